Context: an optimization exercise on an open-source flow, tuned for small area, a short achievable clock period and few clock cycles per item. The choices shown serve that exercise and are no tape-out recipe.
At most, simulation tests tie the RTL to the original design; equivalence was not proved.
Runs are listed by start time; runs that overlapped did not see each other's results, and the first one shown may already differ from the original design.
Not every run is shown, and edits may drop behaviour that the tests do not exercise.
No functional check of the RTL was part of run 4.
Power is estimated from default activity; no workload was simulated.

<file path="flow/design.v">
`default_nettype none
package piece_pkg;
	typedef logic [2:0] shape_t;
	typedef logic [1:0] ofs_t;
	typedef struct packed {
		logic [2:0] col;
		logic [4:0] row;
	} cell_t;
	typedef cell_t [4-1:0] piece_cells_t;
	localparam logic [63:0] CELL_COL_T = {
		8'b10_01_01_00, 8'b01_01_00_00, 8'b01_00_00_00, 8'b10_01_00_00,
		8'b01_01_01_00, 8'b11_10_01_00, 8'b00_00_00_00, 8'b01_00_01_00};
	localparam logic [63:0] CELL_ROW_T = {
		8'b01_01_00_00, 8'b01_00_10_01, 8'b00_10_01_00, 8'b01_01_01_00,
		8'b10_01_00_10, 8'b00_00_00_00, 8'b11_10_01_00, 8'b01_01_00_00};
	localparam logic [63:0] COL_BOTTOM_T = {
		8'b00_01_00_00, 8'b00_00_00_01, 8'b00_00_00_00, 8'b00_01_01_00,
		8'b00_00_00_10, 8'b00_00_00_00, 8'b00_00_00_00, 8'b00_00_00_00};
	localparam logic [23:0] SHAPE_WIDTH_T = {
		3'd3, 3'd2, 3'd2, 3'd3, 3'd2, 3'd4, 3'd1, 3'd2};
	function automatic logic [1:0] cell_col(input logic [2:0] s, input int i);
		cell_col = CELL_COL_T[(s*4+i)*2 +: 2];
	endfunction
	function automatic logic [1:0] cell_row(input logic [2:0] s, input int i);
		cell_row = CELL_ROW_T[(s*4+i)*2 +: 2];
	endfunction
	function automatic logic [1:0] col_bottom(input logic [2:0] s, input int c);
		col_bottom = COL_BOTTOM_T[(s*4+c)*2 +: 2];
	endfunction
	function automatic logic [2:0] shape_width(input logic [2:0] s);
		shape_width = SHAPE_WIDTH_T[s*3 +: 3];
	endfunction
endpackage
`default_nettype wire
`timescale 1ns/1ps
`default_nettype none
module column_height (
	input logic clk,
	input logic rst_n,
	input logic [16*6-1:0] board,
	output logic [6*5-1:0] heights
);
	logic [6*5-1:0] top;
	always_comb begin
		for (int c = 0; c < 6; c++) begin
			top[c*5 +: 5] = 5'd0;
			for (int r = 1; r <= 16; r++) begin
				if (board[(r-1)*6 + c])
					top[c*5 +: 5] = r;
			end
		end
	end
	always_ff @(posedge clk or negedge rst_n) begin
		if (!rst_n)
			heights <= '0;
		else
			heights <= top;
	end
endmodule
`default_nettype wire
`timescale 1ns/1ps
`default_nettype none
module piece_drop (
	input logic [6*5-1:0] heights,
	input logic [2:0] shape,
	input logic [2:0] position,
	output logic [4*8-1:0] cells
);
	logic [2:0] col;
	logic signed [6:0] cand;
	logic signed [6:0] base;
	always_comb begin
		col = position;
		cand = '0;
		base = '0;
		for (int c = 0; c < 4; c++) begin
			col = position + c;
			if (c < piece_pkg::shape_width(shape)) begin
				cand = $signed({2'b00, heights[col*5 +: 5]})
					- $signed({5'b00000, piece_pkg::col_bottom(shape, c)}) + 7'sd1;
				if (cand > base)
					base = cand;
			end
		end
	end
	always_comb begin
		for (int i = 0; i < 4; i++) begin
			cells[i*8+5 +: 3] = position + {1'b0, piece_pkg::cell_col(shape, i)};
			cells[i*8 +: 5] = base[4:0] + {3'b000, piece_pkg::cell_row(shape, i)};
		end
	end
endmodule
`default_nettype wire
`timescale 1ns/1ps
`default_nettype none
module board_store (
	input logic clk,
	input logic rst_n,
	input logic [4*8-1:0] cells,
	input logic place,
	input logic settle,
	input logic compact,
	input logic game_clear,
	output logic [16*6-1:0] board,
	output logic [2:0] clear_count
);
	logic [16:1] full_rows;
	logic [16:1] kill_mask;
	logic [16*6-1:0] packed_board;
	logic [4:0] dst;
	always_comb begin
		clear_count = '0;
		for (int r = 1; r <= 16; r++) begin
			full_rows[r] = &board[(r-1)*6 +: 6];
			clear_count = clear_count + {2'b00, full_rows[r]};
		end
	end
	always_ff @(posedge clk or negedge rst_n) begin
		if (!rst_n)
			kill_mask <= '0;
		else if (settle)
			kill_mask <= full_rows;
	end
	always_comb begin
		packed_board = '0;
		dst = 5'd1;
		for (int r = 1; r <= 16; r++) begin
			if (!kill_mask[r]) begin
				for (int d = 1; d <= 16; d++)
					if (dst == d)
						packed_board[(d-1)*6 +: 6] =
							board[(r-1)*6 +: 6];
				dst = dst + 5'd1;
			end
		end
	end
	always_ff @(posedge clk or negedge rst_n) begin
		if (!rst_n) begin
			board <= '0;
		end else if (game_clear) begin
			board <= '0;
		end else if (compact) begin
			board <= packed_board;
		end else if (place) begin
			for (int i = 0; i < 4; i++)
				for (int r = 1; r <= 16; r++)
					for (int c = 0; c < 6; c++)
						if (cells[i*8 +: 5] == r && cells[i*8+5 +: 3] == c)
							board[(r-1)*6 + c] <= 1'b1;
		end
	end
endmodule
`default_nettype wire
`timescale 1ns/1ps
`default_nettype none
module tetris_game (
	input logic clk,
	input logic rst_n,
	input logic in_valid,
	input logic [2:0] tetromino,
	input logic [2:0] position,
	output logic score_valid,
	output logic tetris_valid,
	output logic [3:0] score,
	output logic fail,
	output logic [12*6-1:0] tetris
);
	localparam logic [2:0] IDLE = 3'd0, LAND = 3'd1, PLACE = 3'd2, SETTLE = 3'd3,
		CLEAR = 3'd4, REPORT = 3'd5;
	logic [2:0] state, state_nxt;
	logic [2:0] shape_q;
	logic [2:0] pos_q;
	logic [4*8-1:0] cells, cells_q;
	logic [6*5-1:0] heights;
	logic [16*6-1:0] board;
	logic [2:0] clear_count;
	logic [4:0] round_cnt;
	logic [3:0] score_acc;
	logic fail_now, game_clear;
	logic [12*6-1:0] report_tetris;
	logic [3:0] report_score;
	logic report_fail;
	logic report_valid;
	always_comb begin
		state_nxt = state;
		case (state)
			IDLE:    if (in_valid) state_nxt = LAND;
			LAND:    state_nxt = PLACE;
			PLACE:   state_nxt = SETTLE;
			SETTLE:  state_nxt = (clear_count != 3'd0) ? CLEAR : REPORT;
			CLEAR:   state_nxt = REPORT;
			default: state_nxt = IDLE;
		endcase
	end
	always_ff @(posedge clk or negedge rst_n) begin
		if (!rst_n)
			state <= IDLE;
		else
			state <= state_nxt;
	end
	always_ff @(posedge clk) begin
		if (state == IDLE && in_valid) begin
			shape_q <= tetromino;
			pos_q <= position;
		end
		if (state == LAND)
			cells_q <= cells;
	end
	column_height column_height_i (.clk, .rst_n, .board, .heights);
	piece_drop piece_drop_i (.heights, .shape(shape_q), .position(pos_q), .cells);
	board_store board_store_i (
		.clk,
		.rst_n,
		.cells(cells_q),
		.place(state == PLACE),
		.settle(state == SETTLE),
		.compact(state == CLEAR),
		.game_clear,
		.board,
		.clear_count
	);
	assign fail_now = |board[16*6-1:12*6];
	assign game_clear = (state == REPORT)
		&& (fail_now || round_cnt == 5'(16));
	always_ff @(posedge clk or negedge rst_n) begin
		if (!rst_n) begin
			round_cnt <= '0;
			score_acc <= '0;
		end else if (game_clear) begin
			round_cnt <= '0;
			score_acc <= '0;
		end else begin
			if (state == IDLE && in_valid)
				round_cnt <= round_cnt + 5'd1;
			if (state == SETTLE)
				score_acc <= score_acc + {1'b0, clear_count};
		end
	end
	always_ff @(posedge clk or negedge rst_n) begin
		if (!rst_n) begin
			report_tetris <= '0;
			report_score <= '0;
			report_fail <= 1'b0;
			report_valid <= 1'b0;
		end else if (state == REPORT) begin
			report_tetris <= board[12*6-1:0];
			report_score <= score_acc;
			report_fail <= fail_now;
			report_valid <= 1'b1;
		end else begin
			report_tetris <= '0;
			report_score <= '0;
			report_fail <= 1'b0;
			report_valid <= 1'b0;
		end
	end
	assign score_valid = report_valid;
	assign tetris_valid = report_valid;
	assign score = report_score;
	assign fail = report_fail;
	assign tetris = report_tetris;
endmodule
`default_nettype wire
</file>
<file path="flow/run.sh">
#!/bin/bash
# synth_recipe.tcl (not shown) runs the flow's synth.tcl, then flattens the netlist and writes it again
# the make line also repeats each setting of config.mk as NAME=value (left out here)
make -C /OpenROAD-flow-scripts/flow DESIGN_CONFIG=/design/flow/config.mk WORK_HOME=/design/flow/orfs CLKGATE_MAP_FILE= SYNTH_SCRIPT=/design/flow/synth_recipe.tcl finish
</file>
<file path="flow/config.mk">
export PLATFORM = sky130hd
export DESIGN_NAME = tetris_game
export DESIGN_NICKNAME = tetris_game
export VERILOG_FILES = /design/flow/design.v
export SDC_FILE = /design/flow/constraint.sdc
export NUM_CORES = 4
export LEC_CHECK = 0
export CAP_MARGIN = 20
export CORE_MARGIN = 2
export CORE_UTILIZATION = 30
export SLEW_MARGIN = 20
</file>
<file path="flow/constraint.sdc">
create_clock -name core_clock -period 11.0 [get_ports {clk}]
set_input_delay 2.2000 -clock core_clock [delete_from_list [all_inputs] [get_ports {clk}]]
set_output_delay 2.2000 -clock core_clock [all_outputs]
set_load 0.01 [all_outputs]
</file>
==> results of run 1 <==
==> sequential cells by signal, indices dropped and copies added, names as in the netlist <==
register	flops
board_store_i.board	96
board_store_i.kill_mask	16
cells_q	32
column_height_i.heights	30
pos_q	3
report_fail	1
report_score	4
report_tetris	72
report_valid	1
round_cnt	5
score_acc	4
shape_q	3
state	3
==> critical path, delay by kind of cell, from the launching register on <==
family                   cells  cell delay (ns)
adder cells (fa/ha/maj)     11             3.03
AO/OA/AOI/OAI               10             2.45
AND/OR/NAND/NOR             14             2.34
multiplexers                 3             1.17
buffers and inverters        6             1.02
flip-flops                   1             0.39
==> final cells by class <==
class | count | area share, %
timing repair buffer | 289 | 6.52
sequential | 270 | 18.9
tap | 1414 | 4.81
clock inverter | 16 | 0.564
inverter | 122 | 1.24
antenna | 5 | 0.0340
multi-input combinational | 3549 | 65.3
clock buffer | 46 | 2.63
==> worst max-delay path by stage <==
stage                     slack, ns                      end                       start  cells past startpoint
final                          0.49   board_store_i.board[0]  board_store_i.kill_mask[1]                     44
after global routing         0.0003  board_store_i.board[55]  board_store_i.kill_mask[1]                     52
after CTS                      0.09  board_store_i.board[16]  board_store_i.kill_mask[2]                     49
after detailed placement      -0.06  board_store_i.board[63]  board_store_i.kill_mask[2]                     50
after global placement         0.10  board_store_i.board[64]  board_store_i.kill_mask[2]                     50
after floorplan                0.09  board_store_i.board[26]  board_store_i.kill_mask[1]                     51
==> placed cells by master, fill, tap and decap left out, types with 124 or more instances in the layout <==
cell,count
mux2i_1,124
nor3_1,180
nand3_1,164
buf_4,199
nand2_1,366
dfrtp_1,230
a21oi_1,283
o211ai_1,176
o21ai_0,202
nor2_1,418
==> kinds of logic after synthesis <==
group / share of synthesized area (%)
xor gates and xnor gates: 3.83
AOI/OAI and AO/OA: 30.3
buffers and inverters: 6.26
muxes: 7.75
and+or+nand+nor: 25.0
other: 0.0230
DFF: 21.2
adders and majority gates: 5.63
==> metrics by stage <==
stage	instance area (um^2)	util (%)	setup TNS (ns)
after floorplan	32700	-	0
after global placement	35300	32.5	0
after detailed placement	35300	32.6	-0.194
after CTS	36500	33.7	0
after global routing	36800	33.9	0
final	36800	34.0	0
==> timing repair <==
action / in CTS / in global routing
setup endpoints to repair: 18 / 102
resized for setup: 4 / 47
hold buffers: 0 / 0
pin swaps: 0 / 2
setup buffers: 0 / 4
==> layer usage <==
metal / share of wire, % / track usage, % / vias to the layer above
met1: 40 / 42.2 / 18384
met2: 41 / 46.2 / 3051
met5: 0.12 / 0 / -
met3: 13 / 8.94 / 697
li1: - / - / 16212
met4: 6.3 / 16.1 / 8
==> flow_summary.json, run 1 <==
{
  "status": "timing/DRC/antenna clean",
  "crit_required_ns": 11.47,
  "grt_start_max_net_pins": 80,
  "wl_per_cell_um": 32.4,
  "multi_input_area_um2": 24000,
  "synth_common_cells": "423 x nor2_1, 370 x nand2_1, 362 x clkbuf_1, 285 x a21oi_1, 232 x dfrtp_1",
  "grt_pass1_vias": 34683,
  "clk_latency_ns": 0.57,
  "fin_ws_ns": 0.492,
  "die-area_um2": 112000,
  "die_h_um": 334,
  "vias": 38352,
  "cts_htree_levels": 2,
  "nets": 4411,
  "cts_buffers": 35,
  "ys_types": 107,
  "min_from": "score_acc[3]",
  "syn_avg_cell_area_um2": 7.51,
  "gp_congestion": 1.06,
  "path_max_fanout": 15,
  "cp_common_cell": "ha_1",
  "drt_iter0_drc": 7103,
  "area_growth_pct": 12.6,
  "synth_area_um2": 32700,
  "cts.sinks": 270,
  "timing.rr.start": "board_store_i.kill_mask[1]",
  "synth.ff_latch_count": 270,
  "final_cells": 5711,
  "initial_core_util_pct": 30.2,
  "seqCellArea_um2": 6950,
  "dp.cells": 5638,
  "worst-setup-path-type": "flip-flop to flip-flop",
  "clockBufferDepth": 3,
  "yosysTopAreaCell": "dfrtp_1",
  "via_per_inst": 6.72,
  "core_area_um2": 108000,
  "n_fill_cell": 11462,
  "rr_endpoint": "board_store_i.board[0]",
  "routed_wl_um": 185000,
  "grt_pass1_wl_um": 258000,
  "synth_most_common_cell": "nor2_1",
  "synth_top_area_share_pct": 17.8,
  "r2r_cells": 44,
  "ys.flop_type": "dfrtp_1",
  "io_buffers": 87,
  "dieWidth_um": 334,
  "drive_above_1_share_pct": 11.3,
  "drt_first_pass_iters": 7,
  "setup_violations": 0,
  "crit_path_start_kind": "flip-flop",
  "synth_enable_flop_cells": 38,
  "drc": 0,
  "clkTransAtPathRegs_ns": 0.07,
  "synthCells": 4354,
  "worstMarginPinSlew_ns": 1.39,
  "hold_ws_ns": 0.507,
  "holdPathStages": 1,
  "fmax_mhz": 95.2,
  "grt-ovfl-total": 0,
  "dp_hpwl_um": 139000,
  "rsz0062_at_grt": "no",
  "async_reset_ff_share_pct": 85.9,
  "hold_path_end": "report_score[3]",
  "finalHoldViolations": 0,
  "end_kind": "flip-flop",
  "antenna_found_initial": 12,
  "synth_seq_area_share_pct": 21.2,
  "cpPeakStageDelay_ns": 0.86,
  "synth_area_leaders": "dfrtp_1 18%, nor2_1 4.9%, ha_1 4.6%, a21oi_1 4.4%, nand2_1 4.2%",
  "slew_viol_final": 0,
  "cts_tree": "done",
  "cpMaxStageDelayCell": "mux2i_2",
  "post-place-ws_ns": -0.0551,
  "io_pins": 88,
  "cts_root_buffer": "clkbuf_16",
  "drv_cap": 0,
  "hold_class": "flip-flop to flip-flop",
  "rows": 121,
  "worstPathArrival_ns": 10.98,
  "max-slew-margin-rel_pct": 6.75,
  "grt_usage_pct": 31.6,
  "period_needed_ns": 10.51,
  "fin_skew_ns": 0.0333,
  "synth.yosys.warnings": 4,
  "final.period_utilization_pct": 95.5,
  "rrSetupSlack_ns": 0.49,
  "ant_nets": 0
}
Testbench counts, summed over its fixed seeds: cycles 16,425, pieces 3,200.
Power of run 1 is left out: the tool's default activity adds up to more than one toggle a clock period on the data nets, which glitch-free logic cannot reach.
==> run 2: changes to the inputs <==
==> flow/design.v (replaced) <==
`timescale 1ns/1ps
`default_nettype none
module tetris_game (
	input logic clk,
	input logic rst_n,
	input logic in_valid,
	input logic [2:0] tetromino,
	input logic [2:0] position,
	output logic score_valid,
	output logic tetris_valid,
	output logic [3:0] score,
	output logic fail,
	output logic [71:0] tetris
);
	localparam int COLS = 6;
	localparam int VIS = 12;
	localparam int ROWS = 16;
	logic [VIS*COLS-1:0] board;
	logic [3:0] score_q;
	logic [3:0] cnt_q;
	logic clr_q;    
	logic vld_q;
	logic fail_q;
	function automatic logic [3:0] col_mask(input logic [2:0] s, input logic [2:0] c);
		col_mask = 4'b0000;
		case (s)
			3'd0: if (c < 3'd2) col_mask = 4'b0011;
			3'd1: if (c == 3'd0) col_mask = 4'b1111;
			3'd2: if (c < 3'd4) col_mask = 4'b0001;
			3'd3: if (c == 3'd0) col_mask = 4'b0100;
			      else if (c == 3'd1) col_mask = 4'b0111;
			3'd4: if (c == 3'd0) col_mask = 4'b0011;
			      else if (c < 3'd3) col_mask = 4'b0010;
			3'd5: if (c == 3'd0) col_mask = 4'b0111;
			      else if (c == 3'd1) col_mask = 4'b0001;
			3'd6: if (c == 3'd0) col_mask = 4'b0110;
			      else if (c == 3'd1) col_mask = 4'b0011;
			default: if (c == 3'd0) col_mask = 4'b0001;
			      else if (c == 3'd1) col_mask = 4'b0011;
			      else if (c == 3'd2) col_mask = 4'b0010;
		endcase
	endfunction
	logic [VIS*COLS-1:0] be;
	logic [4*COLS-1:0] pm;          
	logic [3*COLS-1:0] bsel;        
	logic [16*COLS-1:0] th;         
	logic [13:0] mgt;               
	logic [13:1] bhot;              
	logic [ROWS*COLS-1:0] nb;       
	logic [ROWS:1] full;
	logic [3*(ROWS+1)-1:0] cbl;     
	logic [(VIS+1)*COLS-1:0] outr;  
	logic [2:0] cleared;
	logic [3:0] score_e, cnt_e;
	logic fail_new, game_end;
	always_comb begin
		be = clr_q ? '0 : board;
		score_e = clr_q ? 4'd0 : score_q;
		cnt_e = clr_q ? 4'd0 : cnt_q;
		for (int j = 0; j < COLS; j++) begin
			pm[j*4 +: 4] = (in_valid && 3'(j) >= position)
				? col_mask(tetromino, 3'(j) - position) : 4'b0000;
			bsel[j*3 + 0] = pm[j*4 + 0];
			bsel[j*3 + 1] = pm[j*4 + 1] && !pm[j*4 + 0];
			bsel[j*3 + 2] = pm[j*4 + 2] && !pm[j*4 + 1] && !pm[j*4 + 0];
		end
		th = '0;
		for (int j = 0; j < COLS; j++) begin
			th[j*16] = 1'b1;
			for (int r = VIS; r >= 1; r--)
				th[j*16 + r] = th[j*16 + r + 1] | be[(r-1)*COLS + j];
		end
		mgt = '0;
		for (int k = 0; k <= VIS; k++)
			for (int j = 0; j < COLS; j++)
				for (int b = 0; b < 3; b++)
					mgt[k] = mgt[k] | (bsel[j*3 + b] & th[j*16 + k + b]);
		for (int k = 1; k <= 13; k++)
			bhot[k] = mgt[k-1] & !mgt[k];
		for (int r = 1; r <= ROWS; r++)
			for (int j = 0; j < COLS; j++) begin
				nb[(r-1)*COLS + j] = (r <= VIS) ? be[(r-1)*COLS + j] : 1'b0;
				for (int o = 0; o < 4; o++)
					if (r - o >= 1 && r - o <= 13)
						nb[(r-1)*COLS + j] = nb[(r-1)*COLS + j] | (bhot[r-o] & pm[j*4 + o]);
			end
		cbl[2:0] = 3'd0;
		for (int r = 1; r <= ROWS; r++) begin
			full[r] = &nb[(r-1)*COLS +: COLS];
			cbl[r*3 +: 3] = cbl[(r-1)*3 +: 3] + {2'b00, full[r]};
		end
		cleared = cbl[ROWS*3 +: 3];
		outr = '0;
		for (int d = 1; d <= VIS + 1; d++)
			for (int k = 0; k <= 4; k++)
				if (d + k <= ROWS)
					if (!full[d+k] && cbl[(d+k)*3 +: 3] == k)
						outr[(d-1)*COLS +: COLS] = outr[(d-1)*COLS +: COLS] | nb[(d+k-1)*COLS +: COLS];
		fail_new = |outr[VIS*COLS +: COLS];
		game_end = fail_new || cnt_e == 4'd15;
	end
	always_ff @(posedge clk) begin
		for (int d = 1; d <= VIS; d++)
			board[(d-1)*COLS +: COLS] <= outr[(d-1)*COLS +: COLS];
		score_q <= score_e + {1'b0, cleared};
		cnt_q <= cnt_e + {3'b000, in_valid};
	end
	always_ff @(posedge clk or negedge rst_n) begin
		if (!rst_n) begin
			clr_q <= 1'b1;
			vld_q <= 1'b0;
			fail_q <= 1'b0;
		end else begin
			if (in_valid)
				clr_q <= game_end;
			vld_q <= in_valid;
			fail_q <= fail_new;
		end
	end
	assign score_valid = vld_q;
	assign tetris_valid = vld_q;
	assign score = score_q & {4{vld_q}};
	assign fail = fail_q;
	assign tetris = board & {72{vld_q}};
endmodule
`default_nettype wire
==> flow_summary.json, run 2 <==
{
  "synth_most_common_cell": "nor2_1",
  "vias": 17374,
  "dp.cells": 2585,
  "leakagePower_nw": 6.61,
  "synthCells": 1729,
  "synth_area_leaders": "dfxtp_1 13%, ha_1 5.0%, nor2_1 4.9%, and2_1 4.6%, o221ai_1 4.2%",
  "synth_common_cells": "161 x nor2_1, 137 x nand2_1, 90 x and2_1, 80 x dfxtp_1",
  "dr_wl_met2_um": 31700,
  "largest-register": "board",
  "synth.yosys.warnings": 1,
  "grt-ovfl-total": 0,
  "grt_pass1_vias": 16736,
  "nets": 2149,
  "routed_wl_um": 76100,
  "synth_area_um2": 12400,
  "cpPeakStageDelay_ns": 0.60,
  "worstPathArrival_ns": 10.98,
  "crit_required_ns": 11.30,
  "top_layer": "met4",
  "hold_ws_ns": 0.506,
  "min_from": "cnt_q[2]",
  "cts_root_buffer": "clkbuf_16",
  "final_cells": 2626,
  "synth_enable_flop_cells": 0,
  "synth_seq_area_share_pct": 13.6,
  "n_fill_cell": 4232,
  "area_growth_pct": 39.7,
  "cts_buffers": 9,
  "dieWidth_um": 207,
  "cp_common_cell": "ha_4",
  "path_max_fanout": 22,
  "wl_per_cell_um": 29.0,
  "rows": 74,
  "startpoint": "tetromino[1]",
  "status": "timing/DRC/antenna clean",
  "synth.ff_latch_count": 83,
  "cts_tree": "done",
  "grt_usage_pct": 34.6,
  "rsz0062_at_grt": "no",
  "ys_types": 112,
  "met1_length_um": 31600,
  "grt_start_max_net_pins": 79,
  "clkTransAtPathRegs_ns": 0.06,
  "fin_ws_ns": 0.322,
  "worstMarginPinSlew_ns": 1.04,
  "cts.sinks": 83,
  "end_kind": "flip-flop",
  "core_area_um2": 40700,
  "via_per_inst": 6.62,
  "io_pins": 88,
  "ant_nets": 0,
  "drt_iter0_drc": 2786,
  "final.period_utilization_pct": 97.1,
  "gp_congestion": 1.03,
  "drv_cap": 0,
  "period_needed_ns": 10.68,
  "max-slew-margin-rel_pct": 30.5,
  "yosysTopAreaCell": "dfxtp_1",
  "cts_htree_levels": 3,
  "top_regs": "board x72, cnt_q x4, score_q x4",
  "io_buffers": 87,
  "drive_above_1_share_pct": 26.7,
  "wl_met3_um": 8020,
  "slew_viol_final": 0,
  "layout_commonest_cell": "buf_4",
  "cpMaxStageDelayCell": "nor4b_4",
  "hold_class": "flip-flop to flip-flop",
  "setup_violations": 0,
  "synth_top_area_share_pct": 13.0,
  "holdBufCountCts": 0,
  "layout_common_cells": "376 x buf_4, 159 x nor2_1, 135 x nand2_1, 90 x and2_1, 82 x clkdlybuf4s50_1",
  "post-place-ws_ns": -0.721,
  "antenna_found_initial": 0,
  "crit_path_start_kind": "input pin",
  "p_per_area_nw_per_um2": 116,
  "dp_hpwl_um": 58500,
  "clockBufferDepth": 2,
  "clk_latency_ns": 0.38,
  "grt_pass1_wl_um": 109000,
  "fin_skew_ns": 0.0106,
  "worst-setup-path-type": "input pin to flip-flop",
  "ir_drop_mv": 0.0796,
  "multi_input_area_um2": 10600,
  "ys.flop_type": "dfxtp_1",
  "timing.rr.start": "board[71]",
  "finalHoldViolations": 0,
  "async_reset_ff_share_pct": 3.61,
  "die-area_um2": 42800,
  "largest_reg_flops": 72,
  "fmax_mhz": 93.6,
  "drc": 0,
  "drt_first_pass_iters": 8,
  "seqCellArea_um2": 1680,
  "die_h_um": 207,
  "initial_core_util_pct": 30.3,
  "syn_avg_cell_area_um2": 7.15,
  "finalPower_mw": 2.00
}
-- run 2: stage by stage --
step / setup TNS (ns) / utilization, % / area, um^2
after detailed placement: -12.10 / 40.2 / 16400
after floorplan: 0 / - / 12700
after global routing: 0 / 42.4 / 17300
after global placement: -10.83 / 40.2 / 16400
final: 0 / 42.4 / 17300
after CTS: 0 / 41.5 / 16900
-- run 2: worst paths after layout --
kind / to / slack [ns] / cells past startpoint
max: score_q[3] / 0.32 / 37
min: cnt_q[2] / 0.51 / 2
max reg2reg: score_q[3] / 1.50 / 34
min reg2reg: cnt_q[2] / 0.51 / 2
max in group asynchronous: clr_q / 8.78 / 1
min in group asynchronous: vld_q / 2.00 / 1
-- run 2: what timing repair did --
item | 4_1_cts | 5_1_grt
setup buffers | 10 | 15
pin swaps | 11 | 32
cloned | 0 | 0
gates resized for setup | 28 | 56
setup endpoints to repair | 17 | 23
-- run 2: layout make-up --
class                           count  area share [%]
Multi-Input combinational cell   1475            61.4
Timing Repair Buffer              470            22.0
Sequential cell                    83            9.74
Tap cell                          532            3.86
Clock buffer                       12            1.49
Inverter                           49            1.07
Clock inverter                      4           0.420
Antenna cell                        1          0.0145
-- run 2: critical path, delay by kind of cell --
family	cells	cell delay [ns]
AND/OR/NAND/NOR	4	1.20
XOR/XNOR	3	0.50
buffers and inverters	7	1.34
adder cells (fa/ha/maj)	14	4.24
AO/OA/AOI/OAI	9	1.47
-- run 2: cells by family (layout without fill, tap and decap cells) --
logic type	Yosys count	in the layout	synth area share, %
simple gates	762	762	33.9
flops	83	83	13.6
compound gates	611	611	36.7
mux	10	10	0.830
fa+ha+maj	52	52	5.45
other cells	1	5	0.0303
buf+inv	174	535	6.21
xor+xnor	36	36	3.36
-- run 2: report_power, final --
group / internal [mW] / switching [mW]
combinational: 0.469 / 0.743
sequential: 0.351 / 0.0858
clock: 0.211 / 0.142
-- run 2: layer usage --
layer / vias up / track usage (%)
met5: - / 0
met4: 0 / 18.4
met3: 303 / 6.33
met2: 1327 / 52.5
met1: 8252 / 46.3
li1: 7492 / -
Testbench counts for the RTL of run 2, summed over its fixed seeds: cycles 3,208, pieces 3,200.
==> run 3: changes to the inputs <==
--- a/flow/design.v
+++ b/flow/design.v
@@ -49,6 +49,9 @@
 	logic [ROWS*COLS-1:0] nb;       
 	logic [ROWS:1] full;
-	logic [3*(ROWS+1)-1:0] cbl;     
-	logic [(VIS+1)*COLS-1:0] outr;  
+	logic [5*(ROWS+1)-1:0] ct;
+	logic [5*(ROWS+4)-1:0] pc;
+	logic [4:0] tot;
+	logic f0, f1, f2, f3;
+	logic [VIS*COLS-1:0] outr;      
 	logic [2:0] cleared;
 	logic [3:0] score_e, cnt_e;
@@ -58,7 +61,10 @@
 		score_e = clr_q ? 4'd0 : score_q;
 		cnt_e = clr_q ? 4'd0 : cnt_q;
+		pm = '0;
+		for (int q = 0; q < COLS; q++)
+			if (in_valid && position == 3'(q))
+				for (int j = q; j < COLS; j++)
+					pm[j*4 +: 4] = col_mask(tetromino, 3'(j - q));
 		for (int j = 0; j < COLS; j++) begin
-			pm[j*4 +: 4] = (in_valid && 3'(j) >= position)
-				? col_mask(tetromino, 3'(j) - position) : 4'b0000;
 			bsel[j*3 + 0] = pm[j*4 + 0];
 			bsel[j*3 + 1] = pm[j*4 + 1] && !pm[j*4 + 0];
@@ -85,17 +91,32 @@
 						nb[(r-1)*COLS + j] = nb[(r-1)*COLS + j] | (bhot[r-o] & pm[j*4 + o]);
 			end
-		cbl[2:0] = 3'd0;
-		for (int r = 1; r <= ROWS; r++) begin
+		for (int r = 1; r <= ROWS; r++)
 			full[r] = &nb[(r-1)*COLS +: COLS];
-			cbl[r*3 +: 3] = cbl[(r-1)*3 +: 3] + {2'b00, full[r]};
+		for (int r = 1; r <= ROWS + 3; r++) begin
+			f0 = (r <= ROWS) ? full[r] : 1'b0;
+			f1 = (r - 1 >= 1 && r - 1 <= ROWS) ? full[r-1] : 1'b0;
+			f2 = (r - 2 >= 1 && r - 2 <= ROWS) ? full[r-2] : 1'b0;
+			f3 = (r - 3 >= 1 && r - 3 <= ROWS) ? full[r-3] : 1'b0;
+			pc[r*5 + 0] = 1'b1;
+			pc[r*5 + 1] = f0 | f1 | f2 | f3;
+			pc[r*5 + 2] = (f0 & (f1 | f2 | f3)) | (f1 & (f2 | f3)) | (f2 & f3);
+			pc[r*5 + 3] = (f0 & f1 & (f2 | f3)) | (f2 & f3 & (f0 | f1));
+			pc[r*5 + 4] = f0 & f1 & f2 & f3;
 		end
-		cleared = cbl[ROWS*3 +: 3];
+		tot = 5'b00001;
+		for (int k = 1; k <= 13; k++)
+			tot = tot | (bhot[k] ? pc[(k+3)*5 +: 5] : 5'b0);
+		ct = '0;
+		for (int r = 1; r <= ROWS; r++)
+			ct[r*5 +: 5] = (r >= 4 && !mgt[r-3]) ? tot : pc[r*5 +: 5];
+		cleared = {tot[4], tot[2] & !tot[4], (tot[1] & !tot[2]) | (tot[3] & !tot[4])};
 		outr = '0;
-		for (int d = 1; d <= VIS + 1; d++)
+		for (int d = 1; d <= VIS; d++)
 			for (int k = 0; k <= 4; k++)
-				if (d + k <= ROWS)
-					if (!full[d+k] && cbl[(d+k)*3 +: 3] == k)
-						outr[(d-1)*COLS +: COLS] = outr[(d-1)*COLS +: COLS] | nb[(d+k-1)*COLS +: COLS];
-		fail_new = |outr[VIS*COLS +: COLS];
+				if (!full[d+k] && ct[(d+k)*5 + k] && (k == 4 || !ct[(d+k)*5 + k + 1]))
+					outr[(d-1)*COLS +: COLS] = outr[(d-1)*COLS +: COLS] | nb[(d+k-1)*COLS +: COLS];
+		fail_new = 1'b0;
+		for (int r = VIS + 1; r <= ROWS; r++)
+			fail_new = fail_new | ((|nb[(r-1)*COLS +: COLS]) & !ct[r*5 + r - VIS]);
 		game_end = fail_new || cnt_e == 4'd15;
 	end
@@ -103,5 +124,11 @@
 		for (int d = 1; d <= VIS; d++)
 			board[(d-1)*COLS +: COLS] <= outr[(d-1)*COLS +: COLS];
-		score_q <= score_e + {1'b0, cleared};
+		case (1'b1)
+			tot[4]: score_q <= score_e + 4'd4;
+			tot[3]: score_q <= score_e + 4'd3;
+			tot[2]: score_q <= score_e + 4'd2;
+			tot[1]: score_q <= score_e + 4'd1;
+			default: score_q <= score_e;
+		endcase
 		cnt_q <= cnt_e + {3'b000, in_valid};
 	end
==> flow_summary.json, run 3 <==
{
  "finalHoldViolations": 0,
  "post-place-ws_ns": 0.768,
  "clkTransAtPathRegs_ns": 0.06,
  "dp_hpwl_um": 78700,
  "fin_skew_ns": 0.0177,
  "synth.ff_latch_count": 83,
  "ys.flop_type": "dfxtp_1",
  "nets": 2169,
  "yosysTopAreaCell": "dfxtp_1",
  "syn_avg_cell_area_um2": 6.78,
  "drv_cap": 0,
  "initial_core_util_pct": 30.4,
  "drt_iter0_drc": 3430,
  "antenna_found_initial": 1,
  "worst-setup-path-type": "input pin to flip-flop",
  "grt_pass1_vias": 18843,
  "clockBufferDepth": 2,
  "die_h_um": 219,
  "synth_seq_area_share_pct": 12.1,
  "cts_buffers": 9,
  "fin_area_um2": 16400,
  "clk_latency_ns": 0.38,
  "worstPathArrival_ns": 10.48,
  "async_reset_ff_share_pct": 3.61,
  "io_buffers": 87,
  "area_growth_pct": 18.7,
  "worstMarginPinSlew_ns": 1.31,
  "wl_per_cell_um": 36.9,
  "path_max_fanout": 25,
  "final.period_utilization_pct": 93.1,
  "ir_drop_mv": 0.112,
  "setup_violations": 0,
  "synth_area_um2": 13800,
  "period_needed_ns": 10.24,
  "dieWidth_um": 219,
  "ys_types": 127,
  "routed_wl_um": 102000,
  "synth_area_leaders": "dfxtp_1 12%, nand2_1 6.4%, nor2_1 5.5%, and2_1 4.6%, a21oi_1 3.8%",
  "grt-ovfl-total": 0,
  "fmax_mhz": 97.6,
  "hold_ws_ns": 0.488,
  "synth_top_area_share_pct": 11.6,
  "synth_enable_flop_cells": 0,
  "cts.sinks": 83,
  "io_pins": 88,
  "cts_root_buffer": "clkbuf_16",
  "cts_htree_levels": 3,
  "largest-register": "board",
  "grt_pass1_wl_um": 142000,
  "slew_viol_final": 0,
  "drive_above_1_share_pct": 14.4,
  "vias": 20498,
  "final_cells": 2762,
  "synthCells": 2040,
  "synth.yosys.warnings": 4,
  "layout_commonest_cell": "nand2_1",
  "place_area_um2": 16100,
  "cts_tree": "done",
  "grt_start_max_net_pins": 79,
  "max-slew-margin-rel_pct": 12.4,
  "fin_util_pct": 36.1,
  "dp.cells": 2743,
  "holdBufCountCts": 0,
  "synth_common_cells": "235 x nand2_1, 203 x nor2_1, 106 x a21oi_1, 101 x and2_1, 81 x clkbuf_1",
  "rows": 78,
  "ant_nets": 0,
  "drc": 0,
  "crit_required_ns": 11.24,
  "rsz0062_at_grt": "no",
  "p_per_area_nw_per_um2": 280,
  "layout_common_cells": "235 x nand2_1, 203 x nor2_1, 186 x buf_4, 106 x a21oi_1, 101 x and2_1",
  "synth_most_common_cell": "nand2_1",
  "grt_usage_pct": 41.2,
  "postCtsSetupRepairBufs": 0,
  "crit_path_start_kind": "input pin",
  "final.setup.tns_ns": 0,
  "cts_resized": 0,
  "largest_reg_flops": 72,
  "core_area_um2": 45500,
  "finalPower_mw": 4.60,
  "drt_first_pass_iters": 10,
  "via_per_inst": 7.42,
  "leakagePower_nw": 5.71,
  "top_regs": "board x72, cnt_q x4, score_q x4",
  "fin_ws_ns": 0.758,
  "gp_congestion": 1.06,
  "status": "timing/DRC/antenna clean",
  "die-area_um2": 47900,
  "hold_class": "flip-flop to flip-flop",
  "end_kind": "flip-flop"
}
## run 3: cell types whose count changed in the layout (fill, tap and decap cells not counted), sizes merged, moves of 18 or more
cell	previous run	this run
buf	383	186
a21oi	72	110
ha	49	6
a221oi	49	25
o21ai	81	103
nand3	54	77
o2111ai	2	25
a222oi	30	7
a32oi	6	39
nand2	137	236
nor2	165	208
o211ai	23	46
o22ai	73	55
## run 3: logic make-up (layout without fill, tap and decap cells)
logic type               Yosys count  count (layout)  synth area share (%)
adder cells (fa/ha/maj)           10              10                 0.832
AO/OA/AOI/OAI                    757             757                  41.9
buffers and inverters            210             329                  6.96
flip-flops                        83              83                  12.1
other                              0               3                     0
AND/OR/NAND/NOR                  948             948                  35.8
XOR/XNOR                          20              20                  1.43
multiplexers                      12              12                 0.886
## run 3: critical path, stage by stage
cell	delay [ns]
clkdlybuf4s50_1	1.07
nand4bb_1	0.77
a21oi_1	0.62
or3_1	0.64
nor4_1	0.19
or4_1	0.71
o211ai_4	0.61
o32ai_1	0.15
a211o_1	0.41
o2111a_2	0.31
nand2_2	0.40
a21oi_1	0.28
a32oi_1	0.29
and4_1	0.40
nand3_1	0.28
nor2b_1	0.27
buf_4	0.16
a21oi_1	0.52
o211ai_1	0.17
## run 3: report_power, final
group / total, mW / internal [mW] / switching, mW
Combinational: 3.53 / 1.05 / 2.48
Sequential: 0.720 / 0.412 / 0.309
Clock: 0.355 / 0.211 / 0.144
## run 3: layer usage
metal	wire length, um	share of wire (%)	vias up	global-route usage, %
li1	-	-	8242	-
met1	37900	37	9678	51.9
met2	41600	41	1996	60.8
met3	12900	13	582	10.1
met4	9480	9.3	0	30.3
met5	0	0	-	0
## run 3: cell type report
type / count / area (um^2)
repair buffers: 273 / 2270
fillers: 5064 / 29100
diodes: 3 / 7.51
clock inverters: 4 / 72.6
flip-flops and latches: 83 / 1680
multi-input cells: 1747 / 11200
well taps: 600 / 751
clock buffers: 12 / 256
inverters: 40 / 150
## run 3: worst paths after layout
check / startpoint / end / slack, ns / cells after the start
max: in_valid / board[53] / 0.76 / 19
min: cnt_q[2] / cnt_q[2] / 0.49 / 2
max reg2reg: board[50] / board[21] / 3.33 / 18
min reg2reg: cnt_q[2] / cnt_q[2] / 0.49 / 2
max in group asynchronous: rst_n / clr_q / 8.79 / 1
min in group asynchronous: rst_n / vld_q / 1.99 / 1
Testbench counts for the RTL of run 3, summed over its fixed seeds: cycles 3,208, pieces 3,200.
==> run 4: changes to the inputs <==
--- a/flow/design.v
+++ b/flow/design.v
@@ -16,9 +16,10 @@
 	localparam int VIS = 12;
 	localparam int ROWS = 16;
-	logic [VIS*COLS-1:0] board;
+	logic [VIS*COLS-1:0] board_n;   
 	logic [3:0] score_q;
 	logic [3:0] cnt_q;
 	logic clr_q;    
 	logic vld_q;
+	logic idle_q;   
 	logic fail_q;
 	function automatic logic [3:0] col_mask(input logic [2:0] s, input logic [2:0] c);
@@ -58,5 +59,5 @@
 	logic fail_new, game_end;
 	always_comb begin
-		be = clr_q ? '0 : board;
+		be = clr_q ? '0 : ~board_n;
 		score_e = clr_q ? 4'd0 : score_q;
 		cnt_e = clr_q ? 4'd0 : cnt_q;
@@ -123,5 +124,5 @@
 	always_ff @(posedge clk) begin
 		for (int d = 1; d <= VIS; d++)
-			board[(d-1)*COLS +: COLS] <= outr[(d-1)*COLS +: COLS];
+			board_n[(d-1)*COLS +: COLS] <= ~outr[(d-1)*COLS +: COLS];
 		case (1'b1)
 			tot[4]: score_q <= score_e + 4'd4;
@@ -137,4 +138,5 @@
 			clr_q <= 1'b1;
 			vld_q <= 1'b0;
+			idle_q <= 1'b1;
 			fail_q <= 1'b0;
 		end else begin
@@ -142,4 +144,5 @@
 				clr_q <= game_end;
 			vld_q <= in_valid;
+			idle_q <= !in_valid;
 			fail_q <= fail_new;
 		end
@@ -149,5 +152,5 @@
 	assign score = score_q & {4{vld_q}};
 	assign fail = fail_q;
-	assign tetris = board & {72{vld_q}};
+	assign tetris = ~(board_n | {72{idle_q}});
 endmodule
 `default_nettype wire
--- a/flow/config.mk
+++ b/flow/config.mk
@@ -8,4 +8,5 @@
 export CAP_MARGIN = 20
 export CORE_MARGIN = 2
-export CORE_UTILIZATION = 30
+export CORE_UTILIZATION = 60
+export SETUP_SLACK_MARGIN = 4
 export SLEW_MARGIN = 20
==> flow_summary.json, run 4 <==
{
  "synth_top_area_share_pct": 11.8,
  "grt_pass1_vias": 26389,
  "gp_congestion": 1.23,
  "grt_pass1_wl_um": 171000,
  "die_h_um": 155,
  "synth_seq_area_share_pct": 12.5,
  "grt_usage_pct": 91.3,
  "grt_start_max_net_pins": 77,
  "ys.flop_type": "dfxtp_1",
  "initial_core_util_pct": 60.6,
  "io_buffers": 87,
  "cts_htree_levels": 3,
  "dp.cells": 2364,
  "haltStage": "global routing (5_1_grt)",
  "rows": 55,
  "synth.yosys.warnings": 4,
  "cts_buffers": 9,
  "clockBufferDepth": 2,
  "synth_most_common_cell": "nor2_1",
  "post-place-ws_ns": 0.506,
  "dp_hpwl_um": 57900,
  "syn_avg_cell_area_um2": 6.52,
  "dieWidth_um": 155,
  "ys_types": 108,
  "synthCells": 2085,
  "async_reset_ff_share_pct": 4.76,
  "cts_root_buffer": "clkbuf_16",
  "cts.sinks": 84,
  "synth.ff_latch_count": 84,
  "synth_area_um2": 13600,
  "synth_common_cells": "284 x nor2_1, 203 x nand2_1, 132 x a21oi_1, 99 x nor3_1, 89 x o21ai_0",
  "synth_enable_flop_cells": 0,
  "status": "stopped before the end",
  "synth_area_leaders": "dfxtp_1 12%, nor2_1 7.8%, nand2_1 5.6%, a21oi_1 4.9%, nor3_1 3.6%",
  "grt-ovfl-total": 528,
  "error_line": "[ERROR GRT-0116] Global routing finished with congestion. Check the congestion regions in the DRC Viewer.",
  "yosysTopAreaCell": "dfxtp_1",
  "io_pins": 88
}
-- run 4: cell count changes after synthesis, sizes merged, moves of 22 or more --
cell    delta
a211oi    +38
a32oi     -27
nand2     -32
a21oi     +22
and2      -73
nor2      +78
-- run 4: worst max-delay path by stage --
stage | cells past startpoint | slack (ns) | to
2_1_floorplan | 20 | 3.97 | score_q[1]
3_3_place_gp | 19 | 0.60 | board_n[64]
3_5_place_dp | 19 | 0.51 | board_n[71]
4_1_cts | 25 | 3.99 | board_n[47]
-- run 4: kinds of logic after synthesis --
| kind of cell | count (synthesis) | share of synthesized area, % |
|---|---|---|
| multiplexers | 11 | 0.874 |
| AO/OA/AOI/OAI | 787 | 42.2 |
| flip-flops | 84 | 12.5 |
| buffers and inverters | 217 | 7.10 |
| XOR/XNOR | 22 | 1.42 |
| adder cells (fa/ha/maj) | 13 | 1.08 |
| AND/OR/NAND/NOR | 951 | 34.8 |
-- run 4: per-layer routing --
metal  overflow  GRT usage, %
met2        295           103
met1         19          90.4
met5          2          63.1
met4        178          93.1
met3         34          80.8
-- run 4: what timing repair did --
item | CTS
setup buffers | 238
cloned | 15
gates resized for setup | 551
pin swaps | 168
setup endpoints to repair | 78
hold buffers | 0
-- run 4: stage by stage --
step / utilization (%) / cell area [um^2]
after detailed placement: 66.3 / 14900
after CTS: 88.2 / 19800
after floorplan: - / 13800
after global placement: 66.3 / 14900
==> run 5: changes to the inputs <==
--- a/flow/design.v
+++ b/flow/design.v
@@ -64,5 +64,5 @@
 		pm = '0;
 		for (int q = 0; q < COLS; q++)
-			if (in_valid && position == 3'(q))
+			if (position == 3'(q))
 				for (int j = q; j < COLS; j++)
 					pm[j*4 +: 4] = col_mask(tetromino, 3'(j - q));
@@ -84,5 +84,5 @@
 					mgt[k] = mgt[k] | (bsel[j*3 + b] & th[j*16 + k + b]);
 		for (int k = 1; k <= 13; k++)
-			bhot[k] = mgt[k-1] & !mgt[k];
+			bhot[k] = in_valid & mgt[k-1] & !mgt[k];
 		for (int r = 1; r <= ROWS; r++)
 			for (int j = 0; j < COLS; j++) begin
==> flow/flow/run.sh (new file) <==
#!/bin/bash
# Own flow: the standard layout, with Yosys's ABC step using flow/map.abc
# (an area-oriented mapping; sizing is left to OpenROAD) in place of ORFS's speed script. Everything else,
# registers included, comes from the standard synthesis script.
set -euo pipefail
W=$(pwd)
cat > "$W/own_synth.tcl" <<EOT
proc abc {args} {
  set i [lsearch -exact \$args -script]
  if {\$i >= 0} { set args [lreplace \$args \$i [expr {\$i + 1}] -script $W/flow/map.abc] }
  yosys abc {*}\$args
}
source $W/synth_recipe.tcl
EOT
sed "s#$W/synth_recipe.tcl#$W/own_synth.tcl#g" standard.sh > own_standard.sh
grep -q own_synth.tcl own_standard.sh
bash own_standard.sh > "$W/flow.log" 2>&1
==> flow/flow/map.abc (new file) <==
strash
&get -n
&fraig -x
&put
scorr
dc2
strash
&get -n
&dch -f
&nf
&put
topo
stime -c
upsize -c
dnsize -c
==> flow/standard.sh (new file) <==
#!/bin/bash
# synth_recipe.tcl (not shown) runs the flow's synth.tcl, then flattens the netlist and writes it again
# the make line also repeats each setting of config.mk as NAME=value (left out here)
make -C /OpenROAD-flow-scripts/flow DESIGN_CONFIG=/design/flow/config.mk WORK_HOME=/design/flow/orfs CLKGATE_MAP_FILE= SYNTH_SCRIPT=/design/flow/synth_recipe.tcl "${@:-finish}"
--- a/flow/config.mk
+++ b/flow/config.mk
@@ -8,5 +8,5 @@
 export CAP_MARGIN = 20
 export CORE_MARGIN = 2
-export CORE_UTILIZATION = 60
-export SETUP_SLACK_MARGIN = 4
+export CORE_UTILIZATION = 38
+export SETUP_SLACK_MARGIN = 3
 export SLEW_MARGIN = 20
removed: flow/run.sh
==> flow_summary.json, run 5 <==
{
  "crit_required_ns": 11.25,
  "rr_endpoint": "board_n[45]",
  "combPwrFrac_pct": 78.8,
  "synth_compound_area_share_pct": 43.1,
  "p_clk_share_pct": 7.6,
  "final.setup.tns_ns": 0,
  "rsz0062_at_grt": "no",
  "end_kind": "flip-flop",
  "path_max_fanout": 12,
  "dp_hpwl_um": 55700,
  "io_pins": 88,
  "layout_common_cells": "241 x nor2_1, 213 x buf_4, 106 x nand2_1, 95 x nand3_1, 92 x a21oi_1",
  "initial_core_util_pct": 38.7,
  "grt_pass1_vias": 15897,
  "routed_wl_um": 75500,
  "via_per_inst": 7.82,
  "p_per_area_nw_per_um2": 281,
  "leakagePower_nw": 5.54,
  "drc": 0,
  "clkTransAtPathRegs_ns": 0.08,
  "p_switching_mw": 2.56,
  "worstMarginPinSlew_ns": 1.30,
  "crit_path_start_kind": "input pin",
  "synth_fa_ha_area_share_pct": 0.787,
  "ys_types": 99,
  "yosysTopAreaCell": "dfxtp_1",
  "synth.ff_latch_count": 84,
  "synth_enable_flop_cells": 0,
  "antenna_found_initial": 1,
  "ant_nets": 0,
  "grt-ovfl-total": 0,
  "nets": 1887,
  "critical_path_depth": 25,
  "fmax_mhz": 125,
  "drive_above_1_share_pct": 24.2,
  "grt_start_max_net_pins": 77,
  "core_area_um2": 27900,
  "cts_tree": "done",
  "syn_avg_cell_area_um2": 7.01,
  "layout_commonest_cell": "nor2_1",
  "diodes": 0,
  "cpMaxStageDelayCell": "or4_4",
  "async_reset_ff_share_pct": 4.76,
  "io_buffers": 87,
  "synth-xor-area-share_pct": 0.567,
  "hold_class": "flip-flop to flip-flop",
  "die_h_um": 173,
  "cts_htree_levels": 3,
  "die-area_um2": 29800,
  "ir_drop_mv": 0.114,
  "swShare_pct": 59.5,
  "rrSetupSlack_ns": 3.06,
  "cts.sinks": 84,
  "ys.flop_type": "dfxtp_1",
  "holdBufCountCts": 0,
  "timing.rr.start": "clr_q",
  "wl_per_cell_um": 33.5,
  "vias": 17634,
  "worstPathArrival_ns": 8.26,
  "largest_reg_flops": 72,
  "synth_top_area_share_pct": 14.8,
  "synth_area_um2": 10800,
  "rows": 61,
  "fin_util_pct": 54.8,
  "synthMuxAreaShare_pct": 0.278,
  "startpoint": "tetromino[2]",
  "synth_area_leaders": "dfxtp_1 15%, nor2_1 8.8%, a21oi_1 4.8%, nand3_1 4.6%, nand2_1 4.0%",
  "drt_iter0_drc": 4074,
  "status": "timing/DRC/antenna clean",
  "seq_power_share_pct": 13.6,
  "path_buf_inv": 7,
  "synth_comb_area_leader": "compound AO/OA/AOI/OAI gates",
  "cts_root_buffer": "clkbuf_16",
  "synth_common_cells": "253 x nor2_1, 115 x nand2_1, 103 x a21oi_1, 99 x nand3_1, 80 x dfxtp_1",
  "synth.yosys.warnings": 4,
  "worst-setup-path-type": "input pin to flip-flop",
  "cp_common_cell": "buf_4",
  "top_regs": "board_n x72, cnt_q x4, score_q x4",
  "gp_congestion": 1.09,
  "synth_most_common_cell": "nor2_1",
  "r2r_cells": 22,
  "setup_violations": 0,
  "holdPathStages": 2,
  "p_int_mw": 1.74,
  "fin_skew_ns": 0.0119,
  "grt_usage_pct": 47.0,
  "largest-register": "board_n",
  "synthCells": 1542,
  "cts_buffers": 9,
  "max-slew-margin-rel_pct": 13.3,
  "area_growth_pct": 41.5,
  "clockBufferDepth": 2,
  "endpoint": "board_n[19]",
  "dieWidth_um": 173,
  "slew_viol_final": 0,
  "final.period_utilization_pct": 72.8,
  "drv_cap": 0,
  "drt_first_pass_iters": 15,
  "path_delay_family": "compound AO/OA/AOI/OAI gates",
  "finalHoldViolations": 0,
  "period_needed_ns": 8.01,
  "yosys.area_share.simple_pct": 38.3,
  "clk_latency_ns": 0.37,
  "synth_seq_area_share_pct": 15.8,
  "cpPeakStageDelay_ns": 0.50,
  "grt_pass1_wl_um": 106000
}
==> run 5: final cells by class <==
class	instances	area [um^2]
well taps	378	473
flip-flops and latches	84	1710
multi-input cells	1425	9940
clock buffers	9	225
repair buffers	318	2760
clock inverters	7	73.8
fillers	2809	12600
inverters	34	130
==> run 5: through the flow <==
| step | instances | setup WS, ns | hold slack, ns | area (um^2) | total power, mW |
|---|---|---|---|---|---|
| 6_report | 2255 | 2.99 | 0.522 | 15300 | 4.30 |
| 5_1_grt | 2255 | 2.92 | 0.555 | 15300 | 4.35 |
| 4_1_cts | 2197 | 3.00 | 0.524 | 14300 | 3.80 |
| 3_5_place_dp | 2145 | 0.350 | 0.515 | 13200 | 3.27 |
| 3_3_place_gp | 2145 | 0.372 | 0.497 | 13200 | 3.31 |
| 2_1_floorplan | 1542 | 3.01 | 0.481 | 10800 | 2.03 |
==> run 5: tightest hold or removal path, stage by stage, from the launching register on <==
cell and delay, ns:
dfxtp_1 0.32, nand3_1 0.09, xnor2_1 0.07
==> run 5: how the worst min path moves through the flow <==
stage               slack [ns]      from  endpoint
floorplan                 0.48  cnt_q[1]  cnt_q[3]
global route              0.56  cnt_q[1]  cnt_q[3]
finish                    0.52  cnt_q[1]  cnt_q[3]
global placement          0.50  cnt_q[1]  cnt_q[3]
CTS                       0.52  cnt_q[1]  cnt_q[3]
detailed placement        0.52  cnt_q[1]  cnt_q[3]
==> run 5: kinds of logic after synthesis <==
logic type / count (synthesis)
and+or+nand+nor: 787
AOI/OAI and AO/OA: 619
DFF: 84
buffers and inverters: 35
xor gates and xnor gates: 7
adders and majority gates: 7
muxes: 3
==> run 5: power by group through the flow <==
| stage | Sequential, mW | Clock [mW] | Combinational (mW) |
|---|---|---|---|
| 3_3_place_gp | 0.591 | 0 | 2.72 |
| 3_5_place_dp | 0.589 | 0 | 2.68 |
| 2_1_floorplan | 0.511 | 0 | 1.52 |
| 4_1_cts | 0.581 | 0.324 | 2.89 |
| 6_report | 0.585 | 0.327 | 3.39 |
| 5_1_grt | 0.582 | 0.331 | 3.43 |
==> run 5: per-layer routing <==
metal | part of all wire [%] | GRT usage [%]
met5 | 0.098 | 0
met4 | 8.3 | 27.4
met3 | 17 | 19.0
met2 | 39 | 65.7
met1 | 36 | 60.6
==> run 5: what timing repair did <==
item | CTS | global route
resized for setup | 136 | 119
endpoints found under the setup margin | 78 | 65
pin swaps | 25 | 51
cloned | 2 | 0
setup buffers | 34 | 58
endpoints found under the hold margin | 0 | 0
Testbench counts for the RTL of run 5, summed over its fixed seeds: cycles 3,208, pieces 3,200.
==> run 6: changes to the inputs <==
==> flow/flow/run.sh (replaced) <==
#!/bin/bash
# Own flow: the standard layout with two changes.
#  - Yosys's ABC step maps with flow/map.abc (deep AIG resynthesis, then an area-oriented mapping;
#    sizing is left to OpenROAD's repair) in place of ORFS's speed script.
#    Everything else, registers included, is the standard synthesis script.
#  - Port buffers are sky130_fd_sc_hd__buf_1 cells (every port still gets one).
set -euo pipefail
W=$(pwd)
cat > "$W/own_synth.tcl" <<EOT
proc abc {args} {
  set i [lsearch -exact \$args -script]
  if {\$i >= 0} { set args [lreplace \$args \$i [expr {\$i + 1}] -script $W/flow/map.abc] }
  yosys abc {*}\$args
}
source $W/synth_recipe.tcl
EOT
sed "s#$W/synth_recipe.tcl#$W/own_synth.tcl#g" standard.sh > own_standard.sh
grep -q own_synth.tcl own_standard.sh
bash own_standard.sh "BUFFER_PORTS_ARGS=-buffer_cell sky130_fd_sc_hd__buf_1" finish > "$W/flow.log" 2>&1
--- a/flow/flow/map.abc
+++ b/flow/flow/map.abc
@@ -5,4 +5,8 @@
 scorr
 dc2
+strash
+&get -n
+&deepsyn -T 40
+&put
 strash
 &get -n
--- a/flow/config.mk
+++ b/flow/config.mk
@@ -8,5 +8,6 @@
 export CAP_MARGIN = 20
 export CORE_MARGIN = 2
-export CORE_UTILIZATION = 38
+export CORE_UTILIZATION = 40
+export CTS_BUF_LIST = sky130_fd_sc_hd__clkbuf_4 sky130_fd_sc_hd__clkbuf_8
 export SETUP_SLACK_MARGIN = 3
 export SLEW_MARGIN = 20
==> flow_summary.json, run 6 <==
{
  "status": "timing/DRC/antenna clean",
  "synth_area_leaders": "dfxtp_1 15%, nor2_1 8.1%, a21oi_1 4.7%, a221oi_1 4.7%, nor3_1 4.6%",
  "drc": 0,
  "endpoint": "board_n[44]",
  "grt_pass1_wl_um": 93800,
  "final.period_utilization_pct": 73.5,
  "layout_common_cells": "218 x nor2_1, 132 x buf_4, 116 x nand2_1, 91 x a21oi_1, 86 x nor3_1",
  "routed_wl_um": 66300,
  "area_growth_pct": 25.5,
  "yosysTopAreaCell": "dfxtp_1",
  "n_fill_cell": 2593,
  "synth_most_common_cell": "nor2_1",
  "drt_iter0_drc": 3723,
  "place_area_um2": 11800,
  "synth.yosys.warnings": 4,
  "largest-register": "board_n",
  "wl_per_cell_um": 32.9,
  "worst-setup-path-type": "input pin to flip-flop",
  "ys.flop_type": "dfxtp_1",
  "cpPeakStageDelay_ns": 0.63,
  "synth.ff_latch_count": 84,
  "worstMarginPinSlew_ns": 1.30,
  "grt_usage_pct": 46.9,
  "synth_seq_area_share_pct": 16.5,
  "crit_path_start_kind": "input pin",
  "cts_root_buffer": "clkbuf_8",
  "diodes": 0,
  "finalPower_mw": 3.79,
  "dieWidth_um": 165,
  "via_per_inst": 7.95,
  "rr_endpoint": "board_n[44]",
  "cts.sinks": 84,
  "synth_common_cells": "224 x nor2_1, 119 x nand2_1, 98 x a21oi_1, 95 x nor3_1, 80 x dfxtp_1",
  "ys_types": 102,
  "fin_skew_ns": 0.0258,
  "drt_first_pass_iters": 11,
  "gp_congestion": 1.12,
  "cts_buffers": 9,
  "io_buffers": 87,
  "synth_enable_flop_cells": 0,
  "max-slew-margin-rel_pct": 12.3,
  "initial_core_util_pct": 41.0,
  "ant_nets": 0,
  "rsz0062_at_grt": "yes",
  "post-place-ws_ns": 1.06,
  "grt_start_max_net_pins": 51,
  "period_needed_ns": 8.08,
  "timing.rr.start": "clr_q",
  "die_h_um": 165,
  "synth_top_area_share_pct": 15.5,
  "end_kind": "flip-flop",
  "clkTransAtPathRegs_ns": 0.11,
  "core_area_um2": 25300,
  "fin_util_pct": 51.4,
  "fmax_mhz": 124,
  "worstPathArrival_ns": 8.34,
  "cts_htree_levels": 3,
  "synthCells": 1453,
  "slew_viol_final": 0,
  "clockBufferDepth": 2,
  "drive_above_1_share_pct": 17.9,
  "final_cells": 2019,
  "ir_drop_mv": 0.233,
  "crit_required_ns": 11.26,
  "finalHoldViolations": 0,
  "leakagePower_nw": 4.42,
  "holdBufCountCts": 0,
  "vias": 16044,
  "antenna_found_initial": 3,
  "synth_area_um2": 10300,
  "fin_area_um2": 13000,
  "top_regs": "board_n x72, cnt_q x4, score_q x4",
  "hold_ws_ns": 0.498,
  "dp_hpwl_um": 48400,
  "rows": 58,
  "layout_commonest_cell": "nor2_1",
  "r2r_cells": 20,
  "die-area_um2": 27200,
  "syn_avg_cell_area_um2": 7.12,
  "clk_latency_ns": 0.41,
  "cp_common_cell": "buf_4",
  "cts_tree": "done",
  "hold_class": "flip-flop to flip-flop",
  "async_reset_ff_share_pct": 4.76,
  "grt-ovfl-total": 0,
  "rrSetupSlack_ns": 2.99,
  "p_per_area_nw_per_um2": 292,
  "io_pins": 88,
  "drv_cap": 0,
  "cpMaxStageDelayCell": "or4_1",
  "startpoint": "tetromino[0]",
  "grt_pass1_vias": 14131,
  "largest_reg_flops": 72,
  "path_max_fanout": 9,
  "cp_cell_sequence": "buf_2 -> xor2_2 -> nand2_1 -> a221o_2 -> buf_4 -> a22o_1 -> or4_1 -> o21ai_1 -> buf_4 -> nor2_4 -> buf_4 -> a221oi_1 -> o221ai_2 -> nand4_1 -> buf_4 -> nand2_1 -> a211oi_4 -> o22ai_1 -> a2111oi_4 -> a21boi_1 -> or3_4 -> o211ai_1 -> a221oi_1",
  "nets": 1699,
  "dp.cells": 1958,
  "setup_violations": 0,
  "final.setup.tns_ns": 0,
  "fin_ws_ns": 2.92
}
[run 6: critical path: cells and delay by family]
kind            cells  cell delay, ns
compound gates     11            3.10
xor+xnor            1            0.26
buf+inv             5            1.11
simple gates        6            1.68
[run 6: final cells by class]
cell class,count,area [um^2],area share [%]
multi-input cells,1319,9140,70.4
clock buffers,9,124,0.954
well taps,330,413,3.18
repair buffers,220,1340,10.3
flip-flops and latches,84,1710,13.2
inverters,50,188,1.45
clock inverters,7,67.6,0.520
[run 6: cell families after synthesis]
family | Yosys count | share of synthesized area, %
muxes | 4 | 0.399
DFF | 84 | 16.5
adders and majority gates | 7 | 0.822
and+or+nand+nor | 694 | 34.8
AOI/OAI and AO/OA | 607 | 45.1
xor gates and xnor gates | 6 | 0.508
buffers and inverters | 51 | 1.89
[run 6: power by group]
| group | total [mW] | internal (mW) | switching (mW) |
|---|---|---|---|
| logic | 2.98 | 0.906 | 2.07 |
| clock network | 0.245 | 0.0879 | 0.157 |
| registers | 0.565 | 0.406 | 0.159 |
| total | 3.79 | 1.40 | 2.39 |
[run 6: how the worst min path moves through the flow]
stage | start | end | slack (ns) | cells past startpoint
final | cnt_q[2] | cnt_q[2] | 0.50 | 2
after global routing | cnt_q[2] | cnt_q[2] | 0.55 | 2
after CTS | cnt_q[2] | cnt_q[2] | 0.50 | 2
after detailed placement | cnt_q[2] | cnt_q[2] | 0.48 | 2
after global placement | cnt_q[2] | cnt_q[2] | 0.48 | 2
after floorplan | cnt_q[2] | cnt_q[2] | 0.46 | 2
[run 6: metal layers]
metal	part of all wire, %	vias to the layer above	global-route usage [%]
li1	-	6526	-
met1	37	7462	60.5
met5	0	-	0
met3	17	430	18.8
met4	8.0	0	27.2
met2	39	1626	65.5
[run 6: timing repair]
action | in CTS | in global routing
setup endpoints to repair | 77 | 69
gates cloned | 0 | 1
setup buffers | 22 | 22
gates resized for setup | 68 | 64
pin swaps | 10 | 14
==> run 7: changes to the inputs <==
--- a/flow/config.mk
+++ b/flow/config.mk
@@ -9,5 +9,4 @@
 export CORE_MARGIN = 2
 export CORE_UTILIZATION = 40
-export CTS_BUF_LIST = sky130_fd_sc_hd__clkbuf_4 sky130_fd_sc_hd__clkbuf_8
 export SETUP_SLACK_MARGIN = 3
 export SLEW_MARGIN = 20
==> flow_summary.json, run 7 <==
{
  "status": "timing/DRC/antenna clean",
  "syn_avg_cell_area_um2": 7.12,
  "synthCells": 1453,
  "end_kind": "flip-flop",
  "drt_iter0_drc": 3847,
  "largest_reg_flops": 72,
  "p_switching_mw": 2.41,
  "ir_drop_mv": 0.229,
  "synth_enable_flop_cells": 0,
  "wl_per_cell_um": 32.8,
  "vias": 16018,
  "drv_cap": 0,
  "path_max_fanout": 15,
  "drive_above_1_share_pct": 18.6,
  "yosysTopAreaCell": "dfxtp_1",
  "cts_tree": "done",
  "combPwrFrac_pct": 77.1,
  "layout_commonest_cell": "nor2_1",
  "final.setup.tns_ns": 0,
  "rsz0062_at_grt": "yes",
  "nets": 1702,
  "die_h_um": 165,
  "p_per_area_nw_per_um2": 295,
  "multi_input_area_um2": 9220,
  "die-area_um2": 27200,
  "holdBufCountCts": 0,
  "startpoint": "position[0]",
  "synth_most_common_cell": "nor2_1",
  "crit_path_start_kind": "input pin",
  "seq_power_share_pct": 14.5,
  "clk_latency_ns": 0.37,
  "final_cells": 2022,
  "drc": 0,
  "synth_area_um2": 10300,
  "endpoint": "board_n[41]",
  "fin_skew_ns": 0.0138,
  "via_per_inst": 7.92,
  "initial_core_util_pct": 41.0,
  "slew_viol_final": 0,
  "finalHoldViolations": 0,
  "max-slew-margin-rel_pct": 8.79,
  "cts.sinks": 84,
  "io_buffers": 87,
  "grt_usage_pct": 47.0,
  "antenna_found_initial": 0,
  "grt_pass1_vias": 14226,
  "timing.rr.start": "clr_q",
  "worstMarginPinSlew_ns": 1.35,
  "fmax_mhz": 125,
  "rrSetupSlack_ns": 3.07,
  "rows": 58,
  "synth_seq_area_share_pct": 16.5,
  "dp.cells": 1958,
  "top_regs": "board_n x72, cnt_q x4, score_q x4",
  "layout_common_cells": "218 x nor2_1, 136 x buf_4, 116 x nand2_1, 92 x a21oi_1, 84 x nor3_1",
  "gp_congestion": 1.12,
  "core_area_um2": 25300,
  "leakagePower_nw": 4.51,
  "seqCellArea_um2": 1710,
  "synth.yosys.warnings": 4,
  "hold_class": "flip-flop to flip-flop",
  "synth.ff_latch_count": 84,
  "synth_common_cells": "224 x nor2_1, 119 x nand2_1, 98 x a21oi_1, 95 x nor3_1, 80 x dfxtp_1",
  "n_fill_cell": 2550,
  "period_needed_ns": 7.99,
  "synth_area_leaders": "dfxtp_1 15%, nor2_1 8.1%, a21oi_1 4.7%, a221oi_1 4.7%, nor3_1 4.6%",
  "fin_util_pct": 52.2,
  "largest-register": "board_n",
  "grt-ovfl-total": 0,
  "ys.flop_type": "dfxtp_1",
  "final.period_utilization_pct": 72.6,
  "worst-setup-path-type": "input pin to flip-flop",
  "drt_first_pass_iters": 11,
  "area_growth_pct": 27.5,
  "rr_endpoint": "board_n[41]",
  "worstPathArrival_ns": 8.23,
  "io_pins": 88,
  "cts_root_buffer": "clkbuf_16",
  "routed_wl_um": 66400,
  "p_int_mw": 1.49,
  "dp_hpwl_um": 48400,
  "synth_top_area_share_pct": 15.5,
  "async_reset_ff_share_pct": 4.76,
  "dieWidth_um": 165,
  "clkTransAtPathRegs_ns": 0.08,
  "grt_pass1_wl_um": 93900,
  "clockBufferDepth": 2,
  "setup_violations": 0,
  "grt_start_max_net_pins": 51,
  "r2r_cells": 19,
  "p_clk_share_pct": 8.3,
  "ant_nets": 0,
  "crit_required_ns": 11.24,
  "cts_htree_levels": 3,
  "cts_buffers": 9,
  "ys_types": 102,
  "diodes": 0,
  "swShare_pct": 61.8
}
-- run 7: power by group through the flow --
stage / Sequential [mW] / Combinational, mW / Clock, mW
finish: 0.565 / 3.00 / 0.325
global route: 0.565 / 3.06 / 0.333
CTS: 0.549 / 2.66 / 0.323
detailed placement: 0.556 / 2.54 / 0
global placement: 0.559 / 2.57 / 0
floorplan: 0.502 / 1.52 / 0
-- run 7: critical path, stage by stage --
cell and delay, ns:
clkbuf_2 0.21, or3b_4 0.51, a2111oi_0 0.48, buf_4 0.23, or3_4 0.30, o21ai_0 0.15
nor4b_2 0.19, and3_2 0.30, a21o_1 0.46, o221ai_1 0.53, nand3_2 0.39, nand2_1 0.41
a22oi_1 0.19, o2111a_1 0.36, o211a_2 0.26, mux2i_2 0.26, nand2_1 0.14, a311oi_4 0.47
a211oi_1 0.15
-- run 7: how the worst min path moves through the flow --
| stage | cells after the start | slack (ns) | start | to |
|---|---|---|---|---|
| final | 2 | 0.49 | cnt_q[2] | cnt_q[2] |
| after detailed placement | 2 | 0.48 | cnt_q[2] | cnt_q[2] |
| after global routing | 2 | 0.54 | cnt_q[2] | cnt_q[2] |
| after global placement | 2 | 0.48 | cnt_q[2] | cnt_q[2] |
| after CTS | 2 | 0.50 | cnt_q[2] | cnt_q[2] |
| after floorplan | 2 | 0.46 | cnt_q[2] | cnt_q[2] |
-- run 7: metal layers --
layer  track usage [%]  share of wire, %  vias up
met5                 0                 0        -
met4              26.8               7.7        0
met3              19.5                17      414
met2              65.8                39     1608
met1              60.3                36     7456
li1                  -                 -     6540
-- run 7: cell type report --
type	instances	area share, %
clock buffer	9	1.71
clock inverter	7	0.512
inverter	50	1.42
multi-input combinational	1319	69.9
sequential	84	12.9
tap	330	3.13
timing repair buffer	223	10.4
-- run 7: timing repair --
action | 4_1_cts | 5_1_grt
endpoints found under the setup margin | 78 | 70
gates resized for setup | 73 | 77
pin swaps | 10 | 25
gates cloned | 0 | 1
setup buffers | 22 | 25
-- run 7: stage by stage --
step	setup WS (ns)	hold WS, ns	total power [mW]	instance area [um^2]
CTS	2.98	0.498	3.54	12600
detailed placement	1.06	0.482	3.10	11800
finish	3.01	0.494	3.89	13200
floorplan	3.06	0.462	2.03	10400
global placement	1.03	0.476	3.13	11800
global route	2.92	0.545	3.96	13200
-- run 7: logic make-up after synthesis --
logic type	share of synthesized area, %
buffers and inverters	1.89
flip-flops	16.5
adder cells (fa/ha/maj)	0.822
AND/OR/NAND/NOR	34.8
AO/OA/AOI/OAI	45.1
multiplexers	0.399
XOR/XNOR	0.508
==> run 8: changes to the inputs <==
--- a/flow/design.v
+++ b/flow/design.v
@@ -46,5 +46,6 @@
 	logic [3*COLS-1:0] bsel;        
 	logic [16*COLS-1:0] th;         
-	logic [13:0] mgt;               
+	logic [16:0] mgt;               
+	logic [1:0] ptop;               
 	logic [13:1] bhot;              
 	logic [ROWS*COLS-1:0] nb;       
@@ -72,4 +73,10 @@
 			bsel[j*3 + 2] = pm[j*4 + 2] && !pm[j*4 + 1] && !pm[j*4 + 0];
 		end
+		case (tetromino)
+			3'd0, 3'd4, 3'd7: ptop = 2'd1;
+			3'd1: ptop = 2'd3;
+			3'd2: ptop = 2'd0;
+			default: ptop = 2'd2;
+		endcase
 		th = '0;
 		for (int j = 0; j < COLS; j++) begin
@@ -118,6 +125,8 @@
 					outr[(d-1)*COLS +: COLS] = outr[(d-1)*COLS +: COLS] | nb[(d+k-1)*COLS +: COLS];
 		fail_new = 1'b0;
-		for (int r = VIS + 1; r <= ROWS; r++)
-			fail_new = fail_new | ((|nb[(r-1)*COLS +: COLS]) & !ct[r*5 + r - VIS]);
+		for (int t = 0; t <= 4; t++)
+			for (int p = 0; p < 4; p++)
+				if (tot[t] && (t == 4 || !tot[t+1]) && ptop == 2'(p))
+					fail_new = mgt[12 + t - p] & in_valid;
 		game_end = fail_new || cnt_e == 4'd15;
 	end
==> flow_summary.json, run 8 <==
{
  "worst-setup-path-type": "input pin to flip-flop",
  "gp_congestion": 1.03,
  "leakagePower_nw": 4.58,
  "cts_root_buffer": "clkbuf_16",
  "period_needed_ns": 7.99,
  "cpMaxStageDelayCell": "and3_1",
  "nets": 1657,
  "synth.ff_latch_count": 84,
  "cts_htree_levels": 3,
  "clkTransAtPathRegs_ns": 0.07,
  "hold_ws_ns": 0.494,
  "grt_usage_pct": 46.2,
  "max-slew-margin-rel_pct": 26.2,
  "place_area_um2": 11400,
  "drc": 0,
  "async_reset_ff_share_pct": 4.76,
  "path_max_fanout": 13,
  "cp_cell_sequence": "buf_2 -> nor3b_4 -> o21ai_0 -> and3_1 -> a2bb2oi_1 -> nand4_1 -> or3_4 -> nand2_1 -> o22ai_1 -> a2111oi_4 -> or4_4 -> nand2_2 -> a211oi_4 -> o211ai_1 -> a2111oi_4 -> nand3_2 -> buf_4 -> a21o_1 -> nor3b_2 -> buf_4 -> a221oi_1",
  "cpPeakStageDelay_ns": 0.78,
  "synth_enable_flop_cells": 0,
  "rsz0062_at_grt": "no",
  "end_kind": "flip-flop",
  "routed_wl_um": 65300,
  "final.setup.tns_ns": 0,
  "largest_reg_flops": 72,
  "status": "timing/DRC/antenna clean",
  "dieWidth_um": 164,
  "synthCells": 1411,
  "ys_types": 107,
  "synth_top_area_share_pct": 15.7,
  "io_pins": 88,
  "finalPower_mw": 3.74,
  "hold_class": "flip-flop to flip-flop",
  "layout_commonest_cell": "nor2_1",
  "synth_common_cells": "223 x nor2_1, 152 x nand2_1, 82 x a221oi_1, 80 x dfxtp_1, 67 x o21ai_0",
  "antenna_found_initial": 2,
  "ys.flop_type": "dfxtp_1",
  "ant_nets": 0,
  "dp_hpwl_um": 45900,
  "yosysTopAreaCell": "dfxtp_1",
  "vias": 15827,
  "io_buffers": 87,
  "crit_path_start_kind": "input pin",
  "fin_area_um2": 13500,
  "drive_above_1_share_pct": 21.1,
  "top_regs": "board_n x72, cnt_q x4, score_q x4",
  "cts_tree": "done",
  "fmax_mhz": 125,
  "grt_pass1_wl_um": 91800,
  "finalHoldViolations": 0,
  "worstPathArrival_ns": 8.25,
  "ir_drop_mv": 0.194,
  "clockBufferDepth": 2,
  "initial_core_util_pct": 40.7,
  "via_per_inst": 8.01,
  "slew_viol_final": 0,
  "synth_area_um2": 10200,
  "holdBufCountCts": 0,
  "rows": 58,
  "drt_first_pass_iters": 14,
  "fin_util_pct": 53.7,
  "synth_seq_area_share_pct": 16.7,
  "crit_required_ns": 11.25,
  "die_h_um": 164,
  "drt_iter0_drc": 3975,
  "drv_cap": 0,
  "largest-register": "board_n",
  "grt-ovfl-total": 0,
  "die-area_um2": 26800,
  "core_area_um2": 25100,
  "diodes": 0,
  "syn_avg_cell_area_um2": 7.24,
  "worstMarginPinSlew_ns": 1.10,
  "grt_start_max_net_pins": 66,
  "cts_buffers": 9,
  "final.period_utilization_pct": 72.7,
  "area_growth_pct": 32.0,
  "n_fill_cell": 2499,
  "cts.sinks": 84,
  "fin_skew_ns": 0.0130,
  "layout_common_cells": "209 x nor2_1, 141 x nand2_1, 120 x buf_4, 81 x buf_1, 80 x dfxtp_1",
  "grt_pass1_vias": 14143,
  "synth_most_common_cell": "nor2_1",
  "synth.yosys.warnings": 8,
  "wl_per_cell_um": 33.1,
  "clk_latency_ns": 0.37,
  "p_per_area_nw_per_um2": 277,
  "setup_violations": 0,
  "synth_area_leaders": "dfxtp_1 16%, nor2_1 8.2%, a221oi_1 7.0%, nand2_1 5.6%, a221o_1 3.4%"
}
==> run 8: changes by cell type in the layout (fill, tap and decap cells not counted), moves of 15 or more <==
cell	delta
a21oi_1	-47
nor3_1	-42
o221ai_1	-33
nand2_1	+25
a221o_1	+23
o211ai_1	+20
a221oi_1	+19
buf_4	-16
o31ai_1	-15
==> run 8: timing repair <==
| action | in CTS | in global routing |
|---|---|---|
| setup endpoints to repair | 78 | 72 |
| setup buffers | 26 | 46 |
| resized for setup | 112 | 128 |
| pin swaps | 16 | 34 |
| cloned | 2 | 3 |
==> run 8: power by group <==
| group | leakage, nW | internal [mW] | total [mW] | switching [mW] |
|---|---|---|---|---|
| clock | 0.137 | 0.162 | 0.312 | 0.150 |
| sequential | 0.704 | 0.405 | 0.577 | 0.172 |
| combinational | 3.74 | 0.923 | 2.85 | 1.92 |
==> run 8: routing by layer <==
metal  global-route usage (%)  vias to the layer above  part of all wire (%)
li1                         -                     6388                     -
met1                     61.4                     7253                    36
met2                     63.1                     1713                    38
met3                     18.0                      473                    18
met4                     25.8                        0                   7.6
met5                        0                        -                     0
==> run 8: area by class of cell <==
class	instances	area (um^2)	share of cell area, %
flip-flops and latches	84	1710	12.7
clock buffers	11	243	1.80
multi-input cells	1292	9580	71.0
repair buffers	215	1350	10.0
clock inverters	5	42.5	0.316
inverters	39	146	1.09
well taps	330	413	3.06
==> run 8: through the flow <==
stage                     setup WS, ns  std cells
final                             3.01       1976
after global routing              2.91       1976
after CTS                         3.00       1927
after detailed placement         0.630       1883
after global placement           0.748       1881
after floorplan                   3.03       1411
==> run 8: cells by family after synthesis <==
logic type,share of synthesized area (%)
AO/OA/AOI/OAI,45.4
XOR/XNOR,0.600
adder cells (fa/ha/maj),1.03
buffers and inverters,1.51
flip-flops,16.7
multiplexers,1.00
AND/OR/NAND/NOR,33.7
==> run 8: worst paths after layout <==
check	startpoint	endpoint	slack (ns)	cells past startpoint
setup / recovery	position[0]	board_n[42]	3.01	21
hold / removal	cnt_q[2]	cnt_q[2]	0.49	2
setup reg to reg	clr_q	board_n[51]	3.17	20
hold reg to reg	cnt_q[2]	cnt_q[2]	0.49	2
max in group asynchronous	rst_n	idle_q	9.11	1
min in group asynchronous	rst_n	vld_q	1.64	1
==> run 8: worst max-delay path, delay by kind of cell <==
family,cells,cell delay [ns]
buf+inv,3,0.56
compound gates,9,2.77
simple gates,9,2.68
Testbench counts for the RTL of run 8, summed over its fixed seeds: cycles 3,208, pieces 3,200.
==> run 9: changes to the inputs <==
--- a/flow/design.v
+++ b/flow/design.v
@@ -46,6 +46,5 @@
 	logic [3*COLS-1:0] bsel;        
 	logic [16*COLS-1:0] th;         
-	logic [16:0] mgt;               
-	logic [1:0] ptop;               
+	logic [13:0] mgt;               
 	logic [13:1] bhot;              
 	logic [ROWS*COLS-1:0] nb;       
@@ -73,10 +72,4 @@
 			bsel[j*3 + 2] = pm[j*4 + 2] && !pm[j*4 + 1] && !pm[j*4 + 0];
 		end
-		case (tetromino)
-			3'd0, 3'd4, 3'd7: ptop = 2'd1;
-			3'd1: ptop = 2'd3;
-			3'd2: ptop = 2'd0;
-			default: ptop = 2'd2;
-		endcase
 		th = '0;
 		for (int j = 0; j < COLS; j++) begin
@@ -125,8 +118,6 @@
 					outr[(d-1)*COLS +: COLS] = outr[(d-1)*COLS +: COLS] | nb[(d+k-1)*COLS +: COLS];
 		fail_new = 1'b0;
-		for (int t = 0; t <= 4; t++)
-			for (int p = 0; p < 4; p++)
-				if (tot[t] && (t == 4 || !tot[t+1]) && ptop == 2'(p))
-					fail_new = mgt[12 + t - p] & in_valid;
+		for (int r = VIS + 1; r <= ROWS; r++)
+			fail_new = fail_new | ((|nb[(r-1)*COLS +: COLS]) & !ct[r*5 + r - VIS]);
 		game_end = fail_new || cnt_e == 4'd15;
 	end
--- a/flow/flow/run.sh
+++ b/flow/flow/run.sh
@@ -1,5 +1,5 @@
 #!/bin/bash
 # Own flow: the standard layout with two changes.
-#  - Yosys's ABC step maps with flow/map.abc (deep AIG resynthesis, then an area-oriented mapping;
+#  - Yosys's ABC step maps with flow/map.abc (deep AIG resynthesis, then a mapping that trades delay for area;
 #    sizing is left to OpenROAD's repair) in place of ORFS's speed script.
 #    Everything else, registers included, is the standard synthesis script.
--- a/flow/flow/map.abc
+++ b/flow/flow/map.abc
@@ -12,5 +12,5 @@
 &get -n
 &dch -f
-&nf
+&nf -R 200
 &put
 topo
==> flow_summary.json, run 9 <==
{
  "final.setup.tns_ns": 0,
  "finalHoldViolations": 0,
  "holdBufCountCts": 0,
  "gp_congestion": 1.06,
  "layout_common_cells": "215 x nor2_1, 177 x buf_4, 142 x a21oi_1, 126 x o22ai_1, 103 x nand2_1",
  "clk_latency_ns": 0.37,
  "finalPower_mw": 3.83,
  "ant_nets": 0,
  "clockBufferDepth": 2,
  "worst-setup-path-type": "input pin to flip-flop",
  "drv_cap": 0,
  "async_reset_ff_share_pct": 4.76,
  "wl_per_cell_um": 30.4,
  "synth_area_leaders": "dfxtp_1 18%, nor2_1 10%, o22ai_1 8.8%, a21oi_1 8.7%, o21ai_0 5.2%",
  "vias": 14530,
  "largest-register": "board_n",
  "ir_drop_mv": 0.123,
  "cts.sinks": 84,
  "rsz0062_at_grt": "no",
  "dp_hpwl_um": 40700,
  "cpPeakStageDelay_ns": 0.41,
  "fin_util_pct": 57.3,
  "end_kind": "flip-flop",
  "ys.flop_type": "dfxtp_1",
  "place_area_um2": 10500,
  "p_per_area_nw_per_um2": 305,
  "die_h_um": 153,
  "die-area_um2": 23500,
  "grt_pass1_vias": 12821,
  "synth_common_cells": "244 x nor2_1, 156 x a21oi_1, 126 x o22ai_1, 121 x nand2_1, 93 x o21ai_0",
  "fin_ws_ns": 3.10,
  "final_cells": 1926,
  "post-place-ws_ns": 0.141,
  "dp.cells": 1815,
  "setup_violations": 0,
  "drt_iter0_drc": 3319,
  "syn_avg_cell_area_um2": 6.64,
  "fin_skew_ns": 0.0159,
  "status": "timing/DRC/antenna clean",
  "antenna_found_initial": 0,
  "path_max_fanout": 10,
  "max-slew-margin-rel_pct": 24.3,
  "cts_buffers": 9,
  "crit_path_start_kind": "input pin",
  "hold_class": "flip-flop to flip-flop",
  "synth_top_area_share_pct": 17.9,
  "nets": 1656,
  "worstMarginPinSlew_ns": 1.14,
  "grt_usage_pct": 46.3,
  "synth_enable_flop_cells": 0,
  "via_per_inst": 7.54,
  "fmax_mhz": 127,
  "synth_most_common_cell": "nor2_1",
  "core_area_um2": 21900,
  "diodes": 0,
  "worstPathArrival_ns": 8.18,
  "synthCells": 1344,
  "cts_root_buffer": "clkbuf_16",
  "synth.yosys.warnings": 4,
  "grt-ovfl-total": 0,
  "synth_area_um2": 8930,
  "ys_types": 71,
  "leakagePower_nw": 4.33,
  "crit_required_ns": 11.28,
  "slew_viol_final": 0,
  "layout_commonest_cell": "nor2_1",
  "yosysTopAreaCell": "dfxtp_1",
  "initial_core_util_pct": 40.8,
  "largest_reg_flops": 72,
  "cts_htree_levels": 3,
  "cts_tree": "done",
  "grt_pass1_wl_um": 82900,
  "drc": 0,
  "drive_above_1_share_pct": 26.1,
  "clkTransAtPathRegs_ns": 0.08,
  "top_regs": "board_n x72, cnt_q x4, score_q x4",
  "grt_start_max_net_pins": 78,
  "fin_area_um2": 12500,
  "period_needed_ns": 7.90,
  "cp_common_cell": "buf_4",
  "synth_seq_area_share_pct": 19.1,
  "routed_wl_um": 58500,
  "hold_ws_ns": 0.496,
  "drt_first_pass_iters": 14,
  "cpMaxStageDelayCell": "a2111oi_4",
  "synth.ff_latch_count": 84,
  "io_buffers": 87,
  "dieWidth_um": 153,
  "final.period_utilization_pct": 71.8,
  "io_pins": 88,
  "area_growth_pct": 40.5,
  "rows": 54
}
==> run 9: cell types whose count changed after synthesis, moves of 15 or more <==
cell / before / now
o22ai_1: 52 / 126
nor3_1: 46 / 31
or2_0: 18 / 3
o2111ai_1: 17 / 2
o21ai_0: 67 / 93
o221ai_1: 15 / 53
a21oi_1: 51 / 156
a221oi_1: 82 / 35
o32ai_1: 15 / 0
or4_1: 20 / 2
nand2_1: 152 / 121
o211ai_1: 35 / 6
nor2_1: 223 / 244
a221o_1: 35 / 2
==> run 9: timing repair <==
| action | in CTS | in global routing |
|---|---|---|
| endpoints found under the setup margin | 71 | 64 |
| setup buffers | 23 | 66 |
| pin swaps | 9 | 35 |
| gates cloned | 3 | 3 |
| gates resized for setup | 107 | 138 |
==> run 9: path summary, 6_finish.rpt <==
check                           cells past startpoint    startpoint     endpoint  slack (ns)
worst max-delay path                               32  tetromino[2]  board_n[56]        3.10
worst min register to register                      2      cnt_q[2]     cnt_q[2]        0.50
min in group asynchronous                           1         rst_n        vld_q        1.66
worst max register to register                     28         clr_q  board_n[46]        3.21
max in group asynchronous                           1         rst_n        clr_q        9.07
worst min-delay path                                2      cnt_q[2]     cnt_q[2]        0.50
==> run 9: layout make-up <==
type | count | area, um^2
tap | 280 | 350
timing repair buffer | 282 | 1960
clock buffer | 9 | 225
multi-input combinational | 1215 | 8030
fill | 2167 | 9350
sequential | 84 | 1710
inverter | 49 | 196
clock inverter | 7 | 72.6
==> run 9: layer usage <==
metal  vias up  global-route usage, %  part of all wire (%)  routed length (um)
li1       5979                      -                     -                   -
met1      6664                   61.6                    36               21200
met2      1460                   64.5                    38               22300
met3       425                   19.0                    18               10300
met4         2                   21.6                   7.9                4630
met5         -                   1.66                 0.096                  56
==> run 9: report_power, final <==
group | leakage [nW] | internal [mW] | switching (mW)
Sequential | 0.704 | 0.411 | 0.161
Combinational | 3.49 | 0.994 | 1.94
Clock | 0.144 | 0.161 | 0.162
==> run 9: worst max-delay path, delay by kind of cell <==
kind	cells	cell delay, ns
xor gates and xnor gates	1	0.23
buffers and inverters	7	1.21
and+or+nand+nor	13	2.07
AOI/OAI and AO/OA	11	2.43
==> run 9: cells by family (layout without fill, tap and decap cells) <==
kind of cell	after synthesis	in the layout	share of synthesized area, %
AOI/OAI and AO/OA	647	648	48.6
xor gates and xnor gates	6	6	0.589
adders and majority gates	6	6	0.841
buffers and inverters	50	347	2.14
DFF	84	84	19.1
muxes	7	7	0.799
and+or+nand+nor	544	548	27.9
Testbench counts for the RTL of run 9, summed over its fixed seeds: cycles 3,208, pieces 3,200.
==> run 10: changes to the inputs <==
--- a/flow/config.mk
+++ b/flow/config.mk
@@ -9,4 +9,4 @@
 export CORE_MARGIN = 2
 export CORE_UTILIZATION = 40
-export SETUP_SLACK_MARGIN = 3
+export SETUP_SLACK_MARGIN = 2.5
 export SLEW_MARGIN = 20
==> flow_summary.json, run 10 <==
{
  "status": "timing/DRC/antenna clean",
  "synth_area_um2": 8930,
  "cts_tree": "done",
  "yosysTopAreaCell": "dfxtp_1",
  "crit_path_start_kind": "input pin",
  "syn_avg_cell_area_um2": 6.64,
  "grt_pass1_wl_um": 79000,
  "ys.flop_type": "dfxtp_1",
  "hold_class": "flip-flop to flip-flop",
  "synth_seq_area_share_pct": 19.1,
  "final.setup.tns_ns": 0,
  "crit_required_ns": 11.26,
  "io_buffers": 87,
  "dr_wl_met2_um": 21100,
  "async_reset_ff_share_pct": 4.76,
  "rows": 54,
  "synth_area_leaders": "dfxtp_1 18%, nor2_1 10%, o22ai_1 8.8%, a21oi_1 8.7%, o21ai_0 5.2%",
  "synth_top_area_share_pct": 17.9,
  "dieWidth_um": 153,
  "wl_per_cell_um": 29.7,
  "antenna_found_initial": 0,
  "drv_cap": 0,
  "routed_wl_um": 55000,
  "startpoint": "tetromino[0]",
  "yosys.area_share.simple_pct": 27.9,
  "nets": 1581,
  "ys_types": 71,
  "place_area_um2": 10300,
  "synth.yosys.warnings": 4,
  "core_area_um2": 21900,
  "synth_fa_ha_area_share_pct": 0.841,
  "synth_most_common_cell": "nor2_1",
  "p_per_area_nw_per_um2": 303,
  "worstMarginPinSlew_ns": 1.17,
  "die-area_um2": 23500,
  "grt_pass1_vias": 12668,
  "layout_commonest_cell": "nor2_1",
  "grt_start_max_net_pins": 83,
  "io_pins": 88,
  "synth_comb_area_leader": "compound AO/OA/AOI/OAI gates",
  "wl_met3_um": 9600,
  "clkTransAtPathRegs_ns": 0.08,
  "grt_usage_pct": 43.8,
  "path_max_fanout": 11,
  "drc": 0,
  "finalHoldViolations": 0,
  "die_h_um": 153,
  "via_per_inst": 7.54,
  "fin_area_um2": 11500,
  "grt-ovfl-total": 0,
  "area_growth_pct": 28.5,
  "initial_core_util_pct": 40.8,
  "holdPathStages": 2,
  "max-slew-margin-rel_pct": 21.1,
  "top_layer": "met4",
  "leakagePower_nw": 3.81,
  "cts_root_buffer": "clkbuf_16",
  "synth_common_cells": "244 x nor2_1, 156 x a21oi_1, 126 x o22ai_1, 121 x nand2_1, 93 x o21ai_0",
  "layout_common_cells": "227 x nor2_1, 150 x a21oi_1, 126 x o22ai_1, 113 x buf_4, 110 x nand2_1",
  "drt_iter0_drc": 2940,
  "largest-register": "board_n",
  "vias": 13972,
  "holdBufCountCts": 0,
  "synth_enable_flop_cells": 0,
  "rsz0062_at_grt": "yes",
  "synth.ff_latch_count": 84,
  "clk_latency_ns": 0.37,
  "rr_endpoint": "board_n[46]",
  "ant_nets": 0,
  "top_regs": "board_n x72, cnt_q x4, score_q x4",
  "synthMuxAreaShare_pct": 0.799,
  "cts_htree_levels": 3,
  "fmax_mhz": 120,
  "end_kind": "flip-flop",
  "r2r_cells": 30,
  "endpoint": "board_n[55]",
  "cts.sinks": 84,
  "timing.rr.start": "clr_q",
  "worst-setup-path-type": "input pin to flip-flop",
  "drt_first_pass_iters": 14,
  "fin_skew_ns": 0.0134,
  "period_needed_ns": 8.32,
  "met1_length_um": 19600,
  "clockBufferDepth": 2,
  "drive_above_1_share_pct": 18.1,
  "largest_reg_flops": 72,
  "setup_violations": 0,
  "ir_drop_mv": 0.126,
  "gp_congestion": 1.08,
  "cts_buffers": 9,
  "final.period_utilization_pct": 75.7,
  "synth-xor-area-share_pct": 0.589,
  "synthCells": 1344,
  "synth_compound_area_share_pct": 48.6,
  "worstPathArrival_ns": 8.59,
  "rrSetupSlack_ns": 2.76,
  "dp_hpwl_um": 38500,
  "slew_viol_final": 0
}
-- run 10: worst min path at each step --
stage / from / slack [ns] / to
after floorplan: cnt_q[2] / 0.46 / cnt_q[2]
final: cnt_q[2] / 0.49 / cnt_q[2]
after CTS: cnt_q[2] / 0.50 / cnt_q[2]
after detailed placement: cnt_q[2] / 0.48 / cnt_q[2]
after global placement: cnt_q[2] / 0.48 / cnt_q[2]
after global routing: cnt_q[2] / 0.51 / cnt_q[2]
-- run 10: area by class of cell --
type / instances / area, um^2
antenna: 1 / 2.50
clock buffer: 9 / 225
clock inverter: 7 / 75.1
fill: 2298 / 10400
inverter: 49 / 184
multi-input combinational: 1212 / 7580
sequential: 84 / 1710
tap: 280 / 350
timing repair buffer: 210 / 1340
-- run 10: critical path: stages --
cell,delay (ns)
clkbuf_2,0.17
clkinv_1,0.15
a21boi_0,0.21
buf_4,0.21
nor2_1,0.08
a21oi_1,0.50
buf_4,0.33
o221ai_1,0.15
nor4_1,0.45
nand3_4,0.24
or3_2,0.69
o221ai_1,0.27
a21oi_2,0.08
nor4_1,0.27
nand3_1,0.26
buf_4,0.24
nor2_4,0.21
nor2_1,0.09
or2_0,0.24
o221ai_1,0.35
nor2_1,0.13
o21a_2,0.20
buf_4,0.16
o21ai_0,0.12
nor3b_1,0.11
buf_4,0.17
a211oi_1,0.26
-- run 10: where the power goes --
group	switching, mW	total [mW]	internal (mW)
Sequential	0.161	0.573	0.411
Combinational	1.77	2.58	0.803
Clock	0.158	0.320	0.162
Total	2.09	3.47	1.38
-- run 10: layer usage --
| metal | GRT usage [%] | vias to the layer above |
|---|---|---|
| li1 | - | 5817 |
| met1 | 56.7 | 6293 |
| met2 | 62.0 | 1435 |
| met3 | 17.7 | 427 |
| met4 | 23.1 | 0 |
| met5 | 2.07 | - |
-- run 10: timing repair --
item / 4_1_cts / 5_1_grt
setup buffers: 12 / 16
setup endpoints to repair: 70 / 70
gates resized for setup: 47 / 101
pin swaps: 3 / 10
hold endpoints to repair: 0 / 0
gates cloned: 2 / 0
-- run 10: logic make-up after synthesis --
| group | count (synthesis) |
|---|---|
| AND/OR/NAND/NOR | 544 |
| multiplexers | 7 |
| buffers and inverters | 50 |
| AO/OA/AOI/OAI | 647 |
| adder cells (fa/ha/maj) | 6 |
| XOR/XNOR | 6 |
| flip-flops | 84 |
-- run 10: metrics by stage --
step | setup slack [ns] | instances | power [mW] | util [%] | hold slack [ns]
after floorplan | 2.52 | 1344 | 1.84 | - | 0.462
after global placement | 0.734 | 1805 | 2.78 | 47.2 | 0.476
after detailed placement | 0.566 | 1805 | 2.75 | 47.2 | 0.479
after CTS | 2.50 | 1835 | 3.16 | 50.0 | 0.496
after global routing | 2.36 | 1851 | 3.55 | 52.4 | 0.510
final | 2.68 | 1852 | 3.47 | 52.4 | 0.489
==> run 11: changes to the inputs <==
--- a/flow/config.mk
+++ b/flow/config.mk
@@ -8,5 +8,5 @@
 export CAP_MARGIN = 20
 export CORE_MARGIN = 2
-export CORE_UTILIZATION = 40
-export SETUP_SLACK_MARGIN = 2.5
+export CORE_UTILIZATION = 45
+export SETUP_SLACK_MARGIN = 3
 export SLEW_MARGIN = 20
==> flow_summary.json, run 11 <==
{
  "leakagePower_nw": 4.40,
  "grt_usage_pct": 51.7,
  "synth.ff_latch_count": 84,
  "drv_cap": 0,
  "swShare_pct": 58.9,
  "final.setup.tns_ns": 0,
  "grt_start_max_net_pins": 49,
  "status": "timing/DRC/antenna clean",
  "p_int_mw": 1.60,
  "hold_ws_ns": 0.494,
  "cts.sinks": 84,
  "largest-register": "board_n",
  "die-area_um2": 21000,
  "worstPathArrival_ns": 8.50,
  "grt-ovfl-total": 0,
  "dp_hpwl_um": 38600,
  "yosysTopAreaCell": "dfxtp_1",
  "synth_common_cells": "244 x nor2_1, 156 x a21oi_1, 126 x o22ai_1, 121 x nand2_1, 93 x o21ai_0",
  "worst-setup-path-type": "input pin to flip-flop",
  "clockBufferDepth": 2,
  "min_from": "cnt_q[2]",
  "hold_path_end": "cnt_q[2]",
  "via_per_inst": 7.84,
  "end_kind": "flip-flop",
  "antenna_found_initial": 0,
  "ys_types": 71,
  "fin_skew_ns": 0.0174,
  "drt_first_pass_iters": 20,
  "async_reset_ff_share_pct": 4.76,
  "hold_class": "flip-flop to flip-flop",
  "rsz0062_at_grt": "yes",
  "crit_path_start_kind": "input pin",
  "nets": 1664,
  "crit_required_ns": 11.23,
  "top_regs": "board_n x72, cnt_q x4, score_q x4",
  "rows": 51,
  "syn_avg_cell_area_um2": 6.64,
  "synth_area_um2": 8930,
  "drive_above_1_share_pct": 26.8,
  "area_growth_pct": 41.9,
  "period_needed_ns": 8.26,
  "synth_enable_flop_cells": 0,
  "die_h_um": 145,
  "finalHoldViolations": 0,
  "holdPathStages": 2,
  "dieWidth_um": 145,
  "max-slew-margin-rel_pct": 14.6,
  "seqCellArea_um2": 1710,
  "synth_most_common_cell": "nor2_1",
  "drc": 0,
  "cp_common_cell": "buf_4",
  "synth.yosys.warnings": 4,
  "ant_nets": 0,
  "grt_pass1_vias": 12891,
  "initial_core_util_pct": 45.9,
  "synth_area_leaders": "dfxtp_1 18%, nor2_1 10%, o22ai_1 8.8%, a21oi_1 8.7%, o21ai_0 5.2%",
  "clk_latency_ns": 0.37,
  "gp_congestion": 1.09,
  "io_buffers": 87,
  "p_switching_mw": 2.30,
  "io_pins": 88,
  "layout_common_cells": "220 x nor2_1, 189 x buf_4, 143 x a21oi_1, 125 x o22ai_1, 104 x nand2_1",
  "cpPeakStageDelay_ns": 0.45,
  "cts_buffers": 9,
  "cts_tree": "done",
  "drt_iter0_drc": 3971,
  "p_clk_share_pct": 9.2,
  "largest_reg_flops": 72,
  "final.period_utilization_pct": 75.1,
  "cts_root_buffer": "clkbuf_16",
  "ys.flop_type": "dfxtp_1",
  "setup_violations": 0,
  "core_area_um2": 19500,
  "multi_input_area_um2": 8100,
  "clkTransAtPathRegs_ns": 0.07,
  "rrSetupSlack_ns": 2.76,
  "ir_drop_mv": 0.197,
  "seq_power_share_pct": 14.9,
  "n_fill_cell": 1750,
  "p_per_area_nw_per_um2": 308,
  "diodes": 0,
  "cpMaxStageDelayCell": "or3_4",
  "synth_seq_area_share_pct": 19.1,
  "combPwrFrac_pct": 75.9,
  "worstMarginPinSlew_ns": 1.28,
  "fmax_mhz": 121,
  "vias": 15045,
  "cts_htree_levels": 3,
  "wl_per_cell_um": 30.3,
  "layout_commonest_cell": "nor2_1",
  "timing.rr.start": "clr_q",
  "synthCells": 1344,
  "synth_top_area_share_pct": 17.9,
  "routed_wl_um": 58100,
  "holdBufCountCts": 0,
  "grt_pass1_wl_um": 80500,
  "path_max_fanout": 9,
  "rr_endpoint": "board_n[20]",
  "r2r_cells": 29,
  "slew_viol_final": 0
}
==> run 11: layout make-up <==
| cell class | instances | share of cell area, % |
|---|---|---|
| multi-input cells | 1214 | 63.9 |
| clock inverters | 7 | 0.810 |
| clock buffers | 9 | 1.78 |
| repair buffers | 291 | 15.8 |
| well taps | 265 | 2.62 |
| inverters | 49 | 1.61 |
| flip-flops and latches | 84 | 13.5 |
==> run 11: metrics by stage <==
stage	cell area, um^2	power [mW]	instances	utilization (%)	setup WS [ns]
2_1_floorplan	9000	1.86	1344	-	3.02
3_3_place_gp	10400	2.80	1792	53.4	0.294
3_5_place_dp	10400	2.77	1792	53.4	0.333
4_1_cts	11600	3.36	1843	59.4	2.99
5_1_grt	12700	3.95	1919	65.1	2.72
6_report	12700	3.90	1919	65.1	2.74
==> run 11: timing repair <==
| item | in CTS | in global routing |
|---|---|---|
| cloned | 2 | 3 |
| endpoints found under the setup margin | 70 | 70 |
| setup buffers | 33 | 73 |
| gates resized for setup | 125 | 130 |
| pin swaps | 14 | 37 |
==> run 11: worst max-delay path by stage <==
stage	to	start
after floorplan	board_n[45]	tetromino[0]
after global placement	board_n[46]	tetromino[0]
after detailed placement	board_n[51]	tetromino[0]
after CTS	board_n[51]	tetromino[0]
after global routing	board_n[20]	tetromino[1]
final	board_n[20]	tetromino[0]
==> run 11: cell families after synthesis <==
group | count (synthesis) | synth area share (%)
buf+inv | 50 | 2.14
simple gates | 544 | 27.9
xor+xnor | 6 | 0.589
fa+ha+maj | 6 | 0.841
flops | 84 | 19.1
compound gates | 647 | 48.6
mux | 7 | 0.799
==> run 11: power groups by stage <==
stage / sequential (mW) / combinational (mW) / clock (mW)
floorplan: 0.520 / 1.34 / 0
global placement: 0.598 / 2.21 / 0
detailed placement: 0.595 / 2.18 / 0
CTS: 0.568 / 2.43 / 0.357
global route: 0.572 / 3.01 / 0.367
finish: 0.581 / 2.96 / 0.359
==> run 11: critical path, delay by kind of cell <==
kind            cells  cell delay [ns]
compound gates     10             2.64
xor+xnor            1             0.17
buf+inv             7             1.35
simple gates       11             2.12
==> run 11: metal layers <==
layer / part of all wire (%) / vias up / track usage, %
met5: 0.17 / - / 3.76
met4: 9.3 / 6 / 28.4
met3: 19 / 592 / 25.0
met2: 37 / 1696 / 70.2
met1: 35 / 6744 / 66.2
li1: - / 6007 / -
==> run 12: changes to the inputs <==
--- a/flow/config.mk
+++ b/flow/config.mk
@@ -8,5 +8,5 @@
 export CAP_MARGIN = 20
 export CORE_MARGIN = 2
-export CORE_UTILIZATION = 45
-export SETUP_SLACK_MARGIN = 3
+export CORE_UTILIZATION = 40
+export SETUP_SLACK_MARGIN = 2
 export SLEW_MARGIN = 20
==> flow_summary.json, run 12 <==
{
  "top_regs": "board_n x72, cnt_q x4, score_q x4",
  "rr_endpoint": "board_n[46]",
  "via_per_inst": 7.57,
  "cp_common_cell": "buf_4",
  "synth_most_common_cell": "nor2_1",
  "drc": 0,
  "cpMaxStageDelayCell": "a211oi_1",
  "ys.flop_type": "dfxtp_1",
  "fin_area_um2": 11100,
  "grt_pass1_vias": 12601,
  "area_growth_pct": 24.3,
  "min_from": "cnt_q[2]",
  "layout_commonest_cell": "nor2_1",
  "synth_top_area_share_pct": 17.9,
  "synth_enable_flop_cells": 0,
  "synthCells": 1344,
  "gp_congestion": 1.06,
  "die-area_um2": 23500,
  "cts.sinks": 84,
  "io_buffers": 87,
  "synth_common_cells": "244 x nor2_1, 156 x a21oi_1, 126 x o22ai_1, 121 x nand2_1, 93 x o21ai_0",
  "post-place-ws_ns": 0.648,
  "rrSetupSlack_ns": 2.34,
  "async_reset_ff_share_pct": 4.76,
  "fin_ws_ns": 2.17,
  "cpPeakStageDelay_ns": 0.53,
  "hold_path_end": "cnt_q[2]",
  "cts_htree_levels": 3,
  "ys_types": 71,
  "layout_common_cells": "236 x nor2_1, 154 x a21oi_1, 126 x o22ai_1, 117 x nand2_1, 104 x buf_4",
  "drv_cap": 0,
  "final_cells": 1837,
  "die_h_um": 153,
  "initial_core_util_pct": 40.8,
  "cts_buffers": 9,
  "status": "timing/DRC/antenna clean",
  "vias": 13898,
  "yosysTopAreaCell": "dfxtp_1",
  "hold_ws_ns": 0.502,
  "final.period_utilization_pct": 80.3,
  "synth.yosys.warnings": 4,
  "worst-setup-path-type": "input pin to flip-flop",
  "clkTransAtPathRegs_ns": 0.07,
  "p_per_area_nw_per_um2": 307,
  "dp_hpwl_um": 39500,
  "finalPower_mw": 3.40,
  "drive_above_1_share_pct": 14.4,
  "wl_per_cell_um": 30.1,
  "setup_violations": 0,
  "worstPathArrival_ns": 9.12,
  "rsz0062_at_grt": "no",
  "ir_drop_mv": 0.127,
  "multi_input_area_um2": 7360,
  "holdBufCountCts": 0,
  "place_area_um2": 10300,
  "routed_wl_um": 55300,
  "n_fill_cell": 2354,
  "grt_pass1_wl_um": 79600,
  "fin_util_pct": 50.7,
  "final.setup.tns_ns": 0,
  "largest-register": "board_n",
  "cts_root_buffer": "clkbuf_16",
  "crit_path_start_kind": "input pin",
  "timing.rr.start": "clr_q",
  "finalHoldViolations": 0,
  "leakagePower_nw": 3.68,
  "drt_iter0_drc": 3028,
  "holdPathStages": 2,
  "r2r_cells": 35,
  "synth.ff_latch_count": 84,
  "grt_start_max_net_pins": 74,
  "fin_skew_ns": 0.0172,
  "max-slew-margin-rel_pct": 22.5,
  "seqCellArea_um2": 1710,
  "end_kind": "flip-flop",
  "ant_nets": 0,
  "io_pins": 88,
  "slew_viol_final": 0,
  "crit_required_ns": 11.29,
  "antenna_found_initial": 1,
  "clockBufferDepth": 2,
  "grt_usage_pct": 44.2,
  "startpoint": "tetromino[2]",
  "nets": 1566,
  "rows": 54,
  "synth_area_leaders": "dfxtp_1 18%, nor2_1 10%, o22ai_1 8.8%, a21oi_1 8.7%, o21ai_0 5.2%",
  "synth_area_um2": 8930,
  "fmax_mhz": 113,
  "core_area_um2": 21900,
  "synth_seq_area_share_pct": 19.1,
  "worstMarginPinSlew_ns": 1.15,
  "period_needed_ns": 8.83,
  "syn_avg_cell_area_um2": 6.64,
  "hold_class": "flip-flop to flip-flop",
  "cts_tree": "done",
  "largest_reg_flops": 72,
  "dieWidth_um": 153,
  "grt-ovfl-total": 0,
  "path_max_fanout": 14,
  "clk_latency_ns": 0.36,
  "drt_first_pass_iters": 15,
  "dp.cells": 1803
}
==> run 12: cell counts after synthesis <==
No cell type changed its count.
==> run 12: power by group <==
part           internal (mW)  switching (mW)  total, mW  leakage [nW]
sequential             0.411           0.169      0.581         0.704
clock                  0.202           0.144      0.346         0.159
combinational          0.757            1.72       2.47          2.82
==> run 12: how the worst max path moves through the flow <==
stage                        to  slack [ns]  cells past startpoint
detailed placement  board_n[51]        0.65                     30
global route        board_n[50]        1.98                     33
CTS                 board_n[40]        2.05                     25
finish              board_n[51]        2.17                     32
floorplan           board_n[45]        2.37                     23
global placement    board_n[51]        0.71                     30
==> run 12: routing by layer <==
metal | vias to the layer above | routed length (um) | track usage, %
met4 | 0 | 4360 | 23.5
met5 | - | 0 | 0.414
met1 | 6384 | 20700 | 58.9
met2 | 1353 | 21200 | 61.9
li1 | 5781 | - | -
met3 | 380 | 9010 | 15.9
==> run 12: repair_timing <==
action                                  in CTS  in global routing
pin swaps                                    1                  3
gates resized for setup                     21                 51
gates cloned                                 1                  1
endpoints found under the setup margin      64                 70
setup buffers                                3                 12
==> run 12: cell families after synthesis <==
family / after synthesis / synth area share (%)
AND/OR/NAND/NOR: 544 / 27.9
adder cells (fa/ha/maj): 6 / 0.841
XOR/XNOR: 6 / 0.589
buffers and inverters: 50 / 2.14
AO/OA/AOI/OAI: 647 / 48.6
multiplexers: 7 / 0.799
flip-flops: 84 / 19.1
==> run 12: final cells by class <==
type                            count  area share (%)
Inverter                           49            1.66
Clock buffer                       10            2.06
Clock inverter                      6           0.880
Timing Repair Buffer              195            10.5
Antenna cell                        1          0.0226
Tap cell                          280            3.16
Multi-Input combinational cell   1212            66.3
Sequential cell                    84            15.4
==> run 12: critical path: cells and delay by family <==
family	cells	cell delay, ns
AND/OR/NAND/NOR	10	1.62
AO/OA/AOI/OAI	15	3.65
XOR/XNOR	1	0.23
buffers and inverters	6	1.39
==> run 13: changes to the inputs <==
--- a/flow/flow/map.abc
+++ b/flow/flow/map.abc
@@ -12,5 +12,5 @@
 &get -n
 &dch -f
-&nf -R 200
+&nf -R 200 -F 8
 &put
 topo
--- a/flow/config.mk
+++ b/flow/config.mk
@@ -9,4 +9,4 @@
 export CORE_MARGIN = 2
 export CORE_UTILIZATION = 40
-export SETUP_SLACK_MARGIN = 2
+export SETUP_SLACK_MARGIN = 2.5
 export SLEW_MARGIN = 20
==> flow_summary.json, run 13 <==
{
  "status": "timing/DRC/antenna clean",
  "cpPeakStageDelay_ns": 0.60,
  "core_area_um2": 21800,
  "grt_start_max_net_pins": 73,
  "nets": 1589,
  "synth_seq_area_share_pct": 19.2,
  "worstMarginPinSlew_ns": 1.17,
  "hold_class": "flip-flop to flip-flop",
  "gp_congestion": 1.04,
  "dp_hpwl_um": 38400,
  "ys_types": 74,
  "rrSetupSlack_ns": 2.67,
  "drive_above_1_share_pct": 19.2,
  "top_regs": "board_n x72, cnt_q x4, score_q x4",
  "antenna_found_initial": 2,
  "synth_enable_flop_cells": 0,
  "routed_wl_um": 54000,
  "clkTransAtPathRegs_ns": 0.08,
  "max-slew-margin-rel_pct": 20.9,
  "end_kind": "flip-flop",
  "dieWidth_um": 153,
  "rsz0062_at_grt": "no",
  "drc": 0,
  "via_per_inst": 7.40,
  "p_per_area_nw_per_um2": 324,
  "synth_common_cells": "240 x nor2_1, 152 x a21oi_1, 129 x nand2_1, 117 x o21ai_0, 107 x o22ai_1",
  "setup_violations": 0,
  "async_reset_ff_share_pct": 4.76,
  "path_max_fanout": 14,
  "largest-register": "board_n",
  "final.setup.tns_ns": 0,
  "ir_drop_mv": 0.151,
  "io_pins": 88,
  "yosysTopAreaCell": "dfxtp_1",
  "grt_usage_pct": 43.2,
  "grt_pass1_vias": 12343,
  "initial_core_util_pct": 40.7,
  "synth_most_common_cell": "nor2_1",
  "diodes": 0,
  "slew_viol_final": 0,
  "grt_pass1_wl_um": 77900,
  "endpoint": "board_n[47]",
  "cts_buffers": 9,
  "leakagePower_nw": 3.87,
  "synth.yosys.warnings": 4,
  "timing.rr.start": "clr_q",
  "layout_common_cells": "229 x nor2_1, 143 x a21oi_1, 121 x buf_4, 114 x nand2_1",
  "area_growth_pct": 30.4,
  "vias": 13753,
  "worstPathArrival_ns": 8.60,
  "final.period_utilization_pct": 75.9,
  "drv_cap": 0,
  "fin_skew_ns": 0.0159,
  "period_needed_ns": 8.35,
  "largest_reg_flops": 72,
  "io_buffers": 87,
  "worst-setup-path-type": "input pin to flip-flop",
  "crit_required_ns": 11.25,
  "drt_first_pass_iters": 12,
  "die-area_um2": 23400,
  "synth.ff_latch_count": 84,
  "dp.cells": 1803,
  "holdBufCountCts": 0,
  "final_cells": 1859,
  "fmax_mhz": 120,
  "cts_root_buffer": "clkbuf_16",
  "synth_area_um2": 8870,
  "clk_latency_ns": 0.37,
  "crit_path_start_kind": "input pin",
  "cp_common_cell": "nand2_2",
  "r2r_cells": 30,
  "rr_endpoint": "board_n[47]",
  "finalHoldViolations": 0,
  "cpMaxStageDelayCell": "nor3b_1",
  "synth_top_area_share_pct": 18.0,
  "synth_area_leaders": "dfxtp_1 18%, nor2_1 10%, a21oi_1 8.6%, o22ai_1 7.5%, o21ai_0 6.6%",
  "clockBufferDepth": 2,
  "rows": 54,
  "cts_tree": "done",
  "die_h_um": 153,
  "syn_avg_cell_area_um2": 6.61,
  "synthCells": 1343,
  "grt-ovfl-total": 0,
  "ant_nets": 0,
  "cts_htree_levels": 3,
  "wl_per_cell_um": 29.1,
  "startpoint": "tetromino[0]",
  "cts.sinks": 84,
  "drt_iter0_drc": 3171,
  "layout_commonest_cell": "nor2_1",
  "finalPower_mw": 3.74,
  "ys.flop_type": "dfxtp_1"
}
==> run 13: cell type report <==
type                    count  area [um^2]
fillers                  2233        10300
multi-input cells        1202         7600
flip-flops and latches     84         1710
repair buffers            219         1390
well taps                 280          350
inverters                  58          226
clock buffers               9          225
clock inverters             7         67.6
==> run 13: worst min path at each step <==
stage	slack, ns	cells past startpoint	endpoint	start
finish	0.49	2	cnt_q[2]	cnt_q[2]
floorplan	0.46	2	cnt_q[2]	cnt_q[2]
CTS	0.49	2	cnt_q[2]	cnt_q[2]
global route	0.51	2	cnt_q[2]	cnt_q[2]
detailed placement	0.47	2	cnt_q[2]	cnt_q[2]
global placement	0.48	2	cnt_q[2]	cnt_q[2]
==> run 13: cell families (layout without fill, tap and decap cells) <==
kind of cell / after synthesis / in the layout / share of synthesized area, %
flops: 84 / 84 / 19.2
compound gates: 646 / 646 / 48.6
xor+xnor: 6 / 6 / 0.592
simple gates: 532 / 534 / 27.1
buf+inv: 59 / 293 / 2.54
fa+ha+maj: 6 / 6 / 0.846
mux: 10 / 10 / 1.16
==> run 13: routing by layer <==
| layer | GRT usage [%] | share of wire (%) | vias to the layer above |
|---|---|---|---|
| li1 | - | - | 5789 |
| met1 | 57.3 | 37 | 6199 |
| met2 | 59.8 | 39 | 1378 |
| met3 | 16.8 | 17 | 385 |
| met4 | 23.4 | 7.8 | 2 |
| met5 | 0 | 0.024 | - |
==> run 13: worst max-delay path: cells and delay by family <==
family,cells,cell delay (ns)
AO/OA/AOI/OAI,10,2.26
buffers and inverters,7,1.23
AND/OR/NAND/NOR,13,2.90
==> run 13: repair_timing <==
item | CTS | global route
endpoints found under the hold margin | 0 | 0
gates resized for setup | 68 | 100
gates cloned | 2 | 0
setup buffers | 7 | 31
pin swaps | 8 | 13
endpoints found under the setup margin | 64 | 64
==> run 13: report_power, final <==
group / switching (mW) / total [mW] / internal, mW
registers: 0.172 / 0.601 / 0.429
logic: 1.91 / 2.82 / 0.910
clock network: 0.162 / 0.322 / 0.160
total: 2.24 / 3.74 / 1.50
==> run 13: stage by stage <==
stage / hold slack, ns / utilization [%] / worst slack, ns / instance area (um^2)
after floorplan: 0.462 / - / 2.50 / 8900
after CTS: 0.491 / 50.1 / 2.50 / 10900
after global routing: 0.511 / 53.0 / 2.43 / 11600
final: 0.489 / 53.0 / 2.65 / 11600
after global placement: 0.475 / 47.2 / 0.850 / 10300
after detailed placement: 0.475 / 47.2 / 0.669 / 10300
==> run 14: changes to the inputs <==
--- a/flow/flow/map.abc
+++ b/flow/flow/map.abc
@@ -12,5 +12,5 @@
 &get -n
 &dch -f
-&nf -R 200 -F 8
+&nf -R 200
 &put
 topo
--- a/flow/config.mk
+++ b/flow/config.mk
@@ -8,5 +8,5 @@
 export CAP_MARGIN = 20
 export CORE_MARGIN = 2
-export CORE_UTILIZATION = 40
+export CORE_UTILIZATION = 35
 export SETUP_SLACK_MARGIN = 2.5
 export SLEW_MARGIN = 20
==> flow_summary.json, run 14 <==
{
  "status": "timing/DRC/antenna clean",
  "end_kind": "flip-flop",
  "drv_cap": 0,
  "synth_area_leaders": "dfxtp_1 18%, nor2_1 10%, o22ai_1 8.8%, a21oi_1 8.7%, o21ai_0 5.2%",
  "antenna_found_initial": 1,
  "drt_first_pass_iters": 11,
  "synth_top_area_share_pct": 17.9,
  "path_max_fanout": 12,
  "ir_drop_mv": 0.118,
  "largest_reg_flops": 72,
  "grt_pass1_vias": 12490,
  "die-area_um2": 26800,
  "swShare_pct": 59.5,
  "p_int_mw": 1.43,
  "holdBufCountCts": 0,
  "cpMaxStageDelayCell": "a221o_2",
  "worstMarginPinSlew_ns": 1.01,
  "rows": 58,
  "layout_commonest_cell": "nor2_1",
  "routed_wl_um": 56000,
  "die_h_um": 164,
  "combPwrFrac_pct": 73.8,
  "rsz0062_at_grt": "yes",
  "synth.yosys.warnings": 4,
  "ys.flop_type": "dfxtp_1",
  "max-slew-margin-rel_pct": 33.0,
  "synth_area_um2": 8930,
  "top_regs": "board_n x72, cnt_q x4, score_q x4",
  "clkTransAtPathRegs_ns": 0.08,
  "area_growth_pct": 30.0,
  "dieWidth_um": 164,
  "grt_start_max_net_pins": 67,
  "vias": 14103,
  "hold_class": "flip-flop to flip-flop",
  "cpPeakStageDelay_ns": 0.47,
  "synth.ff_latch_count": 84,
  "io_buffers": 87,
  "clockBufferDepth": 2,
  "period_needed_ns": 8.38,
  "slew_viol_final": 0,
  "core_area_um2": 25100,
  "largest-register": "board_n",
  "cts.sinks": 84,
  "gp_congestion": 1.07,
  "yosysTopAreaCell": "dfxtp_1",
  "drc": 0,
  "synthCells": 1344,
  "drt_iter0_drc": 3245,
  "grt_pass1_wl_um": 79700,
  "cts_tree": "done",
  "crit_path_start_kind": "input pin",
  "p_per_area_nw_per_um2": 304,
  "worstPathArrival_ns": 8.67,
  "synth_common_cells": "244 x nor2_1, 156 x a21oi_1, 126 x o22ai_1, 121 x nand2_1, 93 x o21ai_0",
  "layout_common_cells": "230 x nor2_1, 148 x a21oi_1, 126 x o22ai_1, 125 x buf_4, 111 x nand2_1",
  "synth_enable_flop_cells": 0,
  "dp_hpwl_um": 39800,
  "nets": 1588,
  "fin_skew_ns": 0.0116,
  "syn_avg_cell_area_um2": 6.64,
  "cp_common_cell": "nand2_1",
  "ys_types": 71,
  "clk_latency_ns": 0.37,
  "drive_above_1_share_pct": 17.8,
  "final.period_utilization_pct": 76.2,
  "finalHoldViolations": 0,
  "io_pins": 88,
  "via_per_inst": 7.39,
  "crit_required_ns": 11.28,
  "p_clk_share_pct": 10.1,
  "leakagePower_nw": 3.86,
  "final.setup.tns_ns": 0,
  "async_reset_ff_share_pct": 4.76,
  "seq_power_share_pct": 16.1,
  "fin_util_pct": 46.2,
  "cts_htree_levels": 3,
  "cts_root_buffer": "clkbuf_16",
  "synth_most_common_cell": "nor2_1",
  "grt_usage_pct": 39.7,
  "worst-setup-path-type": "input pin to flip-flop",
  "dp.cells": 1852,
  "wl_per_cell_um": 29.3,
  "grt-ovfl-total": 0,
  "initial_core_util_pct": 35.6,
  "setup_violations": 0,
  "p_switching_mw": 2.10,
  "final_cells": 1909,
  "ant_nets": 0,
  "cts_buffers": 9,
  "synth_seq_area_share_pct": 19.1,
  "fmax_mhz": 119
}
run 14: cell count changes after synthesis, moves of 10 or more:
cell      change
o21ai_0      -24
o22ai_1      +19
a22oi_1      +14
clkinv_1     -13
a221oi_1     -10
run 14: cell type report:
type | instances | area [um^2]
multi-input combinational | 1210 | 7580
tap | 330 | 413
inverter | 49 | 184
sequential | 84 | 1710
fill | 2674 | 13500
clock inverter | 5 | 85.1
clock buffer | 11 | 243
timing repair buffer | 219 | 1390
antenna | 1 | 2.50
run 14: critical path: cells and delay by family:
kind	cells	cell delay (ns)
AO/OA/AOI/OAI	11	2.34
XOR/XNOR	1	0.21
buffers and inverters	6	0.99
AND/OR/NAND/NOR	12	2.89
run 14: power by group through the flow:
stage | clock network [mW] | registers (mW) | logic, mW
floorplan | 0 | 0.520 | 1.32
global placement | 0 | 0.586 | 2.21
detailed placement | 0 | 0.587 | 2.18
CTS | 0.353 | 0.565 | 2.31
global route | 0.365 | 0.567 | 2.67
finish | 0.358 | 0.568 | 2.61
run 14: path summary, 6_finish.rpt:
kind,cells past startpoint,to,start,slack (ns)
min in group asynchronous,1,fail_q,rst_n,1.65
worst max-delay path,30,board_n[39],tetromino[2],2.62
worst min-delay path,2,cnt_q[2],cnt_q[2],0.49
worst min register to register,2,cnt_q[2],cnt_q[2],0.49
max in group asynchronous,1,idle_q,rst_n,9.09
worst max register to register,32,board_n[39],clr_q,2.69
run 14: what timing repair did:
item	CTS	global route
gates cloned	0	0
endpoints found under the setup margin	70	66
setup buffers	21	19
gates resized for setup	64	70
pin swaps	6	11
run 14: cells by family after synthesis:
group | share of synthesized area, %
AOI/OAI and AO/OA | 48.6
xor gates and xnor gates | 0.589
adders and majority gates | 0.841
buffers and inverters | 2.14
DFF | 19.1
muxes | 0.799
and+or+nand+nor | 27.9
run 14: routing by layer:
| layer | global-route usage (%) | vias up | part of all wire, % |
|---|---|---|---|
| met3 | 12.0 | 369 | 16 |
| li1 | - | 5819 | - |
| met1 | 52.1 | 6406 | 36 |
| met5 | 0 | - | 0 |
| met4 | 22.8 | 0 | 7.6 |
| met2 | 57.5 | 1509 | 40 |
run 14: stage by stage:
step	power (mW)	setup slack (ns)	hold slack [ns]	instance area (um^2)
after global placement	2.79	0.592	0.475	10400
after global routing	3.61	2.42	0.551	11600
after floorplan	1.84	2.52	0.462	8930
after detailed placement	2.77	0.414	0.484	10400
final	3.53	2.62	0.491	11600
after CTS	3.23	2.47	0.494	11100

==> re-timing with driven ports <==
In the flow no input, the clock included, has a driving cell. The finished layouts below were timed again as built, in two steps.
Step 1 assumes that a clkbuf_16 drives the clock port and a buf_2 every other input.
Step 2, shift: input delay + t, output delay - t, t = (earliest + latest rising clock arrival at the registers) / 2. This alone moves slack from input paths to output paths.
a / b / c = ideal ports / drivers / drivers and shift; a / b = the first two.
run	t (ns)	slack for setup (ns)	hold slack, ns	worst data-port slew with drivers (ns)	pins driven straight from the clock port
run 1	0.612	0.492 / 0.492 / 0.492	0.507 / 0.507 / 0.507	0.09	1
run 2	0.426	0.322 / 0.344 / -0.082	0.506 / 0.506 / 0.506	0.04	1
run 3	0.423	0.758 / 0.781 / 0.358	0.488 / 0.488 / 0.488	0.05	1
run 5	0.419	2.989 / 3.015 / 2.596	0.522 / 0.522 / 0.522	0.03	1
run 6	0.446	2.916 / 2.940 / 2.495	0.498 / 0.498 / 0.498	0.03	1
run 7	0.413	3.015 / 3.037 / 2.624	0.494 / 0.494 / 0.494	0.03	1
run 8	0.412	3.007 / 3.041 / 2.629	0.494 / 0.494 / 0.494	0.03	1
run 9	0.412	3.101 / 3.111 / 2.699	0.496 / 0.496 / 0.496	0.04	1
run 10	0.407	2.678 / 2.702 / 2.294	0.489 / 0.489 / 0.489	0.03	1
run 11	0.411	2.736 / 2.762 / 2.350	0.494 / 0.494 / 0.494	0.04	1
run 12	0.398	2.170 / 2.190 / 1.792	0.502 / 0.502 / 0.502	0.04	1
run 13	0.405	2.648 / 2.663 / 2.258	0.489 / 0.489 / 0.489	0.05	1
run 14	0.410	2.615 / 2.637 / 2.227	0.491 / 0.491 / 0.491	0.03	1
Met with ideal ports but missed after step 2: setup timing in run 2. For run 6, which loses most, drivers alone change the setup slack by +0.024 ns; drivers and shift together by -0.421 ns.
